Source: an optimization exercise on an open RTL-to-GDS flow (aim: small area, a short achievable clock period and few clock cycles). Production flows keep margins and buffers that such runs may drop.
Function was checked by simulation only, so behaviour that the tests miss may differ from the original.
The runs stand in the order in which they began. Some may have run side by side, so a run need not build on the results above it, and the first need not be the original design.
The series may have gaps, and a smaller design here may also do less where the tests do not look.
Power and IR drop assume default switching activity.

<file path="run.sh">
#!/bin/bash
# synth_recipe.tcl (not shown) runs the flow's synth.tcl, then flattens the netlist and writes it again
# the make line also repeats each setting of config.mk as NAME=value (left out here)
make -C /OpenROAD-flow-scripts/flow DESIGN_CONFIG=/design/flow/config.mk WORK_HOME=/design/flow/orfs CLKGATE_MAP_FILE= SYNTH_SCRIPT=/design/flow/synth_recipe.tcl finish
</file>
<file path="config.mk">
export PLATFORM = sky130hd
export DESIGN_NAME = timed_release_delay_queue
export DESIGN_NICKNAME = timed_release_delay_queue
export VERILOG_FILES = /design/flow/design.v
export SDC_FILE = /design/flow/constraint.sdc
export NUM_CORES = 4
export LEC_CHECK = 0
export CAP_MARGIN = 20
export CORE_MARGIN = 2
export CORE_UTILIZATION = 30
export SLEW_MARGIN = 20
export SYNTH_MEMORY_MAX_BITS = 8192
</file>
<file path="constraint.sdc">
create_clock -name core_clock -period 8.0 [get_ports {clk}]
set_input_delay 1.6000 -clock core_clock [delete_from_list [all_inputs] [get_ports {clk}]]
set_output_delay 1.6000 -clock core_clock [all_outputs]
set_load 0.01 [all_outputs]
</file>
<file path="design.v">
package trdq_pkg;
	localparam int QUEUE_DEPTH = 64;
	localparam int TAG_W  = 16;
	localparam int DLY_W  = 16;
	localparam int XFER_W = 16;
	localparam int ACC_W  = 20;
	localparam int NOW_W  = 16;
	localparam int LAG_W  = 7;
	localparam logic [1:0] STAT_NONE = 2'd0;
	localparam logic [1:0] STAT_REL  = 2'd1;
	localparam logic [1:0] STAT_ENQ  = 2'd2;
	localparam logic [1:0] STAT_DROP = 2'd3;
endpackage
import trdq_pkg::*;
module trdq_alu (
	input  logic               clk,
	input  logic               arst_n,
	input  logic               in_v,
	input  logic [1:0]         in_st,
	input  logic [TAG_W-1:0]   in_tag,
	input  logic [DLY_W-1:0]   in_dly,
	input  logic [LAG_W-1:0]   in_now,
	input  logic [LAG_W-1:0]   in_rel,
	output logic               done,
	output logic [1:0]         status,
	output logic [TAG_W-1:0]   released_tag,
	output logic [XFER_W-1:0]  transit_ms,
	output logic [ACC_W-1:0]   mean_transit_q4,
	output logic [ACC_W-1:0]   jitter_q4
);
	logic               s2_v;
	logic [1:0]         s2_st;
	logic [TAG_W-1:0]   s2_tag;
	logic [XFER_W-1:0]  s2_tr;
	logic               s2_sat;
	logic [ACC_W-1:0]   mean_q;
	logic [LAG_W-1:0]   lag;
	logic [DLY_W:0]     t;
	logic [XFER_W-1:0]  tr;
	logic [ACC_W:0]     mean_sum;
	assign lag      = in_now - in_rel + LAG_W'(1);
	assign t        = {1'b0, in_dly} + (DLY_W+1)'(lag);
	assign tr       = t[DLY_W] ? '1 : t[XFER_W-1:0];
	assign mean_sum = (ACC_W+1)'(mean_q) - (ACC_W+1)'(mean_q >> 4) + (ACC_W+1)'(tr);
	always_ff @(posedge clk or negedge arst_n) begin
		if (!arst_n) begin
			s2_v   <= 1'b0;
			mean_q <= '0;
		end else begin
			s2_v <= in_v;
			if (in_v && in_st == STAT_REL)
				mean_q <= mean_sum[ACC_W-1:0];
		end
	end
	always_ff @(posedge clk) begin
		s2_st  <= in_st;
		s2_tag <= in_tag;
		s2_tr  <= tr;
		s2_sat <= t[DLY_W];
	end
	logic               s3_v;
	logic [1:0]         s3_st;
	logic [TAG_W-1:0]   s3_tag;
	logic [XFER_W-1:0]  s3_tr;
	logic [ACC_W-1:0]   s3_mean;
	logic [ACC_W-1:0]   jit_q;
	logic [ACC_W-1:0]   tq;
	logic [ACC_W:0]     dif;
	logic [ACC_W-1:0]   dabs;
	logic [ACC_W:0]     jit_sum;
	logic               s2_rel;
	assign s2_rel  = (s2_st == STAT_REL);
	assign tq      = {s2_tr, {4{s2_sat}}};
	assign dif     = {1'b0, tq} - {1'b0, mean_q};
	assign dabs    = dif[ACC_W] ? (mean_q - tq) : dif[ACC_W-1:0];
	assign jit_sum = (ACC_W+1)'(jit_q) - (ACC_W+1)'(jit_q >> 4) + (ACC_W+1)'(dabs >> 4);
	always_ff @(posedge clk or negedge arst_n) begin
		if (!arst_n) begin
			s3_v  <= 1'b0;
			jit_q <= '0;
		end else begin
			s3_v <= s2_v;
			if (s2_v && s2_rel)
				jit_q <= jit_sum[ACC_W-1:0];
		end
	end
	always_ff @(posedge clk) begin
		s3_st   <= s2_st;
		s3_tag  <= s2_rel ? s2_tag : '0;
		s3_tr   <= s2_rel ? s2_tr : '0;
		s3_mean <= mean_q;
	end
	assign done            = s3_v;
	assign status          = s3_st;
	assign released_tag    = s3_tag;
	assign transit_ms      = s3_tr;
	assign mean_transit_q4 = s3_mean;
	assign jitter_q4       = jit_q;
endmodule
import trdq_pkg::*;
module trdq_ram (
	input  logic                clk,
	input  logic                arst_n,
	input  logic                in_v,
	input  logic                in_op,
	input  logic [TAG_W-1:0]    in_tag,
	input  logic [DLY_W-1:0]    in_dly,
	output logic                out_v,
	output logic [1:0]          out_st,
	output logic [TAG_W-1:0]    out_tag,
	output logic [DLY_W-1:0]    out_dly,
	output logic [LAG_W-1:0]    out_now,
	output logic [LAG_W-1:0]    out_rel
);
	localparam int N = QUEUE_DEPTH;
	logic [N-1:0]       vld_q;
	logic [N-1:0]       due_q;
	logic [TAG_W-1:0]   tag_q [N];
	logic [NOW_W-1:0]   rel_q [N];
	logic [DLY_W-1:0]   dly_q [N];
	logic [NOW_W-1:0]   now_q;
	logic [NOW_W-1:0]   now2_q;
	function automatic [N-1:0] suffix_or(input logic [N-1:0] x);
		logic [N-1:0] s;
		integer d;
		s = x;
		for (d = 1; d < N; d = d * 2)
			s = s | (s >> d);
		suffix_or = s;
	endfunction
	function automatic [N-1:0] prefix_and(input logic [N-1:0] x);
		logic [N-1:0] s;
		logic [N-1:0] m;
		integer d;
		s = x;
		for (d = 1; d < N; d = d * 2) begin
			m = ~('1 << d);
			s = s & ((s << d) | m);
		end
		prefix_and = s;
	endfunction
	logic [N-1:0] due_or;
	logic [N-1:0] sel;
	logic [N-1:0] vld_and;
	logic [N-1:0] room;
	logic [N-1:0] hit;
	logic         full;
	logic         enq;
	logic         tick;
	assign due_or  = suffix_or(due_q);
	assign sel     = due_q & ~(due_or >> 1);
	assign vld_and = prefix_and(vld_q);
	assign room    = {vld_and[N-2:0], 1'b1};
	assign full    = vld_and[N-1];
	assign enq     = in_v && in_op && !full;
	assign tick    = in_v && !in_op;
	always_comb begin
		for (int i = 0; i < N; i++)
			hit[i] = vld_q[i] && (rel_q[i] == now2_q);
	end
	always_ff @(posedge clk or negedge arst_n) begin
		if (!arst_n) begin
			vld_q  <= '0;
			due_q  <= '0;
			now_q  <= '0;
			now2_q <= NOW_W'(2);
		end else begin
			if (enq) begin
				for (int i = 0; i < N; i++) begin
					if (room[i]) begin
						vld_q[i] <= 1'b1;
						due_q[i] <= (i == 0) ? (in_dly <= DLY_W'(1)) : due_q[i-1];
					end
				end
			end else if (tick) begin
				now_q  <= now_q + NOW_W'(1);
				now2_q <= now2_q + NOW_W'(1);
				vld_q  <= vld_q & ~sel;
				due_q  <= (due_q | hit) & ~sel;
			end
		end
	end
	always_ff @(posedge clk) begin
		for (int i = 0; i < N; i++) begin
			if (enq && room[i]) begin
				tag_q[i] <= (i == 0) ? in_tag : tag_q[i-1];
				rel_q[i] <= (i == 0) ? now_q + NOW_W'(in_dly) : rel_q[i-1];
				dly_q[i] <= (i == 0) ? in_dly : dly_q[i-1];
			end
		end
	end
	logic [TAG_W-1:0] rd_tag;
	logic [DLY_W-1:0] rd_dly;
	logic [LAG_W-1:0] rd_rel;
	always_comb begin
		rd_tag = '0;
		rd_dly = '0;
		rd_rel = '0;
		for (int i = 0; i < N; i++) begin
			rd_tag = rd_tag | (tag_q[i] & {TAG_W{sel[i]}});
			rd_dly = rd_dly | (dly_q[i] & {DLY_W{sel[i]}});
			rd_rel = rd_rel | (rel_q[i][LAG_W-1:0] & {LAG_W{sel[i]}});
		end
	end
	always_ff @(posedge clk or negedge arst_n) begin
		if (!arst_n)
			out_v <= 1'b0;
		else
			out_v <= in_v;
	end
	always_ff @(posedge clk) begin
		out_st  <= in_op ? (full ? STAT_DROP : STAT_ENQ) : (due_or[0] ? STAT_REL : STAT_NONE);
		out_tag <= rd_tag;
		out_dly <= rd_dly;
		out_rel <= rd_rel;
		out_now <= now_q[LAG_W-1:0];
	end
endmodule
import trdq_pkg::*;
module timed_release_delay_queue
(
	input  logic                clk,
	input  logic                arst_n,
	input  logic                start,
	output logic                busy,
	input  logic                opcode,
	input  logic [TAG_W-1:0]    seq_tag,
	input  logic [DLY_W-1:0]    delay_ms,
	output logic                done,
	output logic [1:0]          status,
	output logic [TAG_W-1:0]    released_tag,
	output logic [XFER_W-1:0]   transit_ms,
	output logic [ACC_W-1:0]    mean_transit_q4,
	output logic [ACC_W-1:0]    jitter_q4
);
	logic              w_v;
	logic              w_op;
	logic [TAG_W-1:0]  w_tag;
	logic [DLY_W-1:0]  w_dly;
	always_ff @(posedge clk or negedge arst_n) begin
		if (!arst_n)
			w_v <= 1'b0;
		else
			w_v <= start;
	end
	always_ff @(posedge clk) begin
		w_op  <= opcode;
		w_tag <= seq_tag;
		w_dly <= delay_ms;
	end
	assign busy = 1'b0;
	logic              q_v;
	logic [1:0]        q_st;
	logic [TAG_W-1:0]  q_tag;
	logic [DLY_W-1:0]  q_dly;
	logic [LAG_W-1:0]  q_now;
	logic [LAG_W-1:0]  q_rel;
	trdq_ram u_ram (
		.clk     (clk),
		.arst_n  (arst_n),
		.in_v    (w_v),
		.in_op   (w_op),
		.in_tag  (w_tag),
		.in_dly  (w_dly),
		.out_v   (q_v),
		.out_st  (q_st),
		.out_tag (q_tag),
		.out_dly (q_dly),
		.out_now (q_now),
		.out_rel (q_rel)
	);
	trdq_alu u_alu (
		.clk             (clk),
		.arst_n          (arst_n),
		.in_v            (q_v),
		.in_st           (q_st),
		.in_tag          (q_tag),
		.in_dly          (q_dly),
		.in_now          (q_now),
		.in_rel          (q_rel),
		.done            (done),
		.status          (status),
		.released_tag    (released_tag),
		.transit_ms      (transit_ms),
		.mean_transit_q4 (mean_transit_q4),
		.jitter_q4       (jitter_q4)
	);
endmodule
</file>
==> run notes, run 1 <==
- Number of antenna violations at the first check in global routing: 17
- In this run the register-to-register setup slack is 1.52 ns.
- During I/O placement, the number of pins put on the boundary was 112.
- Summing the sequential cell areas from Yosys gives 73.4% of the chip area.
* Sequential standard cell area: 0.101 sq mm
* First-pass GRT wire length: 617000 microns
* Average instance area after synthesis: 15.6 sq um
- Number of pins with negative max-slew slack in the final report: 0
* Initial standard-cell utilization of the core: 30.1%
- Clock skew on the completed layout was measured at 0.0747 ns.
- For this run, design rule violations remaining after detail routing come to 0.
* Clock latency at the later pin of the worst-skew pair: 0.93 ns
- Worst setup path endpoint: u_alu.jit_q[19]
- Setup violations remaining at the end of the flow were counted as 0.
- Cell repeated most along the worst path: sky130_fd_sc_hd__o21ai_0
* Number of H-tree levels: 5
* Startpoint class of the critical path: flop
- Multiplexer fraction of the synthesized cell area: 0.113%
* DR iter-0 viols: 13120
- Port buffering added 110 buffers.
- Max-cap check violation count: 0
* Clock edge transition at the registers on the reported setup and hold paths: 0.06 ns
- Largest fanout of any net on the critical path: 20
* Clock tree from TritonCTS: built
- After detailed routing, the number of vias per cell comes to 5.49.
* 1st-pass router iterations: 9
* Post-cts sizing count: 0
- From left edge to right edge, the die measures 681 microns.
- Hold repair after CTS inserted 0 buffers.
- The worst path uses 81.0% of the clock period.
- Critical register-to-register path startpoint: u_alu.mean_q[9]
* Clock tree buffer depth: 4
- Leakage power figure: 49.0 nW
- In this run the number of cells on the critical path is 24.
- The startpoint identified for the worst hold timing path is u_ram.out_tag[8].
- Register bit total from synthesis: 3446
* Floorplan die height: 681 microns
- Once placement completed, the tool counted placed cells totaling 14685.
- In the final layout, the share of cells above drive strength 1 is 9.35%.
- Main combinational cell family by area after synthesis: compound AO/OA/AOI/OAI gates
* Yosys cell types: 88
- For this design the ratio of total power to cell area is 322 mW/mm^2.
* Standard-cell rows: 248
- The final number of hold-violating endpoints is 0.
- STA puts the critical path data required time at 8.76 ns.
- Mapped Area: 0.137 sq mm
- Entering global routing, the biggest net connects 126 pins.
- After routing, the total negative slack on setup checks comes to 0 ns.
- Static timing analysis puts the maximum clock frequency at 154 MHz.
- Fraction of the mapped netlist area in compound gates: 9.10%
- Worst hold-check path type: reg2reg
- The net count of the finished layout is 9221.
- Last weighted congestion value of the routability-driven placer: 0.903
- On the critical path the largest part of the delay comes from compound AO/OA/AOI/OAI gates.
- After global routing the overflow that remains totals 0.
- Crit Reg-Reg Endpoint: u_alu.jit_q[19]
* Max-slew headroom at the worst pin: 12.5%
* Origin of the worst setup path: u_alu.mean_q[9]
- Worst ir drop on vdd: 0.683 mV
- Global routing used 18.2% of the available tracks across all layers.
- Detailed placement ended at an HPWL of 292000 microns.
- The critical path is of the reg2reg type.
- Fin crit period: 6.48 ns
- The routed layout has 84020 vias.
- Number of buffer and inverter instances along the worst setup path: 2
- Area taken by multi-input logic gates: 0.0344 sq mm
- Counting the fill cells in the layout gives 43485.
- For this run, asynchronously set or reset flops after synthesis account for 5.92%.
- Worst setup EP type: flop
* Number of synthesized flops with an enable pin: 3072
- Remaining number of nets flagged by the antenna check after routing: 0
- Setup repair after global routing missed its margin: no
* Cell-by-cell listing of the critical path: inv_1 > ha_1 > a211oi_1 > o21ai_0 > a221o_1 > nor3_1 > a21oi_1 > a21oi_1 > o21bai_2 > buf_4 > mux2i_1 > xor2_1 > fa_1 > ha_1 > a211oi_1 > o21ai_0 > nand2_1 > o21ai_0 > a2111oi_0 > o21ai_0 > a31oi_1 > xnor2_1 > nor2_1 > xnor2_1
- Clock tree synthesis found a total of 3446 sinks.
- At the pin with the least slew margin, the transition time is 1.31 ns.
- Data on the critical path arrives at its endpoint at 7.24 ns.
- When the netlist entered floorplanning its net count stood at 9011.
* Slowest cell on crit path: sky130_fd_sc_hd__a2111oi_0
- Number of global-route vias before repair: 81052
- The flow ran to the end and the layout has no timing, DRC or antenna violations.
- Cell depth of the worst flop-to-flop path: 24
- The die covers 0.463 sq mm.
- After Yosys synthesis, full adders, half adders and majority gates account for 1.53% of the synthesized area.
- During synthesis, Yosys emitted a total of 6 warnings.
* Final std cells w/o fill: 15316
* Total CTS buffers: 350
- Dividing the detail-routed wire length by the instance count gives 28.6 microns.
- In this design, the stage delay of the slowest critical-path cell is 0.71 ns.
- In the synthesized netlist the dominant register cell turns out to be sky130_fd_sc_hd__edfxtp_1.
* Post-CTS Setup Inserts: 0
- Area delta synth->final: 14.5%
- Summed over all layers, the routed wires come to 438000 microns.
* Simple-gate portion of the synthesized area: 6.80%
- Synthesis handed over a netlist of 8828 instances.
- The region available for standard cell placement spans 0.456 sq mm.
- Clock tree synthesis selected as its root buffer the cell sky130_fd_sc_hd__clkbuf_16.
- Summing the areas of all xor and xnor instances in the mapped netlist gives 7.19% of the synthesized area.
-- area by class of cell --
cell class	count	share of cell area (%)
tap	6000	4.78
timing repair buffer	331	1.83
clock buffer	475	6.10
multi-input combinational	4750	21.9
clock inverter	150	0.891
antenna	5	0.00796
sequential	3446	64.1
inverter	159	0.385
-- worst min path at each step --
stage / to / cells past startpoint
finish: u_alu.s2_tag[8] / 0
floorplan: u_alu.s2_tag[0] / 0
CTS: u_alu.s2_tag[8] / 0
detailed placement: u_alu.s2_tag[11] / 0
global route: u_alu.s2_tag[8] / 0
global placement: u_alu.s2_tag[8] / 0
-- synthesized netlist by cell type, drive strengths merged, types with 15 or more instances --
| library cell | number | area share [%] |
|---|---|---|
| nor2b | 21 | 0.096 |
| edfxtp | 3072 | 67 |
| a222oi | 208 | 1.5 |
| nor3 | 115 | 0.43 |
| dfrtp | 203 | 3.7 |
| nand2 | 654 | 1.8 |
| ha | 112 | 1.0 |
| a211oi | 47 | 0.26 |
| o21ai | 164 | 0.60 |
| a221oi | 136 | 0.87 |
| o211ai | 28 | 0.15 |
| and2 | 56 | 0.26 |
| nand3 | 195 | 0.71 |
| xnor2 | 633 | 4.0 |
| buf | 240 | 0.80 |
| inv | 159 | 0.43 |
| nor2 | 109 | 0.30 |
| or4 | 16 | 0.087 |
| a22oi | 491 | 2.7 |
| a2111oi | 21 | 0.13 |
| and3 | 62 | 0.28 |
| clkbuf | 233 | 0.64 |
| a221o | 33 | 0.24 |
| a21o | 47 | 0.26 |
| dfxtp | 170 | 2.5 |
| xor2 | 495 | 3.2 |
| and4 | 27 | 0.17 |
| a21oi | 219 | 0.80 |
| or3 | 24 | 0.12 |
| fa | 35 | 0.51 |
| a22o | 130 | 0.83 |
| a21boi | 15 | 0.082 |
| nand4 | 303 | 1.4 |
| nor4b | 16 | 0.12 |
| nor4 | 154 | 0.74 |
-- kinds of logic after synthesis --
logic type                 after synthesis
other                                    1
and+or+nand+nor                       1806
adders and majority gates              147
muxes                                   15
DFF                                   3446
xor gates and xnor gates              1128
buffers and inverters                  632
AOI/OAI and AO/OA                     1653
-- flip-flops by register name, summed over array words and instances (netlist names), 2 cells and up --
| register | cells |
|---|---|
| u_alu.jit_q | 20 |
| u_alu.mean_q | 20 |
| u_alu.s2_st | 2 |
| u_alu.s2_tag | 16 |
| u_alu.s2_tr | 16 |
| u_alu.s3_mean | 20 |
| u_alu.s3_st | 2 |
| u_alu.s3_tag | 16 |
| u_alu.s3_tr | 16 |
| u_ram.dly_q | 1024 |
| u_ram.due_q | 64 |
| u_ram.now2_q | 16 |
| u_ram.now_q | 16 |
| u_ram.out_dly | 16 |
| u_ram.out_now | 7 |
| u_ram.out_rel | 7 |
| u_ram.out_st | 2 |
| u_ram.out_tag | 16 |
| u_ram.rel_q | 1024 |
| u_ram.tag_q | 1024 |
| u_ram.vld_q | 64 |
| w_dly | 16 |
| w_tag | 16 |
-- cells in the final DEF (no fill, tap or decap), drive strengths merged, types with 27 or more instances in the layout --
master | Yosys | routed
inv | 159 | 163
edfxtp | 3072 | 3072
xnor2 | 633 | 633
clkbuf | 233 | 475
nand2 | 654 | 654
xor2 | 495 | 495
o211ai | 28 | 28
a22oi | 491 | 491
buf | 240 | 222
nand4 | 303 | 303
fa | 35 | 35
nor2 | 109 | 109
and4 | 27 | 27
clkdlybuf4s50 | 0 | 109
and2 | 56 | 56
a21oi | 219 | 219
a221o | 33 | 33
nor3 | 115 | 115
o21ai | 164 | 164
nand3 | 195 | 195
dfxtp | 170 | 170
and3 | 62 | 62
clkinv | 0 | 115
a22o | 130 | 130
a221oi | 136 | 136
a222oi | 208 | 208
a211oi | 47 | 47
nor4 | 154 | 154
dfrtp | 203 | 203
a21o | 47 | 47
ha | 112 | 112
-- worst reg2reg max path: cells and delay by family, from the launching register on --
kind            cells  cell delay, ns
compound gates     12            3.27
fa+ha+maj           3            1.20
flops               1            0.48
simple gates        3            0.32
mux                 1            0.21
xor+xnor            3            0.49
buf+inv             2            0.36
-- metal layers --
metal | track usage [%] | vias up | part of all wire (%)
met2 | 28.5 | 5327 | 45
met4 | 4.43 | 8 | 2.5
met1 | 25.3 | 43043 | 41
li1 | - | 35008 | -
met3 | 4.68 | 634 | 12
met5 | 0 | - | 0.010
-- metrics by stage --
| stage | util, % | hold slack (ns) | total power, W | instance area [sq um] | setup WS (ns) |
|---|---|---|---|---|---|
| after floorplan | - | 0.310 | 0.0305 | 137000 | 1.22 |
| after global placement | 32.0 | 0.312 | 0.0345 | 146000 | 1.47 |
| after detailed placement | 32.0 | 0.313 | 0.0345 | 146000 | 1.49 |
| after CTS | 34.5 | 0.314 | 0.0506 | 157000 | 1.44 |
| after global routing | 34.5 | 0.331 | 0.0529 | 157000 | 1.07 |
| final | 34.5 | 0.315 | 0.0506 | 157000 | 1.52 |
-- power breakdown --
part | internal, W | leakage [nW] | switching (W)
clock network | 0.00920 | 5.37 | 0.00695
logic | 0.00540 | 14.4 | 0.00786
registers | 0.0202 | 29.3 | 0.00101
Testbench counts, summed over its fixed seeds: cycles 12,032.
==> inputs of run 2 (changes only) <==
==> design.v (replaced) <==
package trdq_pkg;
	localparam int QUEUE_DEPTH = 64;
	localparam int TAG_W  = 16;
	localparam int DLY_W  = 16;
	localparam int XFER_W = 16;
	localparam int ACC_W  = 20;
	localparam int NOW_W  = 16;
	localparam int LAG_W  = 7;
	localparam logic [1:0] STAT_NONE = 2'd0;
	localparam logic [1:0] STAT_REL  = 2'd1;
	localparam logic [1:0] STAT_ENQ  = 2'd2;
	localparam logic [1:0] STAT_DROP = 2'd3;
endpackage
import trdq_pkg::*;
module trdq_alu (
	input  logic               clk,
	input  logic               arst_n,
	input  logic               in_v,
	input  logic [1:0]         in_st,
	input  logic [TAG_W-1:0]   in_tag,
	input  logic [DLY_W-1:0]   in_dly,
	input  logic [LAG_W-1:0]   in_now,
	input  logic [LAG_W-1:0]   in_rel,
	output logic               done,
	output logic [1:0]         status,
	output logic [TAG_W-1:0]   released_tag,
	output logic [XFER_W-1:0]  transit_ms,
	output logic [ACC_W-1:0]   mean_transit_q4,
	output logic [ACC_W-1:0]   jitter_q4
);
	localparam int XW = ACC_W + 1;
	logic               s2_v;
	logic [1:0]         s2_st;
	logic [TAG_W-1:0]   s2_tag;
	logic [XFER_W-1:0]  s2_tr;
	logic               s2_sat;
	logic               rel;
	logic [LAG_W-1:0]   lag;
	logic [DLY_W:0]     t;
	assign rel = (in_st == STAT_REL);
	assign lag = in_now - in_rel - LAG_W'(2);
	assign t   = {1'b0, in_dly} + {{(DLY_W+1-LAG_W){1'b0}}, lag};
	always_ff @(posedge clk or negedge arst_n) begin
		if (!arst_n)
			s2_v <= 1'b0;
		else
			s2_v <= in_v;
	end
	always_ff @(posedge clk) begin
		s2_st  <= in_st;
		s2_tag <= rel ? in_tag : '0;
		s2_tr  <= !rel ? '0 : t[DLY_W] ? '1 : t[XFER_W-1:0];
		s2_sat <= t[DLY_W];
	end
	logic               s3_v;
	logic [1:0]         s3_st;
	logic [TAG_W-1:0]   s3_tag;
	logic [XFER_W-1:0]  s3_tr;
	logic [XW-1:0]      s3_x;
	logic [ACC_W-1:0]   mean_q;
	logic [ACC_W-1:0]   m_a, m_b, m_c, m_s, m_k, mean_new;
	assign m_a      = mean_q;
	assign m_b      = ~(mean_q >> 4);
	assign m_c      = {{(ACC_W-XFER_W){1'b0}}, s2_tr};
	assign m_s      = m_a ^ m_b ^ m_c;
	assign m_k      = {((m_a[ACC_W-2:0] & m_b[ACC_W-2:0]) | (m_a[ACC_W-2:0] & m_c[ACC_W-2:0]) |
		(m_b[ACC_W-2:0] & m_c[ACC_W-2:0])), 1'b1};
	assign mean_new = m_s + m_k;
	logic [XW-1:0]      x_a, x_b, x_c, x_d, x_s1, x_k1, x_s2, x_k2, x;
	assign x_a  = {1'b0, s2_tr, {4{s2_sat}}};
	assign x_b  = ~{1'b0, mean_q};
	assign x_c  = {5'b0, mean_q[ACC_W-1:4]};
	assign x_d  = ~{5'b0, s2_tr};
	assign x_s1 = x_a ^ x_b ^ x_c;
	assign x_k1 = {((x_a[XW-2:0] & x_b[XW-2:0]) | (x_a[XW-2:0] & x_c[XW-2:0]) |
		(x_b[XW-2:0] & x_c[XW-2:0])), 1'b1};
	assign x_s2 = x_s1 ^ x_k1 ^ x_d;
	assign x_k2 = {((x_s1[XW-2:0] & x_k1[XW-2:0]) | (x_s1[XW-2:0] & x_d[XW-2:0]) |
		(x_k1[XW-2:0] & x_d[XW-2:0])), 1'b1};
	assign x    = x_s2 + x_k2;
	always_ff @(posedge clk or negedge arst_n) begin
		if (!arst_n) begin
			s3_v   <= 1'b0;
			mean_q <= '0;
		end else begin
			s3_v <= s2_v;
			if (s2_v && s2_st == STAT_REL)
				mean_q <= mean_new;
		end
	end
	always_ff @(posedge clk) begin
		s3_st  <= s2_st;
		s3_tag <= s2_tag;
		s3_tr  <= s2_tr;
		s3_x   <= x;
	end
	logic               s4_v;
	logic [1:0]         s4_st;
	logic [TAG_W-1:0]   s4_tag;
	logic [XFER_W-1:0]  s4_tr;
	logic [ACC_W-1:0]   s4_mean;
	logic [ACC_W-1:0]   jit_q;
	logic               neg;
	logic               low0;
	logic [ACC_W-1:0]   j_a, j_b, j_c, j_s, j_k;
	logic [ACC_W:0]     j_sum;
	assign neg   = s3_x[XW-1];
	assign low0  = neg && (s3_x[3:0] == 4'd0);
	assign j_a   = jit_q;
	assign j_b   = ~(jit_q >> 4);
	assign j_c   = {4'b0, s3_x[ACC_W-1:4] ^ {(ACC_W-4){neg}}};
	assign j_s   = j_a ^ j_b ^ j_c;
	assign j_k   = {((j_a[ACC_W-2:0] & j_b[ACC_W-2:0]) | (j_a[ACC_W-2:0] & j_c[ACC_W-2:0]) |
		(j_b[ACC_W-2:0] & j_c[ACC_W-2:0])), 1'b1};
	assign j_sum = {j_s, 1'b1} + {j_k, low0};
	always_ff @(posedge clk or negedge arst_n) begin
		if (!arst_n) begin
			s4_v  <= 1'b0;
			jit_q <= '0;
		end else begin
			s4_v <= s3_v;
			if (s3_v && s3_st == STAT_REL)
				jit_q <= j_sum[ACC_W:1];
		end
	end
	always_ff @(posedge clk) begin
		s4_st   <= s3_st;
		s4_tag  <= s3_tag;
		s4_tr   <= s3_tr;
		s4_mean <= mean_q;
	end
	assign done            = s4_v;
	assign status          = s4_st;
	assign released_tag    = s4_tag;
	assign transit_ms      = s4_tr;
	assign mean_transit_q4 = s4_mean;
	assign jitter_q4       = jit_q;
endmodule
import trdq_pkg::*;
module trdq_ram (
	input  logic                clk,
	input  logic                arst_n,
	input  logic                in_v,
	input  logic                in_op,
	input  logic [TAG_W-1:0]    in_tag,
	input  logic [DLY_W-1:0]    in_dly,
	output logic                out_v,
	output logic [1:0]          out_st,
	output logic [TAG_W-1:0]    out_tag,
	output logic [DLY_W-1:0]    out_dly,
	output logic [LAG_W-1:0]    out_rel,
	output logic [LAG_W-1:0]    now_lo
);
	localparam int N  = QUEUE_DEPTH;
	localparam int GS = 8;
	localparam int NG = N / GS;
	localparam int RW = TAG_W + DLY_W + LAG_W;
	logic [N-1:0]       vld_q;
	logic [N-1:0]       due_q;
	logic [TAG_W-1:0]   tag_q [N];
	logic [NOW_W-1:0]   rel_q [N];
	logic [DLY_W-1:0]   dly_q [N];
	logic [NOW_W-1:0]   now_q;
	logic [NG-1:0] g_any;
	logic [NG-1:0] g_sel;
	logic [N-1:0]  l_sel;
	logic [N-1:0]  sel;
	logic          any_due;
	always_comb begin
		for (int g = 0; g < NG; g++) begin
			g_any[g] = |due_q[g*GS +: GS];
			for (int j = 0; j < GS; j++) begin
				l_sel[g*GS+j] = due_q[g*GS+j];
				for (int k = j + 1; k < GS; k++)
					l_sel[g*GS+j] = l_sel[g*GS+j] & ~due_q[g*GS+k];
			end
		end
		for (int g = 0; g < NG; g++) begin
			g_sel[g] = g_any[g];
			for (int k = g + 1; k < NG; k++)
				g_sel[g] = g_sel[g] & ~g_any[k];
		end
		for (int i = 0; i < N; i++)
			sel[i] = l_sel[i] & g_sel[i / GS];
		any_due = |g_any;
	end
	logic [NG-1:0] g_full;
	logic [NG-1:0] g_room;
	logic [N-1:0]  l_room;
	logic [N-1:0]  room;
	logic          full;
	always_comb begin
		for (int g = 0; g < NG; g++) begin
			g_full[g] = &vld_q[g*GS +: GS];
			for (int j = 0; j < GS; j++) begin
				l_room[g*GS+j] = 1'b1;
				for (int k = 0; k < j; k++)
					l_room[g*GS+j] = l_room[g*GS+j] & vld_q[g*GS+k];
			end
		end
		for (int g = 0; g < NG; g++) begin
			g_room[g] = 1'b1;
			for (int k = 0; k < g; k++)
				g_room[g] = g_room[g] & g_full[k];
		end
		for (int i = 0; i < N; i++)
			room[i] = l_room[i] & g_room[i / GS];
		full = &g_full;
	end
	logic [N-1:0] hit;
	logic         enq;
	logic         tick;
	assign enq  = in_v && in_op && !full;
	assign tick = in_v && !in_op;
	always_comb begin
		for (int i = 0; i < N; i++)
			hit[i] = vld_q[i] && (rel_q[i] == now_q);
	end
	always_ff @(posedge clk or negedge arst_n) begin
		if (!arst_n) begin
			vld_q <= '0;
			due_q <= '0;
			now_q <= '0;
		end else begin
			if (enq) begin
				for (int i = 0; i < N; i++) begin
					if (room[i]) begin
						vld_q[i] <= 1'b1;
						due_q[i] <= (i == 0) ? (in_dly <= DLY_W'(1)) : due_q[i-1];
					end
				end
			end else if (tick) begin
				now_q <= now_q + NOW_W'(1);
				vld_q <= vld_q & ~sel;
				due_q <= (due_q | hit) & ~sel;
			end
		end
	end
	always_ff @(posedge clk) begin
		for (int i = 0; i < N; i++) begin
			if (enq && room[i]) begin
				tag_q[i] <= (i == 0) ? in_tag : tag_q[i-1];
				rel_q[i] <= (i == 0) ? now_q + NOW_W'(in_dly) - NOW_W'(2) : rel_q[i-1];
				dly_q[i] <= (i == 0) ? in_dly : dly_q[i-1];
			end
		end
	end
	logic [RW-1:0] g_rd [NG];
	logic [RW-1:0] rd;
	always_comb begin
		for (int g = 0; g < NG; g++) begin
			g_rd[g] = '0;
			for (int j = 0; j < GS; j++)
				g_rd[g] = g_rd[g] | ({tag_q[g*GS+j], dly_q[g*GS+j], rel_q[g*GS+j][LAG_W-1:0]}
					& {RW{l_sel[g*GS+j]}});
		end
		rd = '0;
		for (int g = 0; g < NG; g++)
			rd = rd | (g_rd[g] & {RW{g_sel[g]}});
	end
	always_ff @(posedge clk or negedge arst_n) begin
		if (!arst_n)
			out_v <= 1'b0;
		else
			out_v <= in_v;
	end
	always_ff @(posedge clk) begin
		out_st  <= in_op ? (full ? STAT_DROP : STAT_ENQ) : (any_due ? STAT_REL : STAT_NONE);
		{out_tag, out_dly, out_rel} <= rd;
	end
	assign now_lo = now_q[LAG_W-1:0];
endmodule
import trdq_pkg::*;
module timed_release_delay_queue
(
	input  logic                clk,
	input  logic                arst_n,
	input  logic                start,
	output logic                busy,
	input  logic                opcode,
	input  logic [TAG_W-1:0]    seq_tag,
	input  logic [DLY_W-1:0]    delay_ms,
	output logic                done,
	output logic [1:0]          status,
	output logic [TAG_W-1:0]    released_tag,
	output logic [XFER_W-1:0]   transit_ms,
	output logic [ACC_W-1:0]    mean_transit_q4,
	output logic [ACC_W-1:0]    jitter_q4
);
	assign busy = 1'b0;
	logic              q_v;
	logic [1:0]        q_st;
	logic [TAG_W-1:0]  q_tag;
	logic [DLY_W-1:0]  q_dly;
	logic [LAG_W-1:0]  q_now;
	logic [LAG_W-1:0]  q_rel;
	trdq_ram u_ram (
		.clk     (clk),
		.arst_n  (arst_n),
		.in_v    (start),
		.in_op   (opcode),
		.in_tag  (seq_tag),
		.in_dly  (delay_ms),
		.out_v   (q_v),
		.out_st  (q_st),
		.out_tag (q_tag),
		.out_dly (q_dly),
		.now_lo  (q_now),
		.out_rel (q_rel)
	);
	trdq_alu u_alu (
		.clk             (clk),
		.arst_n          (arst_n),
		.in_v            (q_v),
		.in_st           (q_st),
		.in_tag          (q_tag),
		.in_dly          (q_dly),
		.in_now          (q_now),
		.in_rel          (q_rel),
		.done            (done),
		.status          (status),
		.released_tag    (released_tag),
		.transit_ms      (transit_ms),
		.mean_transit_q4 (mean_transit_q4),
		.jitter_q4       (jitter_q4)
	);
endmodule
--- a/config.mk
+++ b/config.mk
@@ -5,8 +5,11 @@
 export SDC_FILE = /design/flow/constraint.sdc
 export NUM_CORES = 4
 export LEC_CHECK = 0
+export ABC_CLOCK_PERIOD_IN_PS = 3000
 export CAP_MARGIN = 20
 export CORE_MARGIN = 2
-export CORE_UTILIZATION = 30
+export CORE_UTILIZATION = 50
+export SETUP_SLACK_MARGIN = 4.6
 export SLEW_MARGIN = 20
 export SYNTH_MEMORY_MAX_BITS = 8192
+export TNS_END_PERCENT = 5
==> run notes, run 2 <==
* Number of pins with negative max-slew slack in the final report: 0
* Commonest non-fill, non-tap cell in the layout: sky130_fd_sc_hd__edfxtp_1
- Wire per inst: 32.4 microns
- Initial standard-cell utilization of the core: 50.3%
- Counting every net in the synthesized netlist gives 9356.
- Fraction of the mapped netlist area in compound gates: 10.7%
* DR iter-0 viols: 11414
- The initial antenna violation count was 37.
* Sum of negative setup slack: 0 ns
* Core area: 0.277 sq mm
* Worst Setup Slack, final: 4.38 ns
* Final-stage net count: 9723
- Via-to-Cell Ratio: 6.42
* Clock root buffer master: sky130_fd_sc_hd__clkbuf_16
- Placed Instances: 12610
- The critical path is of the in2reg type.
- Summing the sequential cell areas from Yosys gives 72.3% of the chip area.
- The clock tree synthesis step divided the H-tree into 5 levels.
- Mapped Area: 0.139 sq mm
* Leakage power figure: 53.0 nW
- Data on the critical path is required at its endpoint by 8.76 ns.
* Main combinational cell family by area after synthesis: compound AO/OA/AOI/OAI gates
- Number of buffers added on ports: 110
- Clock-pin slew was measured on the worst setup and hold paths at 0.06 ns.
- Leading cell types in the layout, fill and taps excluded: sky130_fd_sc_hd__edfxtp_1, sky130_fd_sc_hd__xnor2_1, sky130_fd_sc_hd__nand2_1
* Largest net degree at the start of global routing: 103
- Clock tree synthesis found a total of 3445 sinks.
- Measured slew at the worst slew-check pin: 1.13 ns
* Finished Core Util: 58.6%
* Yosys cell types: 82
- The via count of the first global-routing pass is 83335.
- After synthesis, the share of cell area in mux cells is 0.196%.
* Total CTS buffers: 355
- After synthesis, the cell types taking the most area are sky130_fd_sc_hd__edfxtp_1, sky130_fd_sc_hd__xnor2_1, sky130_fd_sc_hd__dfrtp_1, sky130_fd_sc_hd__dfxtp_1, sky130_fd_sc_hd__a22oi_1.
- The final number of hold-violating endpoints is 0.
* Standard-cell rows: 193
* Maximum clock rate: 276 MHz
* Last weighted congestion value of the routability-driven placer: 0.916
- For this run the aggregate overflow at the end of global routing stands at 0.
- The detailed router placed 86716 vias in this run.
* Outcome: finished clean
* Area of all placed cells without fillers: 0.162 sq mm
- The die covers 0.283 sq mm.
- Before antenna repair, the detailed router went through 9 iterations.
- Area after detailed placement: 0.145 sq mm
* Fraction of layout instances using a drive strength above 1: 15.3%
* Syn Inst Count: 9139
- Floorplan die height: 532 microns
- In this run the worst hold path is classified as reg2reg.
* Worst clock skew: 0.0687 ns
* Max-slew headroom at the worst pin: 24.4%
- The largest registers in the layout are u_ram.dly_q: 1024 flops, u_ram.rel_q: 1024 flops, u_ram.tag_q: 1024 flops.
* Area delta synth->final: 16.5%
- Each instance of the synthesized netlist takes up on average 15.2 sq um.
- Counting flops and latches in the post-synthesis netlist gives 3445.
* Yosys warnings: 6
- STA classifies the critical path startpoint as a primary input.
* Total Routing Usage GR: 29.4%
* Final-report setup violation count: 0
- Async S/R FF share, synth: 5.46%
- Setup repair after global routing missed its margin: yes
* Number of placed I/O pins: 112
* Largest fanout of any net on the critical path: 51
* Remaining number of nets flagged by the antenna check after routing: 0
- For this run, design rule violations remaining after detail routing come to 0.
- In the synthesized netlist, the cells that appear most often are sky130_fd_sc_hd__edfxtp_1, sky130_fd_sc_hd__xnor2_1, sky130_fd_sc_hd__nand2_1.
- IR analysis of the VDD net gives a maximum drop of 0.640 mV.
- Clock latency at the later pin of the worst-skew pair: 0.92 ns
- Of the total synthesized cell area, the portion taken by AND, OR, NAND and NOR gates is 5.48%.
- Once layout is complete, the cells apart from fillers number 13515.
- First-pass GRT wire length: 608000 microns
- FF-to-FF setup slack: 4.42 ns
- Horizontal die dimension: 532 microns
- Summed over all nets, the half-perimeter wirelength after detailed placement is 282000 microns.
- Most frequently used cell type in the post-synthesis netlist: sky130_fd_sc_hd__edfxtp_1
- Clock tree from TritonCTS: built
- The worst path in the final design needs a cycle of 3.62 ns, including I/O delays and setup.
* Clock tree buffer depth: 4
- Worst setup slack before clock tree synthesis: 1.92 ns
- Cell type with the highest aggregate area in the netlist: sky130_fd_sc_hd__edfxtp_1
* Total Routed Length: 437000 microns
- Worst setup EP type: flop
* Power per standard cell area: 346 mW/mm^2
- Count of fill cells added during filler insertion: 21180
* Dominant synthesized flop cell: sky130_fd_sc_hd__edfxtp_1
- Across the run, the number of max-cap violations was 0.
- Summing the areas of all fa, ha and maj instances in the mapped netlist gives 1.99% of the synthesized area.
- XOR/XNOR Fraction of Synth Area: 7.10%
- Data on the critical path arrives at its endpoint at 4.38 ns.
- Final period utilization: 45.3%
* Number of synthesized flops with an enable pin: 3072
- Area share of the leading cell type in the synthesized netlist: 66.3%
==> run 2: kinds of logic after synthesis <==
logic type,after synthesis
buffers and inverters,801
and+or+nand+nor,1530
AOI/OAI and AO/OA,2028
other,1
adders and majority gates,181
DFF,3445
xor gates and xnor gates,1128
muxes,25
==> run 2: layer usage <==
| layer | global-route usage, % | vias up | wire [microns] |
|---|---|---|---|
| met2 | 46.5 | 4852 | 203000 |
| li1 | - | 36389 | - |
| met4 | 15.5 | 20 | 26800 |
| met3 | 5.25 | 964 | 39500 |
| met1 | 39.1 | 44491 | 167000 |
| met5 | 0 | - | 161 |
==> run 2: worst paths after layout <==
path	start	to	depth (start not counted)
min in group asynchronous	arst_n	u_alu.jit_q[4]	1
max in group asynchronous	arst_n	u_ram.due_q[63]	2
worst min-delay path	u_alu.s3_tag[13]	u_alu.s4_tag[13]	0
worst max-delay path	opcode	u_ram.due_q[62]	10
worst max register to register	u_ram.due_q[63]	u_ram.out_dly[8]	9
worst min register to register	u_alu.s3_tag[13]	u_alu.s4_tag[13]	0
==> run 2: through the flow <==
step	power, W	hold slack (ns)
finish	0.0560	0.323
global route	0.0582	0.334
CTS	0.0543	0.324
detailed placement	0.0368	0.312
global placement	0.0366	0.310
floorplan	0.0312	0.310
==> run 2: cell type report <==
class	instances	area [sq um]	share of cell area [%]
flip-flops and latches	3445	101000	62.2
multi-input cells	4916	38200	23.6
clock buffers	493	9980	6.16
repair buffers	521	5640	3.48
well taps	3705	4640	2.86
clock inverters	150	1580	0.972
inverters	262	1170	0.725
diodes	18	45.0	0.0278
repair inverters	5	38.8	0.0239
==> run 2: worst max-delay path, stage by stage <==
cell,delay (ns)
sky130_fd_sc_hd__clkdlybuf4s18_2,0.35
sky130_fd_sc_hd__and2_4,0.23
sky130_fd_sc_hd__or4b_4,0.60
sky130_fd_sc_hd__nor3_4,0.19
sky130_fd_sc_hd__buf_12,0.16
sky130_fd_sc_hd__nand2_2,0.21
sky130_fd_sc_hd__nor3_2,0.27
sky130_fd_sc_hd__buf_8,0.39
sky130_fd_sc_hd__o21ai_0,0.17
sky130_fd_sc_hd__o2bb2ai_1,0.16
==> run 2: what timing repair did <==
item                                    CTS  global route
endpoints found under the hold margin     0             0
hold buffers                              0             0
setup endpoints to repair              3170          1871
setup buffers                            82           103
pin swaps                                42            86
resized for setup                       425           357
cloned                                   34            24
==> run 2: power breakdown <==
| group | internal [W] | total, W | switching (W) | leakage (nW) |
|---|---|---|---|---|
| logic | 0.00734 | 0.0183 | 0.0109 | 15.7 |
| registers | 0.0203 | 0.0212 | 0.000867 | 31.7 |
| clock network | 0.00961 | 0.0166 | 0.00699 | 5.65 |
| total | 0.0372 | 0.0560 | 0.0188 | 53.0 |
Testbench counts for the RTL of run 2, summed over its fixed seeds: cycles 12,032.
==> inputs of run 3 (changes only) <==
--- a/design.v
+++ b/design.v
@@ -1,5 +1,6 @@
 package trdq_pkg;
 	localparam int QUEUE_DEPTH = 64;
+	localparam int IDX_W       = $clog2(QUEUE_DEPTH);
 	localparam int TAG_W  = 16;
 	localparam int DLY_W  = 16;
 	localparam int XFER_W = 16;
@@ -28,7 +29,6 @@
 	output logic [ACC_W-1:0]   mean_transit_q4,
 	output logic [ACC_W-1:0]   jitter_q4
 );
-	localparam int XW = ACC_W + 1;
 	logic               s2_v;
 	logic [1:0]         s2_st;
 	logic [TAG_W-1:0]   s2_tag;
@@ -56,7 +56,7 @@
 	logic [1:0]         s3_st;
 	logic [TAG_W-1:0]   s3_tag;
 	logic [XFER_W-1:0]  s3_tr;
-	logic [XW-1:0]      s3_x;
+	logic               s3_sat;
 	logic [ACC_W-1:0]   mean_q;
 	logic [ACC_W-1:0]   m_a, m_b, m_c, m_s, m_k, mean_new;
 	assign m_a      = mean_q;
@@ -66,18 +66,6 @@
 	assign m_k      = {((m_a[ACC_W-2:0] & m_b[ACC_W-2:0]) | (m_a[ACC_W-2:0] & m_c[ACC_W-2:0]) |
 		(m_b[ACC_W-2:0] & m_c[ACC_W-2:0])), 1'b1};
 	assign mean_new = m_s + m_k;
-	logic [XW-1:0]      x_a, x_b, x_c, x_d, x_s1, x_k1, x_s2, x_k2, x;
-	assign x_a  = {1'b0, s2_tr, {4{s2_sat}}};
-	assign x_b  = ~{1'b0, mean_q};
-	assign x_c  = {5'b0, mean_q[ACC_W-1:4]};
-	assign x_d  = ~{5'b0, s2_tr};
-	assign x_s1 = x_a ^ x_b ^ x_c;
-	assign x_k1 = {((x_a[XW-2:0] & x_b[XW-2:0]) | (x_a[XW-2:0] & x_c[XW-2:0]) |
-		(x_b[XW-2:0] & x_c[XW-2:0])), 1'b1};
-	assign x_s2 = x_s1 ^ x_k1 ^ x_d;
-	assign x_k2 = {((x_s1[XW-2:0] & x_k1[XW-2:0]) | (x_s1[XW-2:0] & x_d[XW-2:0]) |
-		(x_k1[XW-2:0] & x_d[XW-2:0])), 1'b1};
-	assign x    = x_s2 + x_k2;
 	always_ff @(posedge clk or negedge arst_n) begin
 		if (!arst_n) begin
 			s3_v   <= 1'b0;
@@ -92,48 +80,69 @@
 		s3_st  <= s2_st;
 		s3_tag <= s2_tag;
 		s3_tr  <= s2_tr;
-		s3_x   <= x;
+		s3_sat <= s2_sat;
 	end
 	logic               s4_v;
 	logic [1:0]         s4_st;
 	logic [TAG_W-1:0]   s4_tag;
 	logic [XFER_W-1:0]  s4_tr;
 	logic [ACC_W-1:0]   s4_mean;
+	logic [ACC_W:0]     s4_x;
+	logic [ACC_W-1:0]   tq;
+	assign tq = {s3_tr, {4{s3_sat}}};
+	always_ff @(posedge clk or negedge arst_n) begin
+		if (!arst_n)
+			s4_v <= 1'b0;
+		else
+			s4_v <= s3_v;
+	end
+	always_ff @(posedge clk) begin
+		s4_st   <= s3_st;
+		s4_tag  <= s3_tag;
+		s4_tr   <= s3_tr;
+		s4_mean <= mean_q;
+		s4_x    <= {1'b0, tq} - {1'b0, mean_q};
+	end
+	logic               s5_v;
+	logic [1:0]         s5_st;
+	logic [TAG_W-1:0]   s5_tag;
+	logic [XFER_W-1:0]  s5_tr;
+	logic [ACC_W-1:0]   s5_mean;
 	logic [ACC_W-1:0]   jit_q;
 	logic               neg;
 	logic               low0;
 	logic [ACC_W-1:0]   j_a, j_b, j_c, j_s, j_k;
 	logic [ACC_W:0]     j_sum;
-	assign neg   = s3_x[XW-1];
-	assign low0  = neg && (s3_x[3:0] == 4'd0);
+	assign neg   = s4_x[ACC_W];
+	assign low0  = neg && (s4_x[3:0] == 4'd0);
 	assign j_a   = jit_q;
 	assign j_b   = ~(jit_q >> 4);
-	assign j_c   = {4'b0, s3_x[ACC_W-1:4] ^ {(ACC_W-4){neg}}};
+	assign j_c   = {4'b0, s4_x[ACC_W-1:4] ^ {(ACC_W-4){neg}}};
 	assign j_s   = j_a ^ j_b ^ j_c;
 	assign j_k   = {((j_a[ACC_W-2:0] & j_b[ACC_W-2:0]) | (j_a[ACC_W-2:0] & j_c[ACC_W-2:0]) |
 		(j_b[ACC_W-2:0] & j_c[ACC_W-2:0])), 1'b1};
 	assign j_sum = {j_s, 1'b1} + {j_k, low0};
 	always_ff @(posedge clk or negedge arst_n) begin
 		if (!arst_n) begin
-			s4_v  <= 1'b0;
+			s5_v  <= 1'b0;
 			jit_q <= '0;
 		end else begin
-			s4_v <= s3_v;
-			if (s3_v && s3_st == STAT_REL)
+			s5_v <= s4_v;
+			if (s4_v && s4_st == STAT_REL)
 				jit_q <= j_sum[ACC_W:1];
 		end
 	end
 	always_ff @(posedge clk) begin
-		s4_st   <= s3_st;
-		s4_tag  <= s3_tag;
-		s4_tr   <= s3_tr;
-		s4_mean <= mean_q;
-	end
-	assign done            = s4_v;
-	assign status          = s4_st;
-	assign released_tag    = s4_tag;
-	assign transit_ms      = s4_tr;
-	assign mean_transit_q4 = s4_mean;
+		s5_st   <= s4_st;
+		s5_tag  <= s4_tag;
+		s5_tr   <= s4_tr;
+		s5_mean <= s4_mean;
+	end
+	assign done            = s5_v;
+	assign status          = s5_st;
+	assign released_tag    = s5_tag;
+	assign transit_ms      = s5_tr;
+	assign mean_transit_q4 = s5_mean;
 	assign jitter_q4       = jit_q;
 endmodule
 import trdq_pkg::*;
@@ -161,6 +170,8 @@
 	logic [NOW_W-1:0]   rel_q [N];
 	logic [DLY_W-1:0]   dly_q [N];
 	logic [NOW_W-1:0]   now_q;
+	logic [IDX_W:0]     cnt_q;
+	logic               full_q;
 	logic [NG-1:0] g_any;
 	logic [NG-1:0] g_sel;
 	logic [N-1:0]  l_sel;
@@ -188,7 +199,6 @@
 	logic [NG-1:0] g_room;
 	logic [N-1:0]  l_room;
 	logic [N-1:0]  room;
-	logic          full;
 	always_comb begin
 		for (int g = 0; g < NG; g++) begin
 			g_full[g] = &vld_q[g*GS +: GS];
@@ -205,12 +215,11 @@
 		end
 		for (int i = 0; i < N; i++)
 			room[i] = l_room[i] & g_room[i / GS];
-		full = &g_full;
 	end
 	logic [N-1:0] hit;
 	logic         enq;
 	logic         tick;
-	assign enq  = in_v && in_op && !full;
+	assign enq  = in_v && in_op && !full_q;
 	assign tick = in_v && !in_op;
 	always_comb begin
 		for (int i = 0; i < N; i++)
@@ -218,11 +227,15 @@
 	end
 	always_ff @(posedge clk or negedge arst_n) begin
 		if (!arst_n) begin
-			vld_q <= '0;
-			due_q <= '0;
-			now_q <= '0;
+			vld_q  <= '0;
+			due_q  <= '0;
+			now_q  <= '0;
+			cnt_q  <= '0;
+			full_q <= 1'b0;
 		end else begin
 			if (enq) begin
+				cnt_q  <= cnt_q + 1'b1;
+				full_q <= (cnt_q == N - 1);
 				for (int i = 0; i < N; i++) begin
 					if (room[i]) begin
 						vld_q[i] <= 1'b1;
@@ -231,6 +244,10 @@
 				end
 			end else if (tick) begin
 				now_q <= now_q + NOW_W'(1);
+				if (any_due) begin
+					cnt_q  <= cnt_q - 1'b1;
+					full_q <= 1'b0;
+				end
 				vld_q <= vld_q & ~sel;
 				due_q <= (due_q | hit) & ~sel;
 			end
@@ -265,7 +282,7 @@
 			out_v <= in_v;
 	end
 	always_ff @(posedge clk) begin
-		out_st  <= in_op ? (full ? STAT_DROP : STAT_ENQ) : (any_due ? STAT_REL : STAT_NONE);
+		out_st  <= in_op ? (full_q ? STAT_DROP : STAT_ENQ) : (any_due ? STAT_REL : STAT_NONE);
 		{out_tag, out_dly, out_rel} <= rd;
 	end
 	assign now_lo = now_q[LAG_W-1:0];
@@ -287,6 +304,21 @@
 	output logic [ACC_W-1:0]    mean_transit_q4,
 	output logic [ACC_W-1:0]    jitter_q4
 );
+	logic              w_v;
+	logic              w_op;
+	logic [TAG_W-1:0]  w_tag;
+	logic [DLY_W-1:0]  w_dly;
+	always_ff @(posedge clk or negedge arst_n) begin
+		if (!arst_n)
+			w_v <= 1'b0;
+		else
+			w_v <= start;
+	end
+	always_ff @(posedge clk) begin
+		w_op  <= opcode;
+		w_tag <= seq_tag;
+		w_dly <= delay_ms;
+	end
 	assign busy = 1'b0;
 	logic              q_v;
 	logic [1:0]        q_st;
@@ -297,10 +329,10 @@
 	trdq_ram u_ram (
 		.clk     (clk),
 		.arst_n  (arst_n),
-		.in_v    (start),
-		.in_op   (opcode),
-		.in_tag  (seq_tag),
-		.in_dly  (delay_ms),
+		.in_v    (w_v),
+		.in_op   (w_op),
+		.in_tag  (w_tag),
+		.in_dly  (w_dly),
 		.out_v   (q_v),
 		.out_st  (q_st),
 		.out_tag (q_tag),
==> flow/run.sh (new file) <==
#!/bin/bash
# the standard layout with one change: the buffers that placement puts on the
# input and output ports are sky130_fd_sc_hd__buf_4 instead of the resizer's
# own pick (a slow delay buffer). synthesis is the standard one, unchanged.
# each call's full output goes to a log file of its own in the work folder.
set -euo pipefail
export BUFFER_PORTS_ARGS="-buffer_cell sky130_fd_sc_hd__buf_4"
bash standard.sh synth > synth.log 2>&1
bash standard.sh floorplan place > place.log 2>&1
bash standard.sh cts > cts.log 2>&1
bash standard.sh route > route.log 2>&1
bash standard.sh finish > finish.log 2>&1
==> standard.sh (new file) <==
#!/bin/bash
# synth_recipe.tcl (not shown) runs the flow's synth.tcl, then flattens the netlist and writes it again
# the make line also repeats each setting of config.mk as NAME=value (left out here)
make -C /OpenROAD-flow-scripts/flow DESIGN_CONFIG=/design/flow/config.mk WORK_HOME=/design/flow/orfs CLKGATE_MAP_FILE= SYNTH_SCRIPT=/design/flow/synth_recipe.tcl "${@:-finish}"
--- a/config.mk
+++ b/config.mk
@@ -8,8 +8,11 @@
 export ABC_CLOCK_PERIOD_IN_PS = 3000
 export CAP_MARGIN = 20
 export CORE_MARGIN = 2
-export CORE_UTILIZATION = 50
-export SETUP_SLACK_MARGIN = 4.6
+export CORE_UTILIZATION = 70
+export CTS_CLUSTER_DIAMETER = 100
+export CTS_CLUSTER_SIZE = 30
+export PLACE_DENSITY = 0.78
+export SETUP_SLACK_MARGIN = 4.7
 export SLEW_MARGIN = 20
 export SYNTH_MEMORY_MAX_BITS = 8192
-export TNS_END_PERCENT = 5
+export TNS_END_PERCENT = 30
removed: run.sh
==> run notes, run 3 <==
- Commonest non-fill, non-tap cell in the layout: sky130_fd_sc_hd__edfxtp_1
- Endpoints failing hold: 0
- By startpoint and endpoint, the worst setup path is classified as reg2reg.
* Leading cell types in the layout, fill and taps excluded: sky130_fd_sc_hd__edfxtp_1, sky130_fd_sc_hd__xnor2_1, sky130_fd_sc_hd__a221o_1
* Slowest cell on crit path: sky130_fd_sc_hd__dfrtp_4
- Power share of the combinational group: 34.4%
- Mapped Area: 0.140 sq mm
* Worst setup slack before clock tree synthesis: 2.98 ns
* Number of antenna violations at the first check in global routing: 19
- Worst setup EP type: flop
- The first global-routing pass estimated 577000 microns of wire.
- Global routing used 39.3% of the available tracks across all layers.
* Clock tree buffer depth: 3
- On the worst path, the slowest cell contributes a delay of 0.45 ns.
- Largest net degree at the start of global routing: 85
* Clock edge transition at the registers on the reported setup and hold paths: 0.12 ns
- The worst hold path begins at u_alu.s3_tag[0].
- Fraction of layout instances using a drive strength above 1: 12.4%
- After synthesis, the netlist uses 82 different library cells.
* Multiplexer fraction of the synthesized cell area: 0.0686%
- Routed length on met1: 150000 microns
- STA classifies the critical path startpoint as a flop.
- TritonCTS created 137 clock buffers.
- Yosys warnings: 7
- Simple-gate portion of the synthesized area: 5.14%
- Total Routed Length: 411000 microns
- Clock tree from TritonCTS: built
- Setup repair after global routing could not meet its margin everywhere.
- Switching pwr: 0.0160 W
- Cell internal pwr: 0.0305 W
- Average instance area after synthesis: 15.6 sq um
- Sum of negative setup slack: 0 ns
- The count of buffers added on input and output ports is 110.
* Outcome: finished clean
* Worst ir drop on vdd: 0.778 mV
- Syn Inst Count: 8997
- Cell type with the highest aggregate area in the netlist: sky130_fd_sc_hd__edfxtp_1
- Total half-perimeter wirelength after legalization and detailed placement: 266000 microns
- sky130_fd_sc_hd__edfxtp_1 is the most common cell in the netlist.
* Number of global-route vias before repair: 81129
- Dominant synthesized flop cell: sky130_fd_sc_hd__edfxtp_1
- Synthesis inferred 3543 register bits.
- Adder and majority gate portion of the synthesized area: 1.52%
- Clock root buffer master: sky130_fd_sc_hd__clkbuf_16
* Origin of the worst setup path: u_ram.now_q[2]
- The largest registers in the layout are u_ram.dly_q: 1024 flops, u_ram.rel_q: 1024 flops, u_ram.tag_q: 1024 flops.
- Worst Setup Slack, final: 4.60 ns
* Part of the total power dissipated in the clock network: 19.3%
- Clock tree sinks: 3543
- Horizontal die dimension: 452 microns
* Worst clock skew: 0.0391 ns
* Measured slew at the worst slew-check pin: 1.17 ns
* Floorplan die height: 452 microns
- Power per standard cell area: 302 mW/mm^2
* Final-report setup violation count: 0
- For this configuration, the core starts out at a cell density of 70.4%.
* Length of routed met3 wiring: 66300 microns
- Sequential standard cell area: 0.103 sq mm
- For this run, the register share of the synthesized area comes to 73.1%.
- Of the total synthesized cell area, the portion taken by XOR and XNOR cells is 7.05%.
* Total vias in the final route: 87499
- Critical register-to-register path startpoint: u_ram.now_q[2]
* Async S/R FF share, synth: 5.59%
- Wire per inst: 34.6 microns
- Sorting the synthesized cells by area gives the leading types as sky130_fd_sc_hd__edfxtp_1, sky130_fd_sc_hd__a221o_1, sky130_fd_sc_hd__xnor2_1, sky130_fd_sc_hd__dfxtp_1, sky130_fd_sc_hd__dfrtp_1.
- The signal on the critical path passes through clkinvlp_4 > ha_4 > inv_4 > ha_4 > a21o_1 > a21oi_2 > xnor2_1 > ha_1 > inv_2 > o21bai_1 > a21o_1 > a21oi_4 > buf_12 > nor2_4 > nand3_4 > buf_6 > a31oi_1.
- Main combinational cell family by area after synthesis: compound AO/OA/AOI/OAI gates
- Synthesized net count: 9181
- Fin crit period: 3.40 ns
- 1st-pass router iterations: 11
* Area delta synth->final: 9.72%
* Post-route DRC violation count: 0
- Once detail routing completed, the nets flagged for antenna violations numbered 0.
* Area share of the leading cell type in the synthesized netlist: 65.7%
- For this run, the post-layout net count is 9287.
* Number of H-tree levels: 4
* Top layer used by detailed routing: met5
- Yosys mapped a number of flops with a built-in enable equal to 3072.
- Max-slew headroom at the worst pin: 21.3%
* Core area: 0.199 sq mm
- Number of pins with negative max-slew slack in the final report: 0
- For this run, the top clock speed supported by timing is 294 MHz.
- The detailed router finished its first iteration with 16562 violations.
- Area taken by multi-input logic gates: 0.0381 sq mm
* Fraction of the mapped netlist area in compound gates: 11.1%
- The floorplan step defined a die boundary enclosing 0.204 sq mm.
- The tool flagged a number of max-cap violations equal to 0.
- In this run the core area contains 164 standard-cell rows.
- The congestion estimate from routability-driven global placement came to 0.983.
- Largest fanout of any net on the critical path: 5
- Finished Core Util: 77.2%
- Leading cell types by count after synthesis: sky130_fd_sc_hd__edfxtp_1, sky130_fd_sc_hd__xnor2_1, sky130_fd_sc_hd__a221o_1
* Worst hold margin: 0.334 ns
* Count of fill cells added during filler insertion: 11348
- After detailed routing, the number of vias per cell comes to 7.37.
- Clock latency at the later pin of the worst-skew pair: 0.89 ns
* Number of placed I/O pins: 112
* Critical path required time: 8.80 ns
- Grt ovf: 0
- Final period utilization: 42.5%
* Flop pwr share: 46.3%
* Worst EP arrival: 4.21 ns
* Worst hold-check path type: reg2reg
- Leakage power figure: 48.3 nW
- Switching portion of total power: 34.4%
- Met2 wirelength from detailed routing: 176000 microns
[run 3: cell families (layout without fill, tap and decap cells)]
| family | after synthesis | after routing |
|---|---|---|
| AO/OA/AOI/OAI | 1959 | 1959 |
| multiplexers | 9 | 9 |
| flip-flops | 3543 | 3543 |
| AND/OR/NAND/NOR | 1452 | 1480 |
| adder cells (fa/ha/maj) | 148 | 148 |
| other | 1 | 13 |
| buffers and inverters | 754 | 939 |
| XOR/XNOR | 1131 | 1131 |
[run 3: timing repair]
action,4_1_cts,5_1_grt
cloned,43,13
setup buffers,83,56
pin swaps,41,75
hold buffers,0,0
endpoints found under the setup margin,1934,1364
gates resized for setup,364,299
[run 3: path summary, 6_finish.rpt]
check                                  end  slack (ns)  cells past startpoint
setup reg to reg           u_alu.s2_tr[13]        4.60                     17
hold / removal             u_alu.s4_tag[0]        0.33                      0
hold reg to reg            u_alu.s4_tag[0]        0.33                      0
setup / recovery           u_alu.s2_tr[13]        4.60                     17
min in group asynchronous  u_ram.vld_q[63]        0.66                      1
max in group asynchronous  u_ram.now_q[11]        5.98                      2
[run 3: stage by stage]
step | instances | power (W) | area (sq um)
3_5_place_dp | 11425 | 0.0346 | 145000
5_1_grt | 11867 | 0.0479 | 154000
4_1_cts | 11797 | 0.0442 | 152000
3_3_place_gp | 11418 | 0.0343 | 145000
2_1_floorplan | 8997 | 0.0296 | 141000
6_report | 11878 | 0.0465 | 154000
[run 3: layout make-up]
| class | instances | share of cell area [%] |
|---|---|---|
| sequential | 3543 | 66.7 |
| timing repair inverter | 9 | 0.0463 |
| multi-input combinational | 4728 | 24.7 |
| clock inverter | 10 | 0.0902 |
| antenna | 12 | 0.0195 |
| clock buffer | 236 | 2.60 |
| inverter | 223 | 0.667 |
| timing repair buffer | 461 | 3.01 |
| tap | 2656 | 2.16 |
[run 3: power groups by stage]
stage	Combinational, W	Clock [W]	Sequential, W
floorplan	0.00802	0	0.0216
global placement	0.0124	0	0.0219
detailed placement	0.0126	0	0.0219
CTS	0.0138	0.00898	0.0214
global route	0.0168	0.00954	0.0216
finish	0.0160	0.00898	0.0215
[run 3: layer usage]
layer / vias up / global-route usage [%]
li1: 35381 / -
met1: 43816 / 57.7
met2: 7438 / 55.7
met3: 852 / 12.6
met4: 12 / 14.6
met5: - / 0
[run 3: critical path: cells and delay by family, from the launching register on]
family	cells	cell delay, ns
xor+xnor	1	0.10
buf+inv	5	0.58
simple gates	2	0.35
fa+ha+maj	3	0.86
compound gates	6	0.97
flops	1	0.45
Testbench counts for the RTL of run 3, summed over its fixed seeds: cycles 12,048.
==> inputs of run 4 (changes only) <==
--- a/config.mk
+++ b/config.mk
@@ -12,7 +12,7 @@
 export CTS_CLUSTER_DIAMETER = 100
 export CTS_CLUSTER_SIZE = 30
 export PLACE_DENSITY = 0.78
-export SETUP_SLACK_MARGIN = 4.7
+export SETUP_SLACK_MARGIN = 4.85
 export SLEW_MARGIN = 20
 export SYNTH_MEMORY_MAX_BITS = 8192
-export TNS_END_PERCENT = 30
+export TNS_END_PERCENT = 50
==> run notes, run 4 <==
- After global routing, the most crowded layer is met1.
* Leading cell types in the layout, fill and taps excluded: sky130_fd_sc_hd__edfxtp_1, sky130_fd_sc_hd__xnor2_1, sky130_fd_sc_hd__a221o_1
- Clock tree sinks: 3543
- Final-stage net count: 9367
- Standard-cell rows: 164
- Startpoint class of the critical path: flop
- The design draws 0.0474 W.
- Sequential standard cell area: 0.103 sq mm
- In this run the cell area of the synthesized design comes to 0.140 sq mm.
- Commonest non-fill, non-tap cell in the layout: sky130_fd_sc_hd__edfxtp_1
- Most frequently used cell type in the post-synthesis netlist: sky130_fd_sc_hd__edfxtp_1
- Crit Reg-Reg Endpoint: u_alu.s2_tr[10]
- Worst hold margin: 0.332 ns
- Syn Inst Count: 8997
* Area taken by multi-input logic gates: 0.0385 sq mm
- Static timing analysis puts the maximum clock frequency at 294 MHz.
- The root buffer cell chosen for the clock tree is sky130_fd_sc_hd__clkbuf_16.
- Number of synthesized flops with an enable pin: 3072
- Power per standard cell area: 305 mW/mm^2
- The critical path is of the reg2reg type.
- TritonCTS built the clock tree.
- Fraction of layout instances using a drive strength above 1: 13.6%
- Largest net degree at the start of global routing: 85
* Number of H-tree levels: 4
- Final-report setup violation count: 0
* Number of pins with negative max-slew slack in the final report: 0
- Total vias in the final route: 88011
* Last weighted congestion value of the routability-driven placer: 0.983
- FF-to-FF setup slack: 4.59 ns
- 1st-pass router iterations: 7
- Register bit total from synthesis: 3543
- Final period utilization: 42.6%
- The clock passes through at most 3 buffers.
- Critical path required time: 8.74 ns
- Summed over all nets, the half-perimeter wirelength after detailed placement is 266000 microns.
- The analysis attributes to cell leakage a power of 48.9 nW.
- After synthesis, flip-flops and latches occupy 73.1% of the total area.
- For the pin with the worst max-slew slack, the measured transition is 1.11 ns.
* Worst Hold Depth: 0
- sky130_fd_sc_hd__edfxtp_1 takes more of the synthesized area than any other cell.
- Max-cap violations in this run came to 0.
- The via count of the first global-routing pass is 81953.
- Global routing used 58.2% of the available met1 tracks.
* Fin crit period: 3.41 ns
- Via-to-Cell Ratio: 7.36
* Total Routed Length: 415000 microns
- The most used flip-flop cell after synthesis is sky130_fd_sc_hd__edfxtp_1.
* Biggest area contributors in the synthesized netlist: sky130_fd_sc_hd__edfxtp_1, sky130_fd_sc_hd__a221o_1, sky130_fd_sc_hd__xnor2_1, sky130_fd_sc_hd__dfxtp_1, sky130_fd_sc_hd__dfrtp_1
* Worst setup EP type: flop
- The final number of hold-violating endpoints is 0.
* Number of buffers added on ports: 110
- For this run, the number of standard cells in the final layout without fillers is 11955.
- DR iter-0 viols: 16747
- For this configuration, the core starts out at a cell density of 70.4%.
* Leading cell types by count after synthesis: sky130_fd_sc_hd__edfxtp_1, sky130_fd_sc_hd__xnor2_1, sky130_fd_sc_hd__a221o_1
- After global routing the overflow that remains totals 0.
- Total Routing Usage GR: 39.8%
- Horizontal die dimension: 452 microns
- Clock edge transition at the registers on the reported setup and hold paths: 0.12 ns
* Number of antenna violations at the first check in global routing: 16
* Worst hold-check path type: reg2reg
- Global routing used 56.6% of the available met2 tracks.
- First-pass GRT wire length: 584000 microns
- Fill cells in the final layout number 11109.
- The worst pin sits at a relative slew slack of 25.6%.
- Floorplan die height: 452 microns
- Worst EP arrival: 4.14 ns
- Cell depth of the worst flop-to-flop path: 16
* Critical register-to-register path startpoint: u_ram.now_q[1]
- Post-route DRC violation count: 0
- Yosys warnings: 7
- Yosys mapped the design onto 82 distinct sky130hd cell types.
- Wire per inst: 34.8 microns
- Largest fanout of any net on the critical path: 4
- The detail route stage leaves a number of antenna-violating nets equal to 0.
- The core region is 0.199 sq mm.
- Beginning of the worst hold path: u_alu.s3_tag[0]
- 112 I/O pins were placed.
- In the final layout, the registers with the most flip-flops are u_ram.dly_q: 1024 flops, u_ram.rel_q: 1024 flops, u_ram.tag_q: 1024 flops.
- On the final layout, the worst clock skew is 0.0439 ns.
* DIE AREA: 0.204 sq mm
* Placed Instances: 11425
* Async S/R FF share, synth: 5.59%
- In this run the biggest area consumer among cell types represents 65.7% of the synthesized area.
- The number of nets handed over by synthesis was 9181.
- Each instance of the synthesized netlist takes up on average 15.6 sq um.
* Setup repair after global routing missed its margin: yes
* Sum of negative setup slack: 0 ns
- Global routing used 12.6% of the available met3 tracks.
* Area delta synth->final: 10.7%
- The flow ran to the end and the layout has no timing, DRC or antenna violations.
- Clock latency on the worst-skew pair, taken at its later pin, is 0.90 ns.
- Worst min-delay path endpoint: u_alu.s4_tag[0]
- In this run, CTS created clock tree buffers numbering 137.
- Worst ir drop on vdd: 0.542 mV
==> run 4: cell count changes in the layout (fill, tap and decap cells not counted), sizes merged <==
cell,change
and2,+2
buf,+76
bufbuf,+5
clkbuf,-3
clkinv,-1
diode,-3
inv,+1
==> run 4: worst max path at each step <==
stage	start	to	slack, ns	cells after the start
6_report	u_ram.now_q[1]	u_alu.s2_tr[10]	4.59	16
5_1_grt	u_ram.now_q[1]	u_alu.s2_tr[10]	4.52	16
4_1_cts	u_ram.now_q[2]	u_ram.rel_q[0][5]	4.75	20
3_5_place_dp	u_ram.vld_q[2]	u_ram.tag_q[31][11]	2.98	10
3_3_place_gp	w_op	u_ram.due_q[23]	3.02	12
2_1_floorplan	u_ram.vld_q[5]	u_ram.dly_q[62][0]	2.86	10
==> run 4: repair_timing <==
action / CTS / global route
gates cloned: 50 / 14
setup endpoints to repair: 2164 / 1581
hold buffers: 0 / 0
setup buffers: 142 / 69
pin swaps: 102 / 87
resized for setup: 541 / 241
==> run 4: critical path, cell delays in order (launching register included) <==
cell,delay (ns)
sky130_fd_sc_hd__dfrtp_4,0.45
sky130_fd_sc_hd__inv_6,0.05
sky130_fd_sc_hd__ha_4,0.26
sky130_fd_sc_hd__inv_2,0.04
sky130_fd_sc_hd__ha_4,0.16
sky130_fd_sc_hd__fa_2,0.58
sky130_fd_sc_hd__ha_4,0.21
sky130_fd_sc_hd__a21o_1,0.19
sky130_fd_sc_hd__a21oi_2,0.18
sky130_fd_sc_hd__o21bai_1,0.09
sky130_fd_sc_hd__a21o_1,0.23
sky130_fd_sc_hd__a21oi_4,0.16
sky130_fd_sc_hd__buf_12,0.15
sky130_fd_sc_hd__buf_6,0.10
sky130_fd_sc_hd__nor2b_1,0.04
sky130_fd_sc_hd__xnor2_1,0.24
sky130_fd_sc_hd__a21oi_2,0.10
==> run 4: cell families after synthesis <==
group           count (synthesis)  synth area share, %
simple gates                 1452                 5.14
flops                        3543                 73.1
xor+xnor                     1131                 7.05
other cells                     1              0.00267
mux                             9               0.0686
fa+ha+maj                     148                 1.52
buf+inv                       754                 2.03
compound gates               1959                 11.1
==> run 4: layout make-up <==
type,instances,area share [%]
antenna,9,0.0145
clock buffer,236,2.57
clock inverter,10,0.0893
inverter,223,0.667
multi-input combinational,4730,24.7
sequential,3543,66.1
tap,2656,2.14
timing repair buffer,539,3.63
timing repair inverter,9,0.0451
==> run 4: layer usage <==
layer / part of all wire [%] / routed length (microns) / vias up
met1: 36 / 151000 / 44117
li1: - / - / 35544
met5: 0.016 / 68 / -
met2: 43 / 178000 / 7408
met3: 16 / 67100 / 930
met4: 4.6 / 19300 / 12
==> run 4: per-stage QoR <==
stage	setup WS, ns	util [%]	area (sq um)
after floorplan	2.86	-	141000
after global placement	3.02	72.5	145000
after detailed placement	2.98	72.5	145000
after CTS	4.75	77.0	154000
after global routing	4.52	77.9	155000
final	4.59	78.0	155000
==> run 4: where the power goes <==
| part | internal [W] | switching [W] |
|---|---|---|
| clock network | 0.00351 | 0.00547 |
| registers | 0.0208 | 0.000737 |
| logic | 0.00680 | 0.0101 |

## re-timing with driven ports
The results above use ideal ports. As a check the final layouts listed here were re-extracted and re-timed, cells and wires unchanged.
Step 1 assumes that a clkbuf_16 drives the clock port and a buf_2 every other input.
Step 2, shift: input delay + t, output delay - t, t = (earliest + latest rising clock arrival at the registers) / 2. This alone moves slack from input paths to output paths.
Three values: ideal, step 1, step 2; two values: the first two.
run	shift t [ns]	setup WS [ns]	hold WS [ns]	worst register clock-pin slew, ns
run 1	1.014	1.523 / 1.523 / 1.523	0.315 / 0.315 / 0.315	0.07 / 0.07
run 2	0.984	4.376 / 4.357 / 3.398	0.323 / 0.323 / 0.323	0.07 / 0.07
run 3	0.963	4.597 / 4.597 / 4.597	0.334 / 0.334 / 0.334	0.12 / 0.12
run 4	0.967	4.594 / 4.594 / 4.594	0.332 / 0.332 / 0.332	0.12 / 0.12
After both steps every run listed still meets setup and hold. The setup slack of run 2, which loses most, moves by -0.019 ns with the drivers and by -0.978 ns with both steps.
